What follows belongs to an exercise in optimizing a design on an open flow for small area; a production flow would make more cautious choices.
Where RTL was checked, it was by simulation tests only, not by an equivalence proof against the original.
The runs stand in the order in which they began. Some may have run side by side, so a run need not build on the results above it, and the first need not be the original design.
Some runs may be left out. An edit can pass the tests and still lose a function that they never use.
Only the layout flow was run in run 4; the RTL was not checked for function there.
No activity file was given, so power comes from the tool's default toggle rates.

==> design/flow/design.v <==
module regfile_sb #(
  parameter int N  = 5,
  parameter int W  = 32,
  parameter int NR = 2
) (
  input  logic            clk,
  input  logic            rst,
  input  logic [NR*N-1:0] rd_addr,
  output logic [NR*W-1:0] rd_data,
  output logic [NR-1:0]   rd_ready,
  input  logic            we,
  input  logic [N-1:0]    wr_addr,
  input  logic [W-1:0]    wr_data,
  input  logic            alloc,
  input  logic [N-1:0]    alloc_addr,
  input  logic            clear_req,
  output logic            clear_busy,
  output logic            clear_done
);
  localparam int DEPTH = 2**N;
  logic [W-1:0]     r_regs [1:DEPTH-1];
  logic [DEPTH-1:0] r_valid;
  logic [DEPTH-1:0] r_busy;
  logic [N-1:0]     r_cnt;
  logic             r_clear_busy;
  logic             r_clear_done;
  logic [DEPTH-1:0] wr_dec;
  logic [DEPTH-1:0] al_dec;
  always_comb begin
    for (int i = 0; i < DEPTH; i++) begin
      wr_dec[i] = we    && (wr_addr    == N'(i)) && (i != 0);
      al_dec[i] = alloc && (alloc_addr == N'(i)) && (i != 0);
    end
  end
  for (genvar i = 1; i < DEPTH; i++) begin : g_regs
    always_ff @(posedge clk) begin
      if (wr_dec[i]) r_regs[i] <= wr_data;
    end
  end
  always_ff @(posedge clk or negedge rst) begin
    if (!rst) begin
      r_valid      <= '0;
      r_busy       <= '0;
      r_cnt        <= '0;
      r_clear_busy <= 1'b0;
      r_clear_done <= 1'b0;
    end else begin
      r_clear_done <= 1'b0;
      if (!r_clear_busy) begin
        r_valid <= r_valid | wr_dec;
        r_busy  <= (r_busy & ~wr_dec) | al_dec;
        if (clear_req) r_clear_busy <= 1'b1;
      end else begin
        r_valid <= '0;
        r_busy  <= '0;
        r_cnt   <= r_cnt + N'(1);
        if (r_cnt == N'(DEPTH - 1)) begin
          r_clear_busy <= 1'b0;
          r_clear_done <= 1'b1;
        end
      end
    end
  end
  always_comb begin : read_ports
    logic [N-1:0] ra;
    logic         az, fwd;
    logic [W-1:0] d;
    logic         rdy;
    rd_data  = '0;
    rd_ready = '0;
    for (int k = 0; k < NR; k++) begin
      ra  = rd_addr[k*N +: N];
      az  = (ra == '0);
      fwd = we && (wr_addr == ra);
      d   = {W{fwd && !az && !r_clear_busy}} & wr_data;
      rdy = 1'b0;
      for (int i = 1; i < DEPTH; i++) begin
        d   = d | ({W{(ra == N'(i)) && r_valid[i] && !fwd && !r_clear_busy}} & r_regs[i]);
        rdy = rdy | ((ra == N'(i)) && !r_busy[i]);
      end
      rd_data[k*W +: W] = d;
      rd_ready[k]       = az || (!r_clear_busy && (fwd || rdy));
    end
  end
  assign clear_busy = r_clear_busy;
  assign clear_done = r_clear_done;
endmodule
==> design/flow/run.sh <==
#!/bin/bash
# synth_recipe.tcl (not shown) runs the flow's synth.tcl, then flattens the netlist and writes it again
# the make line also repeats each setting of config.mk as NAME=value (left out here)
make -C /OpenROAD-flow-scripts/flow DESIGN_CONFIG=/design/flow/config.mk WORK_HOME=/design/flow/orfs CLKGATE_MAP_FILE= SYNTH_SCRIPT=/design/flow/synth_recipe.tcl finish
==> design/flow/config.mk <==
export PLATFORM = sky130hd
export DESIGN_NAME = regfile_sb
export DESIGN_NICKNAME = regfile_sb
export VERILOG_FILES = /design/flow/design.v
export SDC_FILE = /design/flow/constraint.sdc
export NUM_CORES = 4
export LEC_CHECK = 0
export CAP_MARGIN = 20
export CORE_MARGIN = 2
export CORE_UTILIZATION = 30
export SLEW_MARGIN = 20
==> design/flow/constraint.sdc <==
create_clock -name core_clock -period 6.5 [get_ports {clk}]
set_input_delay 1.3000 -clock core_clock [delete_from_list [all_inputs] [get_ports {clk}]]
set_output_delay 1.3000 -clock core_clock [all_outputs]
set_load 0.01 [all_outputs]
==> summary.txt, run 1 <==
Synth
  • Synth cell types: 83
  • Cell taking the most area after synthesis: edfxtp_1
  • Cells taking the most area after synthesis: edfxtp_1, a22oi_1, dfrtp_1
  • Synthesized net count: 3,630
  • Seq/Total Area, Yosys: 66.3%
  • Post-synthesis register bit count: 1,061
  • Yosys top cell area share: 62.7%
  • Main synth FF type: edfxtp_1
  • Asr flop ratio synth: 6.50%
  • Count leader, synth: edfxtp_1
  • Synth Warn #: 2
  • Post-Syn Area: 47,500 um2
  • Syn avg cell area: 13.3 um2
  • Post-synth top cells: edfxtp_1, a22oi_1, nand2_1
  • Syn Inst Count: 3,571
  • Post-synth EDFFs: 992

Timing
  • Fin crit share: 100%
  • Final setup fails: 1
  • Endpoints failing hold: 0
  • Fin crit period: 6.52 ns
  • Worst Tran Pin Value: 1.31 ns
  • Max-slew violation count: 0
  • Fmax: 0.153 GHz
  • RSZ-0062 raised after global routing: no
  • Max Clock Skew: 0.0321 ns
  • Slew Limit Headroom: 12.7%
  • Final WS setup: -0.0225 ns

Status
  • Violated layout checks: negative setup slack
  • Outcome: finished with violations

Critical path
  • Nature of the critical path startpoint: input pin
  • CP dominant cell by count: buf_4
  • Worst Path Buf+Inv: 8
  • CP delay by family, top: buffers and inverters
  • Crit path cell chain: clkdlybuf4s50_1 -> buf_4 -> buf_4 -> buf_4 -> nand4_1 -> buf_4 -> a211oi_4 -> buf_4 -> and2_1 -> buf_12 -> a221oi_1 -> nand3b_1 -> clkdlybuf4s50_1
  • Critical path arrival: 5.22 ns
  • Crit. End Element: primary output
  • Required time worst endpoint: 5.20 ns
  • Worst r2r src: r_valid[28]
  • CP startpoint: rd_addr[7]
  • CP Depth: 13
  • Largest fanout on the critical path: 21
  • Largest stage delay on the critical path: 0.64 ns
  • Setup Crit Path Kind: input pin to primary output
  • R2R depth: 3
  • Slowest cell on the critical path: clkdlybuf4s50_1

Clock tree
  • CTS max path bufs: 3
  • Post-CTS setup buffers: 0
  • Htree depth: 3
  • Clock tree sinks: 1,061
  • Worst-path clk slew: 0.06 ns
  • Clock latency on the worst-skew pair: 0.79 ns
  • CTS tree: done
  • Root Driver: clkbuf_16
  • Cts bufs inserted: 112
  • Hold bufs inserted after CTS: 0
  • Post-CTS resize count: 1

Global route
  • Initial antenna violation count: 29
  • First-pass GRT wire length: 388,000 um
  • Vias in the first global route: 40,500
  • GR Overflow Total: 0
  • Pin count of the biggest net entering global routing: 48
  • Total GRT Usage: 35.9%

Detailed routing
  • DR WL/cell: 49.4 um
  • Avg Vias per Cell: 7.31
  • DR vias: 44,550
  • Drt pass-1 iters: 11
  • Routed WL: 301,000 um
  • Initial DRC count: 9,949
  • # DRC: 0
  • Final ANT Viol Nets: 0

Placement
  • Inst Count DP: 5,860
  • Port bufs: 124
  • GP Congestion: 1.06
  • Dpl ws: -0.0658 ns
  • Placed instance area: 54,500 um2
  • Post-DP HPWL: 195,000 um

Floorplan
  • Standard-cell rows: 146
  • Core area: 158,000 um2
  • I/O pins: 125
  • Die Ht: 402 um
  • Die ar.: 162,000 um2
  • Initial core utilization: 30.1%
  • Die width: 402 um

Worst hold path
  • Cell count of the worst hold path: 1
  • Hold Path Class: flop to flop
  • Hold Startpoint: r_cnt[3]

Power and ir drop
  • Power Density: 270 nW/um2
  • Pleak: 18.2 nW
  • Worst IR drop on VDD: 0.000227 V

Final layout
  • Proportion of layout cells with a drive suffix above 1: 18.4%
  • Post-layout nets: 3,961
  • Synthesis-to-layout area growth: 23.2%
  • Post-Layout Inst Area: 58,500 um2
  • Post-Layout Cell Count: 6,092

Flow run
  • Max-cap violations: 0
==> through the flow <==
stage	setup TNS (ns)	total power, mW	hold WS [ns]	util (%)
3_5_place_dp	-0.0658	8.76	0.465	34.5
4_1_cts	0	15.7	0.477	37.0
3_3_place_gp	-0.129	8.76	0.455	34.5
6_report	-0.0225	15.8	0.468	37.1
5_1_grt	0	16.0	0.496	37.0
2_1_floorplan	0	8.08	0.439	-
==> flip-flops by register name (all words and copies together) (netlist names) <==
register      flops
r_regs          992
r_busy           31
r_valid          31
r_cnt             5
r_clear_busy      1
r_clear_done      1
==> layout by cell type, fill, tap and decap left out, drive strengths merged, types with 85 or more instances in the layout <==
cell type | Yosys | routed
a22o | 120 | 120
clkbuf | 176 | 132
a221oi | 175 | 175
a21oi | 138 | 138
edfxtp | 992 | 992
a22oi | 344 | 344
buf | 157 | 429
o21ai | 97 | 97
nand2 | 195 | 195
a32oi | 92 | 92
nor2 | 154 | 154
nand4 | 85 | 85
nand3 | 148 | 148
clkdlybuf4s50 | 0 | 120
==> report_power, final <==
part | switching, mW | leakage, nW | internal [mW] | total [mW]
combinational | 0.766 | 6.35 | 0.239 | 1.01
sequential | 0.112 | 9.88 | 7.57 | 7.68
clock | 2.97 | 1.92 | 4.15 | 7.12
total | 3.85 | 18.2 | 12.0 | 15.8
==> final timing paths <==
check / end / slack (ns)
min: r_cnt[3] / 0.47
min reg2reg: r_cnt[3] / 0.47
max: rd_data[40] / -0.02
max reg2reg: r_valid[28] / 4.72
max in group asynchronous: r_valid[20] / 4.97
min in group asynchronous: r_valid[17] / 0.50
==> cell type report <==
class,count,area [um2]
Antenna cell,23,57.6
Inverter,12,45.0
Multi-Input combinational cell,2165,15100
Timing Repair Buffer,550,5170
Fill cell,15082,99300
Clock inverter,77,1060
Sequential cell,1061,31500
Tap cell,2072,2590
Clock buffer,132,2930
==> logic make-up (layout without fill, tap and decap cells) <==
group	count (synthesis)	count (layout)	share of synthesized area, %
DFF	1061	1061	66.3
AOI/OAI and AO/OA	1323	1323	21.1
other	0	23	0
muxes	7	7	0.155
adders and majority gates	2	2	0.0527
xor gates and xnor gates	13	13	0.287
buffers and inverters	345	771	3.14
and+or+nand+nor	820	820	8.92
==> worst register-to-register path: stages, from the launching register on <==
cell and delay [ns]:
dfrtp_2 0.97, buf_4 0.52, nor2_1 0.10, nor2_1 0.12
==> layer usage <==
layer	share of wire (%)	vias up	GRT usage (%)
li1	-	15680	-
met1	34	22099	43.6
met2	40	5239	50.7
met3	16	1504	14.7
met4	9.6	28	27.3
met5	0.10	-	0.565
==> run 2, diff against run 1 <==
--- a/design/flow/design.v
+++ b/design/flow/design.v
@@ -27,4 +27,6 @@
   logic [DEPTH-1:0] wr_dec;
   logic [DEPTH-1:0] al_dec;
+  logic [DEPTH-1:0] wr_dec_n;
+  assign wr_dec_n = ~wr_dec;
   always_comb begin
     for (int i = 0; i < DEPTH; i++) begin
@@ -34,7 +36,9 @@
   end
   for (genvar i = 1; i < DEPTH; i++) begin : g_regs
-    always_ff @(posedge clk) begin
-      if (wr_dec[i]) r_regs[i] <= wr_data;
+    logic [W-1:0] nxt;
+    for (genvar b = 0; b < W; b++) begin : g_bit
+      regfile_sb_a22o u_hold (.a1(wr_dec[i]), .a2(wr_data[b]), .b1(wr_dec_n[i]), .b2(r_regs[i][b]), .y(nxt[b]));
     end
+    always_ff @(posedge clk) r_regs[i] <= nxt;
   end
   always_ff @(posedge clk or negedge rst) begin
@@ -62,26 +66,91 @@
     end
   end
-  always_comb begin : read_ports
-    logic [N-1:0] ra;
-    logic         az, fwd;
-    logic [W-1:0] d;
-    logic         rdy;
-    rd_data  = '0;
-    rd_ready = '0;
-    for (int k = 0; k < NR; k++) begin
-      ra  = rd_addr[k*N +: N];
-      az  = (ra == '0);
-      fwd = we && (wr_addr == ra);
-      d   = {W{fwd && !az && !r_clear_busy}} & wr_data;
-      rdy = 1'b0;
+  logic [DEPTH-1:0] rd_ok;
+  always_comb begin
+    rd_ok[0] = 1'b0;
+    for (int i = 1; i < DEPTH; i++) rd_ok[i] = r_valid[i] && !wr_dec[i] && !r_clear_busy;
+  end
+  for (genvar k = 0; k < NR; k++) begin : g_rd
+    logic [N-1:0]     ra;
+    logic             az, fwd;
+    logic [DEPTH-1:0] ra_dec;
+    logic [DEPTH-1:0] sel;
+    logic             rdy;
+    assign ra = rd_addr[k*N +: N];
+    assign az = (ra == '0);
+    assign fwd = we && (wr_addr == ra);
+    always_comb begin
+      for (int i = 0; i < DEPTH; i++) ra_dec[i] = (ra == N'(i));
+      sel[0] = fwd && !az && !r_clear_busy;
+      rdy    = 1'b0;
       for (int i = 1; i < DEPTH; i++) begin
-        d   = d | ({W{(ra == N'(i)) && r_valid[i] && !fwd && !r_clear_busy}} & r_regs[i]);
-        rdy = rdy | ((ra == N'(i)) && !r_busy[i]);
+        sel[i] = ra_dec[i] && rd_ok[i];
+        rdy    = rdy | (ra_dec[i] && !r_busy[i]);
       end
-      rd_data[k*W +: W] = d;
-      rd_ready[k]       = az || (!r_clear_busy && (fwd || rdy));
     end
+    for (genvar b = 0; b < W; b++) begin : g_bit
+      logic [DEPTH-1:0] col;
+      assign col[0] = wr_data[b];
+      for (genvar i = 1; i < DEPTH; i++) begin : g_col
+        assign col[i] = r_regs[i][b];
+      end
+      regfile_sb_rdbit u_rd (.s(sel), .d(col), .y(rd_data[k*W + b]));
+    end
+    assign rd_ready[k] = az || (!r_clear_busy && (fwd || rdy));
   end
   assign clear_busy = r_clear_busy;
   assign clear_done = r_clear_done;
 endmodule
+module regfile_sb_a22o (
+  input  logic a1, a2, b1, b2,
+  output logic y
+);
+  assign y = (a1 & a2) | (b1 & b2);
+endmodule
+module regfile_sb_aoi222 (
+  input  logic a1, a2, b1, b2, c1, c2,
+  output logic y
+);
+  assign y = ~((a1 & a2) | (b1 & b2) | (c1 & c2));
+endmodule
+module regfile_sb_aoi22 (
+  input  logic a1, a2, b1, b2,
+  output logic y
+);
+  assign y = ~((a1 & a2) | (b1 & b2));
+endmodule
+module regfile_sb_nand4 (
+  input  logic a, b, c, d,
+  output logic y
+);
+  assign y = ~(a & b & c & d);
+endmodule
+module regfile_sb_nand3 (
+  input  logic a, b, c,
+  output logic y
+);
+  assign y = ~(a & b & c);
+endmodule
+module regfile_sb_or3 (
+  input  logic a, b, c,
+  output logic y
+);
+  assign y = a | b | c;
+endmodule
+module regfile_sb_rdbit (
+  input  logic [31:0] s,
+  input  logic [31:0] d,
+  output logic        y
+);
+  logic [10:0] n;
+  for (genvar g = 0; g < 10; g++) begin : g_aoi
+    regfile_sb_aoi222 u (.a1(s[3*g]), .a2(d[3*g]), .b1(s[3*g+1]), .b2(d[3*g+1]),
+                         .c1(s[3*g+2]), .c2(d[3*g+2]), .y(n[g]));
+  end
+  regfile_sb_aoi22 u_last (.a1(s[30]), .a2(d[30]), .b1(s[31]), .b2(d[31]), .y(n[10]));
+  logic [2:0] o;
+  regfile_sb_nand4 u_n0 (.a(n[0]), .b(n[1]), .c(n[2]),  .d(n[3]), .y(o[0]));
+  regfile_sb_nand4 u_n1 (.a(n[4]), .b(n[5]), .c(n[6]),  .d(n[7]), .y(o[1]));
+  regfile_sb_nand3 u_n2 (.a(n[8]), .b(n[9]), .c(n[10]), .y(o[2]));
+  regfile_sb_or3   u_o  (.a(o[0]), .b(o[1]), .c(o[2]), .y(y));
+endmodule
==> design/flow/flow/run.sh (new file) <==
#!/bin/bash
# Own layout flow: the standard flow (standard.sh), with these changes to the
# ORFS steps it runs:
#  - port buffers use the smallest buffer cell (every port still gets a buffer);
#  - clock tree synthesis clusters more sinks per buffer and inserts no dummy loads;
#  - after global routing, gates on paths with positive slack are downsized
#    (ORFS's RECOVER_POWER step).
# Each tool's output goes to a log file of its own in this folder.
set -euo pipefail
export BUFFER_PORTS_ARGS="-buffer_cell sky130_fd_sc_hd__buf_1"
export CTS_ARGS="-sink_clustering_enable -repair_clock_nets -dont_use_dummy_load -sink_clustering_size 16 -sink_clustering_max_diameter 60 -buf_list sky130_fd_sc_hd__clkbuf_8"
export RECOVER_POWER=100
bash standard.sh synth > synth.log 2>&1
bash standard.sh > layout.log 2>&1
==> design/flow/standard.sh (new file) <==
#!/bin/bash
# synth_recipe.tcl (not shown) runs the flow's synth.tcl, then flattens the netlist and writes it again
# the make line also repeats each setting of config.mk as NAME=value (left out here)
make -C /OpenROAD-flow-scripts/flow DESIGN_CONFIG=/design/flow/config.mk WORK_HOME=/design/flow/orfs CLKGATE_MAP_FILE= SYNTH_SCRIPT=/design/flow/synth_recipe.tcl "${@:-finish}"
--- a/design/flow/config.mk
+++ b/design/flow/config.mk
@@ -6,6 +6,8 @@
 export NUM_CORES = 4
 export LEC_CHECK = 0
-export CAP_MARGIN = 20
+export CAP_MARGIN = 10
 export CORE_MARGIN = 2
-export CORE_UTILIZATION = 30
-export SLEW_MARGIN = 20
+export CORE_UTILIZATION = 55
+export SETUP_SLACK_MARGIN = 0.3
+export SLEW_MARGIN = 10
+export SYNTH_HIERARCHICAL = 1
removed: design/flow/run.sh
==> run 2 against run 1 <==
Compared with the run above: fails the layout checks on max-capacitance violations, max-slew violations, negative setup slack; sequential power rose by 14%; first-iteration DRC count grew 11%; routed wire length is 32% lower; flip-flop and latch count unchanged; die area shrank 52%; register-to-register slack improved by 0.30 ns; sequential share of layout area down 7.1 points; clock-buffer cell count decreased by 47; synthesized cell count shrank 2.0%; area after synthesis shrank 12%; maximum frequency fell by 2.0%; total power shrank 13%; critical endpoint is now r_regs[12][6]; largest power group unchanged.
==> summary.txt, run 2 <==
Clock tree
  • Clock latency on the worst-skew pair: 0.76 ns (was 0.79 ns)
  • CTS tree: done (unchanged)
  • Cts bufs inserted: 85 (was 112)
  • Clock tree sinks: 1,061 (unchanged)
  • Post-CTS setup buffers: 0 (unchanged)
  • Worst-path clk slew: 0.10 ns (was 0.06 ns)
  • CTS max path bufs: 3 (unchanged)
  • Htree depth: 3 (unchanged)
  • Root Driver: clkbuf_8 (was clkbuf_16)

Critical path
  • Critical path arrival: 7.26 ns (was 5.22 ns)
  • CP startpoint: wr_addr[3] (was rd_addr[7])
  • Setup Crit Path Kind: input pin to flop (was input pin to primary output)
  • Nature of the critical path startpoint: input pin (unchanged)
  • Largest fanout on the critical path: 34 (was 21)
  • Worst r2r src: r_clear_busy (was r_valid[28])
  • Required time worst endpoint: 7.10 ns (was 5.20 ns)
  • Crit. End Element: flop (was primary output)

Placement
  • Placed instance area: 45,300 um2 (was 54,500 um2)
  • GP Congestion: 0.970 (was 1.06)
  • Inst Count DP: 4,749 (was 5,860)
  • Port bufs: 124 (unchanged)
  • Post-DP HPWL: 118,000 um (was 195,000 um)

Synth
  • Syn avg cell area: 11.9 um2 (was 13.3 um2)
  • Asr flop ratio synth: 6.50% (unchanged)
  • Post-synth EDFFs: 0 (was 992)
  • Syn Inst Count: 3,498 (was 3,571)
  • XOR/XNOR Fraction of Synth Area: 0.273% (was 0.287%)
  • Adder-cell share of the synthesized area: 0.0600% (was 0.0527%)
  • Synth Warn #: 9 (was 2)
  • Post-synth top cells: a22o_1, dfxtp_1, a222oi_1 (was edfxtp_1, a22oi_1, nand2_1)
  • Main synth FF type: dfxtp_1 (was edfxtp_1)
  • Post-Syn Area: 41,700 um2 (was 47,500 um2)
  • Mux contribution to synthesized area: 0.363% (was 0.155%)
  • Post-synthesis simple-gate area fraction: 6.90% (was 8.92%)
  • Seq/Total Area, Yosys: 51.8% (was 66.3%)
  • Cell taking the most area after synthesis: dfxtp_1 (was edfxtp_1)
  • Compound-Gate Fraction of Synth Area: 39.9% (was 21.1%)
  • Synth cell types: 57 (was 83)
  • Yosys top cell area share: 47.6% (was 62.7%)
  • Cells taking the most area after synthesis: dfxtp_1, a22o_1, a222oi_1 (was edfxtp_1, a22oi_1, dfrtp_1)
  • Post-synthesis register bit count: 1,061 (unchanged)
  • Synthesized net count: 3,557 (was 3,630)
  • Largest family of logic cells by synthesized area: compound AO/OA/AOI/OAI gates (unchanged)

Power and ir drop
  • Pleak: 18.4 nW (was 18.2 nW)
  • Design Power: 13.7 mW (was 15.8 mW)
  • Switching power total: 3.92 mW (was 3.85 mW)
  • Power Density: 297 nW/um2 (was 270 nW/um2)
  • Clock Power Share: 24.3% (was 45.0%)
  • Worst IR drop on VDD: 0.000226 V (was 0.000227 V)
  • Pint: 9.80 mW (was 12.0 mW)
  • Sequential power share: 64.1% (was 48.6%)
  • Logic pwr share: 11.6% (was 6.4%)
  • Switching part of the total: 28.6% (was 24.3%)

Final layout
  • Post-Layout Cell Count: 4,839 (was 6,092)
  • Post-Layout Inst Area: 46,200 um2 (was 58,500 um2)
  • Biggest regs: r_regs: 992 flops, r_busy: 31 flops, r_valid: 31 flops (unchanged)
  • Post-layout nets: 3,926 (was 3,961)
  • Commonest non-fill, non-tap cells in the layout: a22o_1, dfxtp_1, a222oi_1 (was edfxtp_1, buf_4, a22oi_1)
  • Synthesis-to-layout area growth: 10.8% (was 23.2%)
  • Top reg by flops: r_regs (unchanged)
  • Max FFs per register: 992 (unchanged)
  • Final Util: 61.8% (was 37.1%)
  • Proportion of layout cells with a drive suffix above 1: 9.78% (was 18.4%)

Timing
  • Endpoints failing hold: 0 (unchanged)
  • Fin crit period: 6.66 ns (was 6.52 ns)
  • RSZ-0062 raised after global routing: no (unchanged)
  • Slew Limit Headroom: -158% (was 12.7%)
  • Final WS setup: -0.159 ns (was -0.0225 ns)
  • Fmax: 0.150 GHz (was 0.153 GHz)
  • Max-slew violation count: 1,673 (was 0)
  • Fin crit share: 102% (was 100%)
  • Worst Tran Pin Value: 3.86 ns (was 1.31 ns)
  • Final setup fails: 18 (was 1)
  • Max Clock Skew: 0.0429 ns (was 0.0321 ns)

Global route
  • GR Layer Usage met1: 62.0% (was 43.6%)
  • GR Overflow Total: 0 (unchanged)
  • Total GRT Usage: 50.2% (was 35.9%)
  • GRT Max-Usage Layer: met2 (unchanged)
  • First-pass GRT wire length: 291,000 um (was 388,000 um)
  • Pin count of the biggest net entering global routing: 70 (was 48)
  • Vias in the first global route: 42,017 (was 40,500)
  • Met2 Usage GRT: 69.8% (was 50.7%)
  • Initial antenna violation count: 14 (was 29)
  • GR Layer Usage met3: 18.7% (was 14.7%)

Detailed routing
  • # DRC: 0 (unchanged)
  • DR WL/cell: 42.2 um (was 49.4 um)
  • Avg Vias per Cell: 8.94 (was 7.31)
  • Routed WL: 204,000 um (was 301,000 um)
  • Initial DRC count: 11,008 (was 9,949)
  • Final ANT Viol Nets: 0 (unchanged)
  • Drt pass-1 iters: 15 (was 11)
  • DR vias: 43,238 (was 44,550)

Worst hold path
  • Hold Path Class: flop to flop (unchanged)
  • Hold Startpoint: r_cnt[3] (unchanged)

Floorplan
  • Standard-cell rows: 100 (was 146)
  • Die ar.: 78,000 um2 (was 162,000 um2)
  • Initial core utilization: 55.8% (was 30.1%)
  • Die Ht: 279 um (was 402 um)
  • I/O pins: 125 (unchanged)
  • Die width: 279 um (was 402 um)
  • Core area: 74,700 um2 (was 158,000 um2)

Flow run
  • Max-cap violations: 51 (was 0)

Status
  • Outcome: finished with violations (unchanged)
  • Violated layout checks: max-capacitance violations, max-slew violations, negative setup slack (was negative setup slack)
run 2: cell count changes after synthesis, moves of 109 or more:
cell,before,now
dfxtp_1,0,992
edfxtp_1,992,0
a22o_1,120,992
a222oi_1,61,640
a22oi_1,344,23
a221oi_1,174,0
clkbuf_1,176,28
a21oi_1,137,4
nand2_1,194,85
run 2: kinds of logic after synthesis:
kind of cell | after synthesis
muxes | 13
adders and majority gates | 2
AOI/OAI and AO/OA | 1794
and+or+nand+nor | 541
xor gates and xnor gates | 13
DFF | 1061
buffers and inverters | 74
run 2: critical path, cell delays in order:
cell,delay (ns)
clkbuf_1,0.15
and2_0,0.45
nand2_2,0.17
clkbuf_1,2.44
inv_1,1.51
clkbuf_2,0.78
a22o_1,0.41
run 2: final timing paths:
path / end / slack, ns / cells after the start
min: r_cnt[3] / 0.48 / 1
min in group asynchronous: r_cnt[1] / 2.00 / 2
max in group asynchronous: r_clear_busy / 2.05 / 2
min reg2reg: r_cnt[3] / 0.48 / 1
max: r_regs[12][6] / -0.16 / 7
max reg2reg: r_valid[20] / 5.02 / 3
run 2: routing by layer:
layer	vias to the layer above	share of wire [%]
met5	-	0.025
met4	8	10
met3	1262	17
met2	4703	40
met1	20614	33
li1	16651	-
run 2: metrics by stage:
step / setup TNS [ns] / hold slack, ns / setup WS [ns]
finish: -2.29 / 0.483 / -0.159
CTS: 0 / 0.482 / 0.648
detailed placement: 0 / 0.464 / 0.650
global route: 0 / 0.505 / 0.187
floorplan: 0 / 0.439 / 0.358
global placement: 0 / 0.452 / 0.575
run 2: modules after synthesis (local to each module, per instance), excerpt:
| module | cells | flops+latches |
|---|---|---|
| regfile_sb_aoi222 | 1 | 0 |
| regfile_sb_nand3 | 1 | 0 |
| regfile_sb_aoi22 | 1 | 0 |
| regfile_sb_nand4 | 1 | 0 |
| regfile_sb_a22o | 1 | 0 |
| regfile_sb_or3 | 1 | 0 |
run 2: timing repair:
item / 4_1_cts / 5_1_grt
hold buffers: 0 / 0
gates resized for setup: 0 / 3
endpoints found under the setup margin: 0 / 3
run 2: layout make-up:
| class | instances | area [um2] |
|---|---|---|
| Antenna cell | 5 | 12.5 |
| Timing Repair Buffer | 320 | 1890 |
| Tap cell | 969 | 1210 |
| Inverter | 36 | 135 |
| Fill cell | 6151 | 28500 |
| Sequential cell | 1061 | 21600 |
| Multi-Input combinational cell | 2363 | 20200 |
| Clock buffer | 85 | 1170 |
run 2: power groups by stage:
stage          Sequential (mW)  Clock [mW]  Combinational [mW]
2_1_floorplan             8.57           0                1.12
3_3_place_gp              8.76           0                1.47
3_5_place_dp              8.85           0                1.55
4_1_cts                   8.73        3.30                1.56
5_1_grt                   8.90        3.54                1.70
6_report                  8.79        3.34                1.59
==> run 3, diff against run 2 <==
==> design/flow/flow/run.sh (replaced) <==
#!/bin/bash
# Own layout flow: the standard flow (standard.sh), with these changes to the
# ORFS steps it runs:
#  - port buffers use the smallest buffer cell (every port still gets a buffer);
#  - clock tree synthesis clusters more sinks per buffer and inserts no dummy loads;
# Each tool's output goes to a log file of its own in this folder.
set -euo pipefail
export BUFFER_PORTS_ARGS="-buffer_cell sky130_fd_sc_hd__buf_1"
export CTS_ARGS="-sink_clustering_enable -repair_clock_nets -dont_use_dummy_load -sink_clustering_size 16 -sink_clustering_max_diameter 60 -buf_list sky130_fd_sc_hd__clkbuf_8"
bash standard.sh synth > synth.log 2>&1
bash standard.sh > layout.log 2>&1
==> run 3 against run 2 <==
Compared with the run above: the run now finishes clean; largest cell class unchanged; area after synthesis is the same; sequential share of layout area shrank 0.28 points; flip-flop and latch count did not move; register-to-register slack hardly changed; highest routed layer unchanged; via count up 0.79%; total power about the same; largest power group unchanged; first-iteration DRC count is 4.0% higher; global-route usage did not move.
==> summary.txt, run 3 <==
Synth
  • Post-Syn Area: 41,700 um2 (unchanged)
  • Asr flop ratio synth: 6.50% (unchanged)
  • Adder-cell share of the synthesized area: 0.0600% (unchanged)
  • Mux contribution to synthesized area: 0.363% (unchanged)
  • Post-synthesis register bit count: 1,061 (unchanged)
  • Syn avg cell area: 11.9 um2 (unchanged)
  • Synth Warn #: 9 (unchanged)
  • Syn Inst Count: 3,498 (unchanged)
  • Post-synth top cells: a22o_1, dfxtp_1, a222oi_1 (unchanged)
  • XOR/XNOR Fraction of Synth Area: 0.273% (unchanged)
  • Main synth FF type: dfxtp_1 (unchanged)
  • Post-synth EDFFs: 0 (unchanged)
  • Post-synthesis simple-gate area fraction: 6.90% (unchanged)
  • Seq/Total Area, Yosys: 51.8% (unchanged)
  • Yosys top cell area share: 47.6% (unchanged)
  • Largest family of logic cells by synthesized area: compound AO/OA/AOI/OAI gates (unchanged)
  • Synthesized net count: 3,557 (unchanged)
  • Synth cell types: 57 (unchanged)
  • Cells taking the most area after synthesis: dfxtp_1, a22o_1, a222oi_1 (unchanged)
  • Compound-Gate Fraction of Synth Area: 39.9% (unchanged)
  • Cell taking the most area after synthesis: dfxtp_1 (unchanged)

Critical path
  • Crit. End Element: primary output (was flop)
  • Nature of the critical path startpoint: input pin (unchanged)
  • Critical path arrival: 4.85 ns (was 7.26 ns)
  • CP dominant cell by count: buf_4 (was clkbuf_1)
  • Largest stage delay on the critical path: 0.65 ns (was 2.44 ns)
  • Slowest cell on the critical path: nand4_1 (was clkbuf_1)
  • CP startpoint: rd_addr[0] (was wr_addr[3])
  • Required time worst endpoint: 5.20 ns (was 7.10 ns)
  • Setup Crit Path Kind: input pin to primary output (was input pin to flop)
  • Crit path cell chain: buf_1 -> buf_4 -> nor2_2 -> nand2_1 -> nor3_2 -> nor3_2 -> buf_4 -> buf_4 -> a222oi_1 -> nand4_1 -> or3_1 -> buf_1 (was clkbuf_1 -> and2_0 -> nand2_2 -> clkbuf_1 -> inv_1 -> clkbuf_2 -> a22o_1)
  • Largest fanout on the critical path: 17 (was 34)
  • Worst r2r src: r_clear_busy (unchanged)

Detailed routing
  • # DRC: 0 (unchanged)
  • Final ANT Viol Nets: 0 (unchanged)
  • Routed WL: 205,000 um (was 204,000 um)
  • Avg Vias per Cell: 9.00 (was 8.94)
  • DR vias: 43,579 (was 43,238)
  • Drt pass-1 iters: 14 (was 15)
  • Initial DRC count: 11,450 (was 11,008)
  • DR WL/cell: 42.3 um (was 42.2 um)

Global route
  • Vias in the first global route: 42,017 (unchanged)
  • Initial antenna violation count: 14 (unchanged)
  • Pin count of the biggest net entering global routing: 70 (unchanged)
  • Total GRT Usage: 50.2% (unchanged)
  • GR Overflow Total: 0 (unchanged)
  • First-pass GRT wire length: 291,000 um (unchanged)

Timing
  • Max Clock Skew: 0.0464 ns (was 0.0429 ns)
  • RSZ-0062 raised after global routing: no (unchanged)
  • Slew Limit Headroom: 11.4% (was -158%)
  • Fmax: 0.163 GHz (was 0.150 GHz)
  • Fin Setup TNS: 0 ns (was -2.29 ns)
  • Endpoints failing hold: 0 (unchanged)
  • Final setup fails: 0 (was 18)
  • Fin crit share: 94.6% (was 102%)
  • Worst Tran Pin Value: 1.33 ns (was 3.86 ns)
  • Fin crit period: 6.15 ns (was 6.66 ns)
  • Max-slew violation count: 0 (was 1,673)

Power and ir drop
  • Pleak: 18.6 nW (was 18.4 nW)
  • Switching power total: 3.92 mW (about the same)
  • Power Density: 295 nW/um2 (was 297 nW/um2)
  • Pint: 9.80 mW (about the same)
  • Sequential power share: 64.0% (was 64.1%)
  • Logic pwr share: 11.6% (about the same)
  • Worst IR drop on VDD: 0.000228 V (was 0.000226 V)
  • Switching part of the total: 28.6% (about the same)
  • Clock Power Share: 24.3% (about the same)

Placement
  • Port bufs: 124 (unchanged)
  • Post-DP HPWL: 118,000 um (unchanged)
  • GP Congestion: 0.970 (unchanged)
  • Placed instance area: 45,300 um2 (unchanged)

Final layout
  • Max FFs per register: 992 (unchanged)
  • Filler instances: 6,078 (was 6,151)
  • Commonest non-fill, non-tap cells in the layout: a22o_1, dfxtp_1, a222oi_1 (unchanged)
  • Post-Layout Inst Area: 46,500 um2 (was 46,200 um2)
  • Top reg by flops: r_regs (unchanged)
  • Post-layout nets: 3,926 (unchanged)
  • Proportion of layout cells with a drive suffix above 1: 11.5% (was 9.78%)
  • Synthesis-to-layout area growth: 11.5% (was 10.8%)
  • Biggest regs: r_regs: 992 flops, r_busy: 31 flops, r_valid: 31 flops (unchanged)

Clock tree
  • Root Driver: clkbuf_8 (unchanged)
  • CTS max path bufs: 3 (unchanged)
  • Worst-path clk slew: 0.10 ns (about the same)
  • CTS tree: done (unchanged)
  • Cts bufs inserted: 85 (unchanged)
  • Clock latency on the worst-skew pair: 0.76 ns (about the same)
  • Htree depth: 3 (unchanged)
  • Post-CTS setup buffers: 0 (unchanged)
  • Clock tree sinks: 1,061 (unchanged)

Floorplan
  • Die ar.: 78,000 um2 (unchanged)
  • Initial core utilization: 55.8% (unchanged)
  • Core area: 74,700 um2 (unchanged)
  • Die Ht: 279 um (unchanged)
  • Die width: 279 um (unchanged)
  • I/O pins: 125 (unchanged)
  • Standard-cell rows: 100 (unchanged)

Worst hold path
  • Hold Path Class: flop to flop (unchanged)
  • Hold Startpoint: r_cnt[3] (unchanged)

Status
  • Outcome: timing/DRC/antenna clean (was finished with violations)

Flow run
  • Max-cap violations: 0 (was 51)
## run 3: cell counts after synthesis
Identical to the previous run, type by type.
## run 3: Yosys stat by module, one instance, submodules excluded, a selection
module	cell area [um2]	flip-flops and latches
regfile_sb	24300	1061
regfile_sb_a22o	8.76	0
regfile_sb_aoi22	12.5	0
regfile_sb_aoi222	10.0	0
regfile_sb_nand3	5.00	0
regfile_sb_nand4	6.26	0
regfile_sb_or3	6.26	0
## run 3: power groups by stage
stage	Sequential, mW	Combinational, mW	Clock (mW)
global placement	8.76	1.47	0
global route	8.90	1.70	3.54
finish	8.79	1.60	3.34
detailed placement	8.85	1.55	0
floorplan	8.57	1.12	0
CTS	8.73	1.56	3.30
## run 3: worst max-delay path: cells and delay by family
family          cells  cell delay (ns)
compound gates      1             0.43
buf+inv             5             1.13
simple gates        6             1.95
## run 3: repair_timing
action,in CTS,in global routing
hold buffers,0,0
gates resized for setup,0,3
endpoints found under the setup margin,0,3
## run 3: metal layers
layer / routed length, um / global-route usage [%] / up-vias / part of all wire (%)
met5: 90 / 0.813 / - / 0.044
met4: 21100 / 40.5 / 10 / 10
met3: 34900 / 18.7 / 1276 / 17
met2: 80900 / 69.8 / 4794 / 40
met1: 67600 / 62.0 / 20865 / 33
li1: - / - / 16634 / -
## run 3: layout make-up
type | count | area, um2 | area share, %
clock buffers | 85 | 1170 | 2.52
repair buffers | 320 | 2130 | 4.59
inverters | 36 | 135 | 0.291
flip-flops and latches | 1061 | 21600 | 46.4
well taps | 969 | 1210 | 2.61
multi-input cells | 2363 | 20200 | 43.5
diodes | 7 | 17.5 | 0.0377
## run 3: cells by family after synthesis
family,Yosys count
xor+xnor,13
simple gates,541
flops,1061
mux,13
fa+ha+maj,2
compound gates,1794
buf+inv,74
## run 3: worst paths after layout
path / endpoint / slack, ns / cells past startpoint
max: rd_data[19] / 0.35 / 12
max reg2reg: r_valid[20] / 5.01 / 3
min in group asynchronous: r_busy[11] / 0.78 / 2
min: r_cnt[3] / 0.48 / 1
min reg2reg: r_cnt[3] / 0.48 / 1
max in group asynchronous: r_busy[26] / 5.07 / 2
## run 3: stage by stage
stage | instances | total power [mW] | hold WS, ns | worst slack, ns | utilization [%]
3_5_place_dp | 4749 | 10.4 | 0.464 | 0.650 | 60.6
5_1_grt | 4836 | 14.1 | 0.505 | 0.341 | 62.2
2_1_floorplan | 3498 | 9.69 | 0.439 | 0.358 | -
6_report | 4841 | 13.7 | 0.483 | 0.348 | 62.2
4_1_cts | 4834 | 13.6 | 0.482 | 0.648 | 62.2
3_3_place_gp | 4749 | 10.2 | 0.452 | 0.575 | 60.6
==> run 4, diff against run 3 <==
--- a/design/flow/design.v
+++ b/design/flow/design.v
@@ -28,10 +28,16 @@
   logic [DEPTH-1:0] al_dec;
   logic [DEPTH-1:0] wr_dec_n;
-  assign wr_dec_n = ~wr_dec;
+  logic [3:0] wr_lo;
+  logic [DEPTH/4-1:0] wr_hi;
   always_comb begin
-    for (int i = 0; i < DEPTH; i++) begin
-      wr_dec[i] = we    && (wr_addr    == N'(i)) && (i != 0);
-      al_dec[i] = alloc && (alloc_addr == N'(i)) && (i != 0);
-    end
+    for (int m = 0; m < 4; m++) wr_lo[m] = (wr_addr[1:0] == 2'(m));
+    for (int j = 0; j < DEPTH/4; j++) wr_hi[j] = we && (wr_addr[N-1:2] == (N-2)'(j));
+    for (int i = 0; i < DEPTH; i++) al_dec[i] = alloc && (alloc_addr == N'(i)) && (i != 0);
+  end
+  assign wr_dec[0]   = 1'b0;
+  assign wr_dec_n[0] = 1'b1;
+  for (genvar i = 1; i < DEPTH; i++) begin : g_wdec
+    regfile_sb_and2  u_en  (.a(wr_hi[i/4]), .b(wr_lo[i%4]), .y(wr_dec[i]));
+    regfile_sb_nand2 u_enn (.a(wr_hi[i/4]), .b(wr_lo[i%4]), .y(wr_dec_n[i]));
   end
   for (genvar i = 1; i < DEPTH; i++) begin : g_regs
@@ -76,4 +82,6 @@
     logic [DEPTH-1:0] ra_dec;
     logic [DEPTH-1:0] sel;
+    logic [3:0]       ra_lo;
+    logic [DEPTH/4-1:0] ra_hi;
     logic             rdy;
     assign ra = rd_addr[k*N +: N];
@@ -81,11 +89,13 @@
     assign fwd = we && (wr_addr == ra);
     always_comb begin
+      for (int m = 0; m < 4; m++) ra_lo[m] = (ra[1:0] == 2'(m));
+      for (int j = 0; j < DEPTH/4; j++) ra_hi[j] = (ra[N-1:2] == (N-2)'(j));
       for (int i = 0; i < DEPTH; i++) ra_dec[i] = (ra == N'(i));
-      sel[0] = fwd && !az && !r_clear_busy;
       rdy    = 1'b0;
-      for (int i = 1; i < DEPTH; i++) begin
-        sel[i] = ra_dec[i] && rd_ok[i];
-        rdy    = rdy | (ra_dec[i] && !r_busy[i]);
-      end
+      for (int i = 1; i < DEPTH; i++) rdy = rdy | (ra_dec[i] && !r_busy[i]);
+    end
+    assign sel[0] = fwd && !az && !r_clear_busy;
+    for (genvar i = 1; i < DEPTH; i++) begin : g_sel
+      regfile_sb_and3 u_sel (.a(ra_hi[i/4]), .b(ra_lo[i%4]), .c(rd_ok[i]), .y(sel[i]));
     end
     for (genvar b = 0; b < W; b++) begin : g_bit
@@ -108,4 +118,22 @@
   assign y = (a1 & a2) | (b1 & b2);
 endmodule
+module regfile_sb_and2 (
+  input  logic a, b,
+  output logic y
+);
+  assign y = a & b;
+endmodule
+module regfile_sb_nand2 (
+  input  logic a, b,
+  output logic y
+);
+  assign y = ~(a & b);
+endmodule
+module regfile_sb_and3 (
+  input  logic a, b, c,
+  output logic y
+);
+  assign y = a & b & c;
+endmodule
 module regfile_sb_aoi222 (
   input  logic a1, a2, b1, b2, c1, c2,
@@ -114,9 +142,9 @@
   assign y = ~((a1 & a2) | (b1 & b2) | (c1 & c2));
 endmodule
-module regfile_sb_aoi22 (
-  input  logic a1, a2, b1, b2,
+module regfile_sb_aoi211 (
+  input  logic a1, a2, b1, c1,
   output logic y
 );
-  assign y = ~((a1 & a2) | (b1 & b2));
+  assign y = ~((a1 & a2) | b1 | c1);
 endmodule
 module regfile_sb_nand4 (
@@ -126,16 +154,4 @@
   assign y = ~(a & b & c & d);
 endmodule
-module regfile_sb_nand3 (
-  input  logic a, b, c,
-  output logic y
-);
-  assign y = ~(a & b & c);
-endmodule
-module regfile_sb_or3 (
-  input  logic a, b, c,
-  output logic y
-);
-  assign y = a | b | c;
-endmodule
 module regfile_sb_rdbit (
   input  logic [31:0] s,
@@ -143,14 +159,14 @@
   output logic        y
 );
-  logic [10:0] n;
-  for (genvar g = 0; g < 10; g++) begin : g_aoi
-    regfile_sb_aoi222 u (.a1(s[3*g]), .a2(d[3*g]), .b1(s[3*g+1]), .b2(d[3*g+1]),
-                         .c1(s[3*g+2]), .c2(d[3*g+2]), .y(n[g]));
+  logic [9:0] g;
+  for (genvar k = 0; k < 10; k++) begin : g_aoi
+    regfile_sb_aoi222 u (.a1(s[3*k+1]), .a2(d[3*k+1]), .b1(s[3*k+2]), .b2(d[3*k+2]),
+                         .c1(s[3*k+3]), .c2(d[3*k+3]), .y(g[k]));
   end
-  regfile_sb_aoi22 u_last (.a1(s[30]), .a2(d[30]), .b1(s[31]), .b2(d[31]), .y(n[10]));
-  logic [2:0] o;
-  regfile_sb_nand4 u_n0 (.a(n[0]), .b(n[1]), .c(n[2]),  .d(n[3]), .y(o[0]));
-  regfile_sb_nand4 u_n1 (.a(n[4]), .b(n[5]), .c(n[6]),  .d(n[7]), .y(o[1]));
-  regfile_sb_nand3 u_n2 (.a(n[8]), .b(n[9]), .c(n[10]), .y(o[2]));
-  regfile_sb_or3   u_o  (.a(o[0]), .b(o[1]), .c(o[2]), .y(y));
+  logic h1, h2, n1, n4;
+  regfile_sb_nand4  u_h1 (.a(g[0]), .b(g[1]), .c(g[2]), .d(g[3]), .y(h1));
+  regfile_sb_nand4  u_h2 (.a(g[4]), .b(g[5]), .c(g[6]), .d(g[7]), .y(h2));
+  regfile_sb_aoi211 u_n1 (.a1(s[0]), .a2(d[0]), .b1(h1), .c1(h2), .y(n1));
+  regfile_sb_nand2  u_n4 (.a(s[31]), .b(d[31]), .y(n4));
+  regfile_sb_nand4  u_y  (.a(n1), .b(g[8]), .c(g[9]), .d(n4), .y(y));
 endmodule
==> design/flow/flow/run.sh (replaced) <==
#!/bin/bash
# Own layout flow: the standard flow (standard.sh), with these changes to the
# ORFS steps it runs:
#  - synthesis: ABC maps with a small output load (ABC_LOAD_IN_FF), so that gates
#    are not upsized in synthesis; placement's repair sizes and buffers nets as needed;
#  - port buffers use the smallest buffer cell (every port still gets a buffer);
#  - clock tree synthesis clusters more sinks per buffer and inserts no dummy loads.
# Each tool's output goes to a log file of its own in this folder.
set -euo pipefail
export BUFFER_PORTS_ARGS="-buffer_cell sky130_fd_sc_hd__buf_1"
export CTS_ARGS="-sink_clustering_enable -repair_clock_nets -dont_use_dummy_load -sink_clustering_size 16 -sink_clustering_max_diameter 60 -buf_list sky130_fd_sc_hd__clkbuf_8"
bash standard.sh ABC_LOAD_IN_FF=0.005 synth > synth.log 2>&1
bash standard.sh ABC_LOAD_IN_FF=0.005 > layout.log 2>&1
--- a/design/flow/config.mk
+++ b/design/flow/config.mk
@@ -8,5 +8,5 @@
 export CAP_MARGIN = 10
 export CORE_MARGIN = 2
-export CORE_UTILIZATION = 55
+export CORE_UTILIZATION = 40
 export SETUP_SLACK_MARGIN = 0.3
 export SLEW_MARGIN = 10
==> run 4 against run 3 <==
Compared with the run above: synthesized cell count decreased by 0.40%; non-clock buffer count down 9; clock power is 6.6% higher; routed wire length down 0.88%; still clean on timing, DRC and antenna.
==> summary.txt, run 4 <==
Synth
  • Count leader, synth: a22o_1
  • Syn Inst Count: 3,484 (was 3,498)
  • Synth cell types: 57 (unchanged)
  • Syn avg cell area: 11.9 um2 (about the same)
  • Post-synth top cells: a22o_1, dfxtp_1, a222oi_1 (unchanged)
  • Post-Syn Area: 41,500 um2 (was 41,700 um2)
  • Yosys top cell area share: 47.9% (was 47.6%)
  • Seq/Total Area, Yosys: 52.0% (was 51.8%)
  • Cells taking the most area after synthesis: dfxtp_1, a22o_1, a222oi_1 (unchanged)
  • Main synth FF type: dfxtp_1 (unchanged)
  • Synth Warn #: 9 (unchanged)
  • Cell taking the most area after synthesis: dfxtp_1 (unchanged)
  • Post-synthesis register bit count: 1,061 (unchanged)
  • Post-synth EDFFs: 0 (unchanged)
  • Asr flop ratio synth: 6.50% (unchanged)
  • Synthesized net count: 3,543 (was 3,557)

Detailed routing
  • Drt pass-1 iters: 22 (was 14)
  • DR vias: 41,256 (was 43,579)
  • # DRC: 0 (unchanged)
  • Routed WL: 203,000 um (was 205,000 um)
  • DR WL/cell: 38.7 um (was 42.3 um)
  • Avg Vias per Cell: 7.87 (was 9.00)
  • Initial DRC count: 9,309 (was 11,450)
  • Final ANT Viol Nets: 0 (unchanged)

Power and ir drop
  • Sequential power share: 63.3% (was 64.0%)
  • Logic pwr share: 11.0% (was 11.6%)
  • Switching power total: 3.93 mW (was 3.92 mW)
  • Power Density: 296 nW/um2 (was 295 nW/um2)
  • Pleak: 18.6 nW (about the same)
  • Pint: 9.92 mW (was 9.80 mW)
  • Clock Power Share: 25.7% (was 24.3%)
  • Worst IR drop on VDD: 0.000164 V (was 0.000228 V)
  • Switching part of the total: 28.4% (was 28.6%)

Status
  • Outcome: timing/DRC/antenna clean (unchanged)

Clock tree
  • Clock latency on the worst-skew pair: 0.76 ns (about the same)
  • Root Driver: clkbuf_8 (unchanged)
  • CTS tree: done (unchanged)
  • Worst-path clk slew: 0.06 ns (was 0.10 ns)
  • Hold bufs inserted after CTS: 0 (unchanged)
  • Htree depth: 3 (unchanged)
  • Clock tree sinks: 1,061 (unchanged)
  • Cts bufs inserted: 95 (was 85)
  • CTS max path bufs: 3 (unchanged)

Critical path
  • Worst Path Buf+Inv: 2 (was 5)
  • CP delay by family, top: simple AND/OR/NAND/NOR gates (unchanged)
  • Largest stage delay on the critical path: 0.77 ns (was 0.65 ns)
  • Crit. End Element: primary output (unchanged)
  • Required time worst endpoint: 5.20 ns (about the same)
  • Flop2flop setup slack: 4.15 ns (was 5.01 ns)
  • Largest fanout on the critical path: 32 (was 17)
  • Critical path arrival: 5.01 ns (was 4.85 ns)
  • Slowest cell on the critical path: a222oi_1 (was nand4_1)
  • Setup Crit Path Kind: input pin to primary output (unchanged)
  • Nature of the critical path startpoint: input pin (unchanged)
  • Crit path cell chain: buf_1 -> nor2_1 -> and3_2 -> a222oi_1 -> nand4_1 -> a211oi_1 -> nand4_1 -> buf_1 (was buf_1 -> buf_4 -> nor2_2 -> nand2_1 -> nor3_2 -> nor3_2 -> buf_4 -> buf_4 -> a222oi_1 -> nand4_1 -> or3_1 -> buf_1)

Floorplan
  • Standard-cell rows: 118 (was 100)
  • Die width: 326 um (was 279 um)
  • I/O pins: 125 (unchanged)
  • Initial core utilization: 40.2% (was 55.8%)
  • Die ar.: 106,000 um2 (was 78,000 um2)
  • Core area: 103,000 um2 (was 74,700 um2)
  • Die Ht: 326 um (was 279 um)

Global route
  • Vias in the first global route: 38,882 (was 42,017)
  • Initial antenna violation count: 5 (was 14)
  • Total GRT Usage: 36.3% (was 50.2%)
  • GR Overflow Total: 0 (unchanged)
  • First-pass GRT wire length: 285,000 um (was 291,000 um)
  • Pin count of the biggest net entering global routing: 70 (unchanged)

Final layout
  • Max FFs per register: 992 (unchanged)
  • Biggest regs: r_regs: 992 flops, r_busy: 31 flops, r_valid: 31 flops (unchanged)
  • Proportion of layout cells with a drive suffix above 1: 12.0% (was 11.5%)
  • Commonest non-fill, non-tap cells in the layout: a22o_1, dfxtp_1, a222oi_1 (unchanged)
  • Post-layout nets: 3,925 (was 3,926)
  • Top reg by flops: r_regs (unchanged)
  • Post-Layout Cell Count: 5,245 (was 4,841)
  • Most common cell after layout, fill and taps aside: a22o_1
  • Synthesis-to-layout area growth: 12.7% (was 11.5%)

Timing
  • Hold WS: 0.474 ns (was 0.483 ns)
  • Max-slew violation count: 0 (unchanged)
  • Fin Setup TNS: 0 ns (unchanged)
  • Endpoints failing hold: 0 (unchanged)
  • Fin crit period: 6.31 ns (was 6.15 ns)
  • Worst Tran Pin Value: 1.29 ns (was 1.33 ns)
  • Max Clock Skew: 0.0485 ns (was 0.0464 ns)
  • Slew Limit Headroom: 14.0% (was 11.4%)
  • Final setup fails: 0 (unchanged)
  • Fin crit share: 97.1% (was 94.6%)
  • Fmax: 0.158 GHz (was 0.163 GHz)
  • RSZ-0062 raised after global routing: yes (was no)

Flow run
  • Max-cap violations: 0 (unchanged)

Placement
  • Inst Count DP: 5,149 (was 4,749)
  • Port bufs: 124 (unchanged)
  • GP Congestion: 0.968 (was 0.970)
  • Post-DP HPWL: 118,000 um (about the same)

Worst hold path
  • Hold Path Class: flop to flop (unchanged)
[run 4: changes by cell type after synthesis, moves of 23 or more]
cell	previous run	this run
or3_1	68	0
a22oi_2	64	0
nand4_1	129	193
and2_0	0	63
nand3_1	74	4
a22o_1	992	1015
o21a_1	28	2
a211oi_1	3	65
nor3_1	75	11
nor2_1	57	115
and3_1	2	68
[run 4: cell type report]
| cell class | instances | area, um2 |
|---|---|---|
| antenna | 1 | 2.50 |
| multi-input combinational | 2384 | 20100 |
| fill | 9469 | 56500 |
| timing repair buffer | 311 | 1990 |
| inverter | 13 | 48.8 |
| sequential | 1061 | 21600 |
| clock buffer | 95 | 1310 |
| tap | 1380 | 1730 |
[run 4: metrics by stage]
| stage | power (mW) | cell area [um2] | setup slack [ns] | util, % |
|---|---|---|---|---|
| 2_1_floorplan | 9.66 | 41500 | 0.638 | - |
| 3_3_place_gp | 10.2 | 45200 | 0.0879 | 43.8 |
| 3_5_place_dp | 10.3 | 45200 | 0.0670 | 43.8 |
| 4_1_cts | 13.7 | 46500 | 0.306 | 45.1 |
| 5_1_grt | 14.3 | 46700 | 0.217 | 45.3 |
| 6_report | 13.8 | 46700 | 0.186 | 45.3 |
[run 4: cells by family (layout without fill, tap and decap cells)]
| logic type | after synthesis | in the layout | synth area share (%) |
|---|---|---|---|
| simple gates | 593 | 593 | 7.62 |
| mux | 21 | 21 | 0.718 |
| compound gates | 1755 | 1755 | 38.7 |
| flops | 1061 | 1061 | 52.0 |
| xor+xnor | 13 | 13 | 0.275 |
| fa+ha+maj | 2 | 2 | 0.0603 |
| buf+inv | 39 | 419 | 0.540 |
| other cells | 0 | 1 | 0 |
[run 4: power groups by stage]
stage          clock (mW)  combinational (mW)  sequential (mW)
6_report             3.56                1.52             8.76
5_1_grt              3.78                1.64             8.89
4_1_cts              3.56                1.48             8.70
3_5_place_dp            0                1.49             8.82
3_3_place_gp            0                1.43             8.82
2_1_floorplan           0                1.11             8.55
[run 4: what timing repair did]
action | CTS | global route
pin swaps | 1 | 34
setup buffers | 0 | 0
gates resized for setup | 8 | 49
setup endpoints to repair | 8 | 55
[run 4: path summary, 6_finish.rpt]
check                                   from            to  cells after the start
min in group asynchronous                rst  r_clear_done                      1
worst min register to register      r_cnt[3]      r_cnt[3]                      1
worst max-delay path              rd_addr[1]   rd_data[26]                      8
max in group asynchronous                rst  r_clear_busy                      1
worst min-delay path                r_cnt[3]      r_cnt[3]                      1
worst max register to register  r_clear_busy    r_busy[11]                      3
[run 4: layer usage]
metal,GRT usage [%],up-vias,routed length [um]
met5,2.97,-,489
met4,20.4,12,12600
met3,13.9,817,31200
met2,53.1,3559,84900
met1,45.4,20281,73700
li1,-,16587,-
[run 4: per-module statistics from Yosys (local to each module, per instance), excerpt]
module,copies in the design,cells inside,flops+latches
regfile_sb_and3,62,1,0
regfile_sb_and2,31,1,0
regfile_sb,1,1408,1061
regfile_sb_a22o,992,1,0
regfile_sb_aoi211,64,1,0
regfile_sb_nand2,95,1,0
regfile_sb_aoi222,640,1,0
regfile_sb_nand4,192,1,0
==> run 5, diff against run 4 <==
--- a/design/flow/design.v
+++ b/design/flow/design.v
@@ -142,9 +142,9 @@
   assign y = ~((a1 & a2) | (b1 & b2) | (c1 & c2));
 endmodule
-module regfile_sb_aoi211 (
-  input  logic a1, a2, b1, c1,
+module regfile_sb_aoi22 (
+  input  logic a1, a2, b1, b2,
   output logic y
 );
-  assign y = ~((a1 & a2) | b1 | c1);
+  assign y = ~((a1 & a2) | (b1 & b2));
 endmodule
 module regfile_sb_nand4 (
@@ -154,4 +154,16 @@
   assign y = ~(a & b & c & d);
 endmodule
+module regfile_sb_nand3 (
+  input  logic a, b, c,
+  output logic y
+);
+  assign y = ~(a & b & c);
+endmodule
+module regfile_sb_or3 (
+  input  logic a, b, c,
+  output logic y
+);
+  assign y = a | b | c;
+endmodule
 module regfile_sb_rdbit (
   input  logic [31:0] s,
@@ -159,14 +171,14 @@
   output logic        y
 );
-  logic [9:0] g;
-  for (genvar k = 0; k < 10; k++) begin : g_aoi
-    regfile_sb_aoi222 u (.a1(s[3*k+1]), .a2(d[3*k+1]), .b1(s[3*k+2]), .b2(d[3*k+2]),
-                         .c1(s[3*k+3]), .c2(d[3*k+3]), .y(g[k]));
+  logic [10:0] n;
+  for (genvar g = 0; g < 10; g++) begin : g_aoi
+    regfile_sb_aoi222 u (.a1(s[3*g]), .a2(d[3*g]), .b1(s[3*g+1]), .b2(d[3*g+1]),
+                         .c1(s[3*g+2]), .c2(d[3*g+2]), .y(n[g]));
   end
-  logic h1, h2, n1, n4;
-  regfile_sb_nand4  u_h1 (.a(g[0]), .b(g[1]), .c(g[2]), .d(g[3]), .y(h1));
-  regfile_sb_nand4  u_h2 (.a(g[4]), .b(g[5]), .c(g[6]), .d(g[7]), .y(h2));
-  regfile_sb_aoi211 u_n1 (.a1(s[0]), .a2(d[0]), .b1(h1), .c1(h2), .y(n1));
-  regfile_sb_nand2  u_n4 (.a(s[31]), .b(d[31]), .y(n4));
-  regfile_sb_nand4  u_y  (.a(n1), .b(g[8]), .c(g[9]), .d(n4), .y(y));
+  regfile_sb_aoi22 u_last (.a1(s[30]), .a2(d[30]), .b1(s[31]), .b2(d[31]), .y(n[10]));
+  logic [2:0] o;
+  regfile_sb_nand4 u_n0 (.a(n[0]), .b(n[1]), .c(n[2]),  .d(n[3]), .y(o[0]));
+  regfile_sb_nand4 u_n1 (.a(n[4]), .b(n[5]), .c(n[6]),  .d(n[7]), .y(o[1]));
+  regfile_sb_nand3 u_n2 (.a(n[8]), .b(n[9]), .c(n[10]), .y(o[2]));
+  regfile_sb_or3   u_o  (.a(o[0]), .b(o[1]), .c(o[2]), .y(y));
 endmodule
==> design/flow/flow/run.sh (replaced) <==
#!/bin/bash
# Own layout flow: the standard flow (standard.sh), with these changes to the
# ORFS steps it runs:
#  - port buffers use the smallest buffer cell (every port still gets a buffer);
#  - clock tree synthesis clusters more sinks per buffer and inserts no dummy loads;
# Each tool's output goes to a log file of its own in this folder.
set -euo pipefail
export BUFFER_PORTS_ARGS="-buffer_cell sky130_fd_sc_hd__buf_1"
export CTS_ARGS="-sink_clustering_enable -repair_clock_nets -dont_use_dummy_load -sink_clustering_size 16 -sink_clustering_max_diameter 60 -buf_list sky130_fd_sc_hd__clkbuf_8"
bash standard.sh synth > synth.log 2>&1
bash standard.sh > layout.log 2>&1
==> run 5 against run 4 <==
Compared with the run above: clock-buffer cell count decreased by 11; area after synthesis increased by 0.93%; maximum frequency increased by 2.9%; critical path depth increased by 3; die area increased by 0.92%; first-iteration DRC count increased by 6.6%; worst hold slack improved by 0.0025 ns.
==> summary.txt, run 5 <==
Synth
  • Syn Inst Count: 3,484 (unchanged)
  • Count leader, synth: a22o_1 (unchanged)
  • Yosys top cell area share: 47.4% (was 47.9%)
  • Seq/Total Area, Yosys: 51.6% (was 52.0%)
  • Main synth FF type: dfxtp_1 (unchanged)
  • Synth cell types: 59 (was 57)
  • Synthesized net count: 3,543 (unchanged)
  • Cells taking the most area after synthesis: dfxtp_1, a22o_1, a222oi_1 (unchanged)
  • Cell taking the most area after synthesis: dfxtp_1 (unchanged)
  • Asr flop ratio synth: 6.50% (unchanged)
  • Post-synth EDFFs: 0 (unchanged)
  • Post-Syn Area: 41,900 um2 (was 41,500 um2)
  • Syn avg cell area: 12.0 um2 (was 11.9 um2)
  • Post-synth top cells: a22o_1, dfxtp_1, a222oi_1 (unchanged)
  • Post-synthesis register bit count: 1,061 (unchanged)
  • Synth Warn #: 9 (unchanged)

Timing
  • Final setup fails: 0 (unchanged)
  • RSZ-0062 raised after global routing: yes (unchanged)
  • Fmax: 0.163 GHz (was 0.158 GHz)
  • Endpoints failing hold: 0 (unchanged)
  • Fin crit share: 94.4% (was 97.1%)
  • Final WS setup: 0.364 ns (was 0.186 ns)
  • Max-slew violation count: 0 (unchanged)
  • Max Clock Skew: 0.0558 ns (was 0.0485 ns)
  • Worst Tran Pin Value: 1.31 ns (was 1.29 ns)
  • Fin crit period: 6.14 ns (was 6.31 ns)
  • Fin Setup TNS: 0 ns (unchanged)
  • Hold WS: 0.476 ns (was 0.474 ns)
  • Slew Limit Headroom: 12.3% (was 14.0%)

Clock tree
  • Clock tree sinks: 1,061 (unchanged)
  • Post-CTS setup buffers: 0 (unchanged)
  • Clock latency on the worst-skew pair: 0.75 ns (was 0.76 ns)
  • Hold bufs inserted after CTS: 0 (unchanged)
  • CTS max path bufs: 3 (unchanged)
  • Cts bufs inserted: 84 (was 95)
  • Root Driver: clkbuf_8 (unchanged)
  • Worst-path clk slew: 0.06 ns (about the same)
  • Htree depth: 3 (unchanged)
  • CTS tree: done (unchanged)

Detailed routing
  • # DRC: 0 (unchanged)
  • DR vias: 41,141 (was 41,256)
  • Final ANT Viol Nets: 0 (unchanged)
  • Initial DRC count: 9,919 (was 9,309)
  • DR WL/cell: 38.1 um (was 38.7 um)
  • Routed WL: 198,000 um (was 203,000 um)
  • Avg Vias per Cell: 7.92 (was 7.87)
  • Drt pass-1 iters: 15 (was 22)

Global route
  • GR Overflow Total: 0 (unchanged)
  • Initial antenna violation count: 8 (was 5)
  • First-pass GRT wire length: 278,000 um (was 285,000 um)
  • Total GRT Usage: 35.0% (was 36.3%)
  • Vias in the first global route: 38,511 (was 38,882)
  • Pin count of the biggest net entering global routing: 70 (unchanged)

Final layout
  • Top reg by flops: r_regs (unchanged)
  • Synthesis-to-layout area growth: 11.0% (was 12.7%)
  • Most common cell after layout, fill and taps aside: a22o_1 (unchanged)
  • Max FFs per register: 992 (unchanged)
  • Biggest regs: r_regs: 992 flops, r_busy: 31 flops, r_valid: 31 flops (unchanged)
  • Commonest non-fill, non-tap cells in the layout: a22o_1, dfxtp_1, a222oi_1 (unchanged)
  • Post-layout nets: 3,872 (was 3,925)
  • Proportion of layout cells with a drive suffix above 1: 11.2% (was 12.0%)

Critical path
  • Setup Crit Path Kind: input pin to primary output (unchanged)
  • CP delay by family, top: simple AND/OR/NAND/NOR gates (unchanged)
  • Nature of the critical path startpoint: input pin (unchanged)
  • Largest stage delay on the critical path: 0.58 ns (was 0.77 ns)
  • Required time worst endpoint: 5.20 ns (about the same)
  • Critical path arrival: 4.84 ns (was 5.01 ns)
  • Largest fanout on the critical path: 32 (unchanged)
  • Crit path cell chain: buf_1 -> nand2b_1 -> nor2_1 -> and2_2 -> nor2_1 -> and2_1 -> and3_2 -> a222oi_1 -> nand4_1 -> or3_1 -> buf_1 (was buf_1 -> nor2_1 -> and3_2 -> a222oi_1 -> nand4_1 -> a211oi_1 -> nand4_1 -> buf_1)
  • Worst Path Buf+Inv: 2 (unchanged)
  • Slowest cell on the critical path: and3_2 (was a222oi_1)
  • Crit. End Element: primary output (unchanged)

Placement
  • GP Congestion: 0.913 (was 0.968)
  • Dpl ws: 0.418 ns (was 0.0670 ns)
  • Port bufs: 124 (unchanged)
  • Post-DP HPWL: 114,000 um (was 118,000 um)

Power and ir drop
  • Power Density: 293 nW/um2 (was 296 nW/um2)
  • Sequential power share: 64.4% (was 63.3%)
  • Design Power: 13.6 mW (was 13.8 mW)
  • Pleak: 18.7 nW (was 18.6 nW)
  • Logic pwr share: 11.0% (about the same)
  • Worst IR drop on VDD: 0.000179 V (was 0.000164 V)
  • Switching part of the total: 28.1% (was 28.4%)
  • Switching power total: 3.83 mW (was 3.93 mW)
  • Clock Power Share: 24.6% (was 25.7%)
  • Pint: 9.78 mW (was 9.92 mW)

Floorplan
  • I/O pins: 125 (unchanged)
  • Die width: 328 um (was 326 um)
  • Initial core utilization: 40.4% (was 40.2%)
  • Standard-cell rows: 118 (unchanged)
  • Die ar.: 107,000 um2 (was 106,000 um2)
  • Die Ht: 328 um (was 326 um)
  • Core area: 104,000 um2 (was 103,000 um2)

Flow run
  • Max-cap violations: 0 (unchanged)

Worst hold path
  • Hold Path Class: flop to flop (unchanged)

Status
  • Outcome: timing/DRC/antenna clean (unchanged)
-- run 5: area by class of cell --
class	count	area [um2]
diodes	4	10.0
clock buffers	84	1160
fillers	9650	57200
inverters	13	48.8
multi-input cells	2384	20200
flip-flops and latches	1061	21600
well taps	1380	1730
repair buffers	269	1700
-- run 5: Yosys stat by module, one instance, submodules excluded, a selection --
| module | copies in the design | flops+latches |
|---|---|---|
| regfile_sb_and2 | 31 | 0 |
| regfile_sb | 1 | 1061 |
| regfile_sb_and3 | 62 | 0 |
| regfile_sb_or3 | 64 | 0 |
| regfile_sb_aoi22 | 64 | 0 |
| regfile_sb_a22o | 992 | 0 |
| regfile_sb_nand4 | 128 | 0 |
| regfile_sb_nand2 | 31 | 0 |
| regfile_sb_aoi222 | 640 | 0 |
| regfile_sb_nand3 | 64 | 0 |
-- run 5: stage by stage --
stage          cells  util [%]  instance area [um2]
2_1_floorplan   3484         -                41900
3_3_place_gp    5107      43.7                45300
3_5_place_dp    5107      43.7                45300
4_1_cts         5191      44.8                46400
5_1_grt         5192      44.8                46500
6_report        5195      44.8                46500
-- run 5: worst register-to-register path: stages (launching register included) --
cell and delay [ns]:
dfrtp_2 0.76, buf_4 0.38, nand2b_1 0.25, nor4b_1 0.98, a32o_1 0.30
-- run 5: path summary, 6_finish.rpt --
check / start / endpoint / slack, ns / cells after the start
setup / recovery: wr_addr[3] / rd_data[27] / 0.36 / 11
hold / removal: r_cnt[3] / r_cnt[3] / 0.48 / 1
setup reg to reg: r_clear_busy / r_busy[7] / 3.78 / 4
hold reg to reg: r_cnt[3] / r_cnt[3] / 0.48 / 1
max in group asynchronous: rst / r_busy[29] / 5.02 / 2
min in group asynchronous: rst / r_busy[10] / 0.79 / 2
-- run 5: metal layers --
metal | share of wire [%] | global-route usage (%) | routed length [um] | up-vias
li1 | - | - | - | 16502
met1 | 38 | 48.2 | 74700 | 19981
met5 | 0.020 | 0.133 | 40 | -
met2 | 39 | 47.5 | 78100 | 3925
met4 | 6.9 | 20.9 | 13600 | 6
met3 | 16 | 11.2 | 31500 | 727
-- run 5: cell families (layout without fill, tap and decap cells) --
logic type	Yosys count	in the layout	synth area share, %
XOR/XNOR	13	13	0.272
other	0	4	0
adder cells (fa/ha/maj)	2	2	0.0598
AO/OA/AOI/OAI	1755	1755	39.2
flip-flops	1061	1061	51.6
multiplexers	21	21	0.711
AND/OR/NAND/NOR	593	593	7.75
buffers and inverters	39	366	0.466
-- run 5: power by group through the flow --
stage | combinational (mW) | clock, mW | sequential (mW)
global placement | 1.41 | 0 | 8.83
detailed placement | 1.47 | 0 | 8.83
CTS | 1.47 | 3.36 | 8.71
global route | 1.62 | 3.60 | 8.90
finish | 1.50 | 3.34 | 8.77
floorplan | 1.11 | 0 | 8.57
-- run 5: repair_timing --
item / in CTS / in global routing
setup endpoints to repair: 0 / 16
resized for setup: 0 / 3
hold endpoints to repair: 0 / 0
==> run 6, diff against run 5 <==
--- a/design/flow/design.v
+++ b/design/flow/design.v
@@ -142,10 +142,4 @@
   assign y = ~((a1 & a2) | (b1 & b2) | (c1 & c2));
 endmodule
-module regfile_sb_aoi22 (
-  input  logic a1, a2, b1, b2,
-  output logic y
-);
-  assign y = ~((a1 & a2) | (b1 & b2));
-endmodule
 module regfile_sb_nand4 (
   input  logic a, b, c, d,
@@ -153,10 +147,4 @@
 );
   assign y = ~(a & b & c & d);
-endmodule
-module regfile_sb_nand3 (
-  input  logic a, b, c,
-  output logic y
-);
-  assign y = ~(a & b & c);
 endmodule
 module regfile_sb_or3 (
@@ -171,14 +159,15 @@
   output logic        y
 );
-  logic [10:0] n;
-  for (genvar g = 0; g < 10; g++) begin : g_aoi
-    regfile_sb_aoi222 u (.a1(s[3*g]), .a2(d[3*g]), .b1(s[3*g+1]), .b2(d[3*g+1]),
-                         .c1(s[3*g+2]), .c2(d[3*g+2]), .y(n[g]));
+  logic [11:0] g;
+  for (genvar k = 0; k < 10; k++) begin : g_aoi
+    regfile_sb_aoi222 u (.a1(s[3*k]), .a2(d[3*k]), .b1(s[3*k+1]), .b2(d[3*k+1]),
+                         .c1(s[3*k+2]), .c2(d[3*k+2]), .y(g[k]));
   end
-  regfile_sb_aoi22 u_last (.a1(s[30]), .a2(d[30]), .b1(s[31]), .b2(d[31]), .y(n[10]));
-  logic [2:0] o;
-  regfile_sb_nand4 u_n0 (.a(n[0]), .b(n[1]), .c(n[2]),  .d(n[3]), .y(o[0]));
-  regfile_sb_nand4 u_n1 (.a(n[4]), .b(n[5]), .c(n[6]),  .d(n[7]), .y(o[1]));
-  regfile_sb_nand3 u_n2 (.a(n[8]), .b(n[9]), .c(n[10]), .y(o[2]));
-  regfile_sb_or3   u_o  (.a(o[0]), .b(o[1]), .c(o[2]), .y(y));
+  regfile_sb_nand2 u_n30 (.a(s[30]), .b(d[30]), .y(g[10]));
+  regfile_sb_nand2 u_n31 (.a(s[31]), .b(d[31]), .y(g[11]));
+  logic [2:0] h;
+  for (genvar k = 0; k < 3; k++) begin : g_nand
+    regfile_sb_nand4 u (.a(g[4*k]), .b(g[4*k+1]), .c(g[4*k+2]), .d(g[4*k+3]), .y(h[k]));
+  end
+  regfile_sb_or3 u_o (.a(h[0]), .b(h[1]), .c(h[2]), .y(y));
 endmodule
==> run 6 against run 5 <==
Compared with the run above: still clean; synthesized cell count grew 1.8%; sequential power barely moved; worst hold slack worse by 0.0052 ns; maximum frequency shrank 1.8%; final area shrank 0.38%; sequential share of layout area grew 0.18 points; via count is 1.5% higher; area after synthesis down 0.57%; register-to-register slack about the same; first-iteration DRC count fell by 0.65%; largest cell class unchanged; largest power group unchanged; cell count is 1.4% higher.
==> summary.txt, run 6 <==
Final layout
  • Proportion of layout cells with a drive suffix above 1: 9.75% (was 11.2%)
  • Max FFs per register: 992 (unchanged)
  • Post-layout nets: 3,937 (was 3,872)
  • Synthesis-to-layout area growth: 11.2% (was 11.0%)
  • Top reg by flops: r_regs (unchanged)
  • Biggest regs: r_regs: 992 flops, r_busy: 31 flops, r_valid: 31 flops (unchanged)
  • Commonest non-fill, non-tap cells in the layout: a22o_1, dfxtp_1, a222oi_1 (unchanged)
  • Filler instances: 9,717 (was 9,650)
  • Most common cell after layout, fill and taps aside: a22o_1 (unchanged)
  • Final Util: 44.8% (about the same)

Power and ir drop
  • Logic pwr share: 11.1% (was 11.0%)
  • Worst IR drop on VDD: 0.000216 V (was 0.000179 V)
  • Switching part of the total: 28.3% (was 28.1%)
  • Pint: 9.83 mW (was 9.78 mW)
  • Pleak: 18.6 nW (was 18.7 nW)
  • Switching power total: 3.89 mW (was 3.83 mW)
  • Power Density: 296 nW/um2 (was 293 nW/um2)
  • Sequential power share: 63.8% (was 64.4%)
  • Clock Power Share: 25.1% (was 24.6%)

Synth
  • Synth cell types: 58 (was 59)
  • Synthesized net count: 3,607 (was 3,543)
  • Seq/Total Area, Yosys: 51.9% (was 51.6%)
  • Post-synthesis register bit count: 1,061 (unchanged)
  • Post-synth EDFFs: 0 (unchanged)
  • Syn Inst Count: 3,548 (was 3,484)
  • Yosys top cell area share: 47.7% (was 47.4%)
  • Post-synth top cells: a22o_1, dfxtp_1, a222oi_1 (unchanged)
  • Cell taking the most area after synthesis: dfxtp_1 (unchanged)
  • Synth Warn #: 9 (unchanged)
  • Cells taking the most area after synthesis: dfxtp_1, a22o_1, a222oi_1 (unchanged)
  • Syn avg cell area: 11.7 um2 (was 12.0 um2)
  • Asr flop ratio synth: 6.50% (unchanged)
  • Count leader, synth: a22o_1 (unchanged)
  • Main synth FF type: dfxtp_1 (unchanged)
  • Post-Syn Area: 41,600 um2 (was 41,900 um2)

Global route
  • First-pass GRT wire length: 287,000 um (was 278,000 um)
  • GR Overflow Total: 0 (unchanged)
  • Vias in the first global route: 39,182 (was 38,511)
  • Total GRT Usage: 36.5% (was 35.0%)
  • Initial antenna violation count: 11 (was 8)
  • Pin count of the biggest net entering global routing: 70 (unchanged)

Detailed routing
  • DR WL/cell: 38.9 um (was 38.1 um)
  • # DRC: 0 (unchanged)
  • Avg Vias per Cell: 7.93 (was 7.92)
  • Drt pass-1 iters: 14 (was 15)
  • Initial DRC count: 9,855 (was 9,919)
  • DR vias: 41,756 (was 41,141)
  • Final ANT Viol Nets: 0 (unchanged)
  • Routed WL: 205,000 um (was 198,000 um)

Floorplan
  • Die width: 327 um (was 328 um)
  • Standard-cell rows: 118 (unchanged)
  • Core area: 103,000 um2 (was 104,000 um2)
  • I/O pins: 125 (unchanged)
  • Die ar.: 107,000 um2 (about the same)
  • Die Ht: 327 um (was 328 um)
  • Initial core utilization: 40.3% (was 40.4%)

Timing
  • Endpoints failing hold: 0 (unchanged)
  • Fin crit share: 96.1% (was 94.4%)
  • Max Clock Skew: 0.0835 ns (was 0.0558 ns)
  • RSZ-0062 raised after global routing: yes (unchanged)
  • Fin Setup TNS: 0 ns (unchanged)
  • Max-slew violation count: 0 (unchanged)
  • Fin crit period: 6.25 ns (was 6.14 ns)
  • Final setup fails: 0 (unchanged)
  • Worst Tran Pin Value: 1.30 ns (was 1.31 ns)
  • Hold WS: 0.471 ns (was 0.476 ns)
  • Final WS setup: 0.255 ns (was 0.364 ns)
  • Fmax: 0.160 GHz (was 0.163 GHz)
  • Slew Limit Headroom: 12.8% (was 12.3%)

Clock tree
  • Htree depth: 3 (unchanged)
  • CTS max path bufs: 3 (unchanged)
  • Clock latency on the worst-skew pair: 0.78 ns (was 0.75 ns)
  • Post-CTS setup buffers: 0 (unchanged)
  • Cts bufs inserted: 88 (was 84)
  • Clock tree sinks: 1,061 (unchanged)
  • Root Driver: clkbuf_8 (unchanged)
  • Worst-path clk slew: 0.06 ns (about the same)
  • CTS tree: done (unchanged)

Critical path
  • Required time worst endpoint: 5.20 ns (about the same)
  • Crit. End Element: primary output (unchanged)
  • Critical path arrival: 4.95 ns (was 4.84 ns)
  • Largest fanout on the critical path: 21 (was 32)
  • Setup Crit Path Kind: input pin to primary output (unchanged)
  • Nature of the critical path startpoint: input pin (unchanged)

Placement
  • GP Congestion: 0.914 (was 0.913)
  • Port bufs: 124 (unchanged)
  • Dpl ws: 0.323 ns (was 0.418 ns)
  • Post-DP HPWL: 117,000 um (was 114,000 um)

Status
  • Outcome: timing/DRC/antenna clean (unchanged)

Flow run
  • Max-cap violations: 0 (unchanged)

Worst hold path
  • Hold Path Class: flop to flop (unchanged)
==> run 6: cell count changes after synthesis, sizes merged <==
cell / delta
a22oi: -64
nand2: +128
nand4: +64
nand3: -64
==> run 6: logic make-up (layout without fill, tap and decap cells) <==
| group | count (synthesis) | after routing | share of synthesized area, % |
|---|---|---|---|
| mux | 21 | 21 | 0.715 |
| compound gates | 1691 | 1691 | 37.5 |
| fa+ha+maj | 2 | 2 | 0.0601 |
| other cells | 0 | 10 | 0 |
| flops | 1061 | 1061 | 51.9 |
| buf+inv | 39 | 367 | 0.469 |
| xor+xnor | 13 | 13 | 0.274 |
| simple gates | 721 | 721 | 9.14 |
==> run 6: critical path: stages <==
cell      delay (ns)
buf_1           0.12
nand2b_1        0.30
nor2_1          0.25
buf_4           0.20
and2_2          0.16
nor2_1          0.08
and2_1          0.25
and3_2          0.51
buf_4           0.36
a222oi_1        0.37
nand4_1         0.33
or3_1           0.52
buf_1           0.17
==> run 6: per-stage QoR <==
stage                     total power, mW  area (um2)  instances
after global placement               10.2       45000       5168
final                                13.7       46300       5266
after detailed placement             10.3       45000       5168
after global routing                 14.2       46300       5260
after CTS                            13.6       46200       5256
after floorplan                      9.65       41600       3548
==> run 6: path summary, 6_finish.rpt <==
path | to | cells past startpoint | start | slack [ns]
max | rd_data[48] | 13 | wr_addr[4] | 0.25
min | r_cnt[3] | 1 | r_cnt[3] | 0.47
max reg2reg | r_busy[7] | 4 | r_clear_busy | 3.79
min reg2reg | r_cnt[3] | 1 | r_cnt[3] | 0.47
max in group asynchronous | r_clear_busy | 2 | rst | 5.01
min in group asynchronous | r_valid[9] | 2 | rst | 0.77
==> run 6: final cells by class <==
| cell class | count | area (um2) | share of cell area (%) |
|---|---|---|---|
| flip-flops and latches | 1061 | 21600 | 46.6 |
| multi-input cells | 2448 | 20100 | 43.3 |
| well taps | 1380 | 1730 | 3.73 |
| repair buffers | 266 | 1640 | 3.54 |
| clock buffers | 88 | 1210 | 2.62 |
| inverters | 13 | 48.8 | 0.105 |
| diodes | 10 | 25.0 | 0.0541 |
==> run 6: power groups by stage <==
stage                     registers, mW  clock network (mW)  logic [mW]
final                              8.75                3.44        1.52
after detailed placement           8.81                   0        1.49
after global placement             8.81                   0        1.43
after CTS                          8.69                3.42        1.49
after global routing               8.89                3.67        1.64
after floorplan                    8.55                   0        1.10
==> run 6: layer usage <==
metal / track usage, % / routed length (um)
met1: 49.1 / 77000
met2: 49.0 / 79500
met3: 13.9 / 33400
met4: 22.5 / 15000
met5: 0.266 / 33
==> run 6: what timing repair did <==
action                                  CTS  global route
gates resized for setup                   0            15
endpoints found under the setup margin    0            32
hold buffers                              0             0
==> run 6: Yosys stat by module (local to each module, per instance), excerpt <==
module | cells inside | area [um2] | copies in the design
regfile_sb | 1408 | 23700 | 1
regfile_sb_aoi222 | 1 | 10.0 | 640
regfile_sb_a22o | 1 | 8.76 | 992
regfile_sb_and2 | 1 | 6.26 | 31
regfile_sb_and3 | 1 | 6.26 | 62
regfile_sb_nand4 | 1 | 6.26 | 192
regfile_sb_or3 | 1 | 6.26 | 64
regfile_sb_nand2 | 1 | 3.75 | 159
==> run 7, diff against run 6 <==
--- a/design/flow/config.mk
+++ b/design/flow/config.mk
@@ -9,4 +9,5 @@
 export CORE_MARGIN = 2
 export CORE_UTILIZATION = 40
+export PLACE_DENSITY = 0.75
 export SETUP_SLACK_MARGIN = 0.3
 export SLEW_MARGIN = 10
==> run 7 against run 6 <==
Compared with the run above: sequential share of layout area is 0.18 points higher; routed wire length decreased by 4.8%; worst hold slack lost 0.0039 ns; cell count shrank 0.11%; via count increased by 2.4%; global-route usage fell by 2.1 points; area after synthesis unchanged; clock skew down 0.012 ns; synthesized cell count is the same; first-iteration DRC count rose by 12%; largest cell class unchanged.
==> summary.txt, run 7 <==
Status
  • Outcome: timing/DRC/antenna clean (unchanged)

Critical path
  • Slowest cell on the critical path: a222oi_1 (was or3_1)
  • Crit. End Element: primary output (unchanged)
  • Largest fanout on the critical path: 32 (was 21)
  • Crit path cell chain: clkbuf_2 -> nand2b_1 -> nor2_1 -> buf_4 -> and2_2 -> nor2_1 -> and2_1 -> and3_2 -> a222oi_1 -> nand4_1 -> or3_1 -> buf_1 (was buf_1 -> nand2b_1 -> nor2_1 -> buf_4 -> and2_2 -> nor2_1 -> and2_1 -> and3_2 -> buf_4 -> a222oi_1 -> nand4_1 -> or3_1 -> buf_1)
  • Critical path arrival: 5.07 ns (was 4.95 ns)
  • Worst Path Buf+Inv: 3 (was 4)
  • Nature of the critical path startpoint: input pin (unchanged)
  • Flop2flop setup slack: 4.14 ns (was 3.79 ns)
  • Required time worst endpoint: 5.20 ns (about the same)
  • Largest stage delay on the critical path: 0.88 ns (was 0.52 ns)
  • CP delay by family, top: simple AND/OR/NAND/NOR gates (unchanged)
  • CP dominant cell by count: nor2_1
  • Setup Crit Path Kind: input pin to primary output (unchanged)

Floorplan
  • Die ar.: 107,000 um2 (unchanged)
  • Initial core utilization: 40.3% (unchanged)
  • Die Ht: 327 um (unchanged)
  • I/O pins: 125 (unchanged)
  • Core area: 103,000 um2 (unchanged)
  • Die width: 327 um (unchanged)
  • Standard-cell rows: 118 (unchanged)

Timing
  • Fin Setup TNS: 0 ns (unchanged)
  • Fin crit period: 6.37 ns (was 6.25 ns)
  • Fmax: 0.157 GHz (was 0.160 GHz)
  • Endpoints failing hold: 0 (unchanged)
  • Worst Tran Pin Value: 1.32 ns (was 1.30 ns)
  • Max-slew violation count: 0 (unchanged)
  • RSZ-0062 raised after global routing: yes (unchanged)
  • Final setup fails: 0 (unchanged)
  • Slew Limit Headroom: 12.0% (was 12.8%)
  • Fin crit share: 98.0% (was 96.1%)
  • Final WS setup: 0.132 ns (was 0.255 ns)
  • Max Clock Skew: 0.0720 ns (was 0.0835 ns)

Detailed routing
  • Routed WL: 195,000 um (was 205,000 um)
  • Drt pass-1 iters: 15 (was 14)
  • Final ANT Viol Nets: 0 (unchanged)
  • Initial DRC count: 11,042 (was 9,855)
  • # DRC: 0 (unchanged)
  • DR vias: 42,776 (was 41,756)
  • DR WL/cell: 37.1 um (was 38.9 um)
  • Avg Vias per Cell: 8.13 (was 7.93)

Synth
  • Cells taking the most area after synthesis: dfxtp_1, a22o_1, a222oi_1 (unchanged)
  • Syn Inst Count: 3,548 (unchanged)
  • Main synth FF type: dfxtp_1 (unchanged)
  • Post-synth top cells: a22o_1, dfxtp_1, a222oi_1 (unchanged)
  • Syn avg cell area: 11.7 um2 (unchanged)
  • Synth cell types: 58 (unchanged)
  • Post-synth EDFFs: 0 (unchanged)
  • Seq/Total Area, Yosys: 51.9% (unchanged)
  • Cell taking the most area after synthesis: dfxtp_1 (unchanged)
  • Post-Syn Area: 41,600 um2 (unchanged)
  • Asr flop ratio synth: 6.50% (unchanged)
  • Count leader, synth: a22o_1 (unchanged)
  • Post-synthesis register bit count: 1,061 (unchanged)
  • Yosys top cell area share: 47.7% (unchanged)
  • Synth Warn #: 9 (unchanged)
  • Synthesized net count: 3,607 (unchanged)

Placement
  • Dpl ws: 0.322 ns (was 0.323 ns)
  • Post-DP HPWL: 108,000 um (was 117,000 um)
  • Port bufs: 124 (unchanged)
  • GP Congestion: 0.993 (was 0.914)
  • Placed instance area: 44,900 um2 (was 45,000 um2)

Global route
  • First-pass GRT wire length: 275,000 um (was 287,000 um)
  • GR Overflow Total: 0 (unchanged)
  • Initial antenna violation count: 14 (was 11)
  • Total GRT Usage: 34.5% (was 36.5%)
  • Vias in the first global route: 40,249 (was 39,182)
  • Pin count of the biggest net entering global routing: 70 (unchanged)

Flow run
  • Max-cap violations: 0 (unchanged)

Clock tree
  • Post-CTS resize count: 0 (unchanged)
  • Hold bufs inserted after CTS: 0 (unchanged)
  • Cts bufs inserted: 81 (was 88)
  • Worst-path clk slew: 0.06 ns (about the same)
  • Root Driver: clkbuf_8 (unchanged)
  • Htree depth: 3 (unchanged)
  • Clock latency on the worst-skew pair: 0.74 ns (was 0.78 ns)
  • Clock tree sinks: 1,061 (unchanged)
  • CTS max path bufs: 3 (unchanged)
  • Post-CTS setup buffers: 0 (unchanged)
  • CTS tree: done (unchanged)

Final layout
  • Commonest non-fill, non-tap cells in the layout: a22o_1, dfxtp_1, a222oi_1 (unchanged)
  • Final Util: 44.6% (was 44.8%)
  • Synthesis-to-layout area growth: 10.8% (was 11.2%)
  • Max FFs per register: 992 (unchanged)
  • Post-Layout Inst Area: 46,100 um2 (was 46,300 um2)
  • Biggest regs: r_regs: 992 flops, r_busy: 31 flops, r_valid: 31 flops (unchanged)
  • Proportion of layout cells with a drive suffix above 1: 9.01% (was 9.75%)
  • Post-layout nets: 3,935 (was 3,937)
  • Most common cell after layout, fill and taps aside: a22o_1 (unchanged)
  • Filler instances: 9,615 (was 9,717)
  • Top reg by flops: r_regs (unchanged)

Power and ir drop
  • Worst IR drop on VDD: 0.000190 V (was 0.000216 V)
  • Power Density: 294 nW/um2 (was 296 nW/um2)
  • Pleak: 18.6 nW (about the same)

Worst hold path
  • Hold Path Class: flop to flop (unchanged)
run 7: kinds of logic (layout without fill, tap and decap cells):
logic type	Yosys count	count (layout)	synth area share, %
flops	1061	1061	51.9
simple gates	721	721	9.14
xor+xnor	13	13	0.274
other cells	0	6	0
mux	21	21	0.715
fa+ha+maj	2	2	0.0601
compound gates	1691	1691	37.5
buf+inv	39	365	0.469
run 7: final timing paths:
kind | to | from | depth (start not counted)
max in group asynchronous | r_busy[7] | rst | 2
worst max-delay path | rd_data[50] | wr_addr[3] | 12
worst min-delay path | r_cnt[3] | r_cnt[3] | 1
min in group asynchronous | r_valid[10] | rst | 2
worst min register to register | r_cnt[3] | r_cnt[3] | 1
worst max register to register | r_busy[7] | r_clear_busy | 3
run 7: routing by layer:
layer | share of wire (%) | up-vias | track usage (%)
li1 | - | 16600 | -
met1 | 34 | 20291 | 43.4
met2 | 38 | 4774 | 45.5
met3 | 19 | 1093 | 16.0
met4 | 9.0 | 18 | 25.1
met5 | 0.11 | - | 1.29
run 7: stage by stage:
stage                     std cells  power [mW]  hold WS, ns
after floorplan                3548        9.65        0.439
after global placement         5173        10.2        0.453
after detailed placement       5173        10.3        0.460
after CTS                      5254        13.4        0.472
after global routing           5256        14.0        0.487
final                          5260        13.5        0.467
run 7: layout make-up:
| type | count | area, um2 | share of cell area [%] |
|---|---|---|---|
| inverters | 13 | 48.8 | 0.106 |
| clock buffers | 81 | 1110 | 2.42 |
| repair buffers | 271 | 1630 | 3.53 |
| well taps | 1380 | 1730 | 3.74 |
| flip-flops and latches | 1061 | 21600 | 46.8 |
| multi-input cells | 2448 | 20000 | 43.4 |
| diodes | 6 | 15.0 | 0.0326 |
run 7: Yosys stat by module (local to each module, per instance), a selection:
module	cell area, um2	cells inside	flops+latches
regfile_sb_nand2	3.75	1	0
regfile_sb_and2	6.26	1	0
regfile_sb_or3	6.26	1	0
regfile_sb_nand4	6.26	1	0
regfile_sb_aoi222	10.0	1	0
regfile_sb	23700	1408	1061
regfile_sb_and3	6.26	1	0
regfile_sb_a22o	8.76	1	0
run 7: where the power goes:
group	switching, mW	total, mW	leakage (nW)	internal (mW)
sequential	1.02	8.76	9.20	7.74
combinational	0.648	1.52	8.82	0.873
clock	2.15	3.27	0.582	1.12
==> run 8, diff against run 7 <==
--- a/design/flow/flow/run.sh
+++ b/design/flow/flow/run.sh
@@ -7,5 +7,5 @@
 set -euo pipefail
 export BUFFER_PORTS_ARGS="-buffer_cell sky130_fd_sc_hd__buf_1"
-export CTS_ARGS="-sink_clustering_enable -repair_clock_nets -dont_use_dummy_load -sink_clustering_size 16 -sink_clustering_max_diameter 60 -buf_list sky130_fd_sc_hd__clkbuf_8"
+export CTS_ARGS="-sink_clustering_enable -repair_clock_nets -dont_use_dummy_load -sink_clustering_size 9 -sink_clustering_max_diameter 35 -buf_list sky130_fd_sc_hd__clkbuf_4"
 bash standard.sh synth > synth.log 2>&1
 bash standard.sh > layout.log 2>&1
==> run 8 against run 7 <==
Compared with the run above: flip-flop and latch count did not move; largest power group unchanged; final area up 0.14%; clock-buffer cell count grew 74; largest cell class unchanged; area after synthesis unchanged; still clean; cell count rose by 1.5%.
==> summary.txt, run 8 <==
Status
  • Outcome: timing/DRC/antenna clean (unchanged)

Clock tree
  • Htree depth: 4 (was 3)
  • Hold bufs inserted after CTS: 0 (unchanged)
  • Root Driver: clkbuf_4 (was clkbuf_8)
  • Clock latency on the worst-skew pair: 1.09 ns (was 0.74 ns)
  • CTS tree: done (unchanged)
  • CTS max path bufs: 3 (unchanged)
  • Cts bufs inserted: 155 (was 81)
  • Clock tree sinks: 1,061 (unchanged)
  • Worst-path clk slew: 0.06 ns (about the same)

Detailed routing
  • DR WL/cell: 36.8 um (was 37.1 um)
  • Avg Vias per Cell: 8.12 (was 8.13)
  • # DRC: 0 (unchanged)
  • Drt pass-1 iters: 15 (unchanged)
  • Initial DRC count: 11,216 (was 11,042)
  • Routed WL: 196,000 um (was 195,000 um)
  • DR vias: 43,368 (was 42,776)
  • Final ANT Viol Nets: 0 (unchanged)

Critical path
  • Largest fanout on the critical path: 32 (unchanged)
  • Setup Crit Path Kind: input pin to primary output (unchanged)
  • Required time worst endpoint: 5.20 ns (about the same)
  • Crit. End Element: primary output (unchanged)
  • Nature of the critical path startpoint: input pin (unchanged)
  • Critical path arrival: 5.05 ns (was 5.07 ns)

Timing
  • Endpoints failing hold: 0 (unchanged)
  • RSZ-0062 raised after global routing: yes (unchanged)
  • Fin crit period: 6.35 ns (was 6.37 ns)
  • Max Clock Skew: 0.0871 ns (was 0.0720 ns)
  • Final setup fails: 0 (unchanged)
  • Max-slew violation count: 0 (unchanged)
  • Fmax: 0.157 GHz (about the same)
  • Slew Limit Headroom: 10.6% (was 12.0%)
  • Worst Tran Pin Value: 1.34 ns (was 1.32 ns)
  • Hold WS: 0.473 ns (was 0.467 ns)
  • Fin Setup TNS: 0 ns (unchanged)
  • Fin crit share: 97.7% (was 98.0%)

Synth
  • Cell taking the most area after synthesis: dfxtp_1 (unchanged)
  • Post-synthesis register bit count: 1,061 (unchanged)
  • Post-Syn Area: 41,600 um2 (unchanged)
  • Synthesized net count: 3,607 (unchanged)
  • Syn Inst Count: 3,548 (unchanged)
  • Yosys top cell area share: 47.7% (unchanged)
  • Synth cell types: 58 (unchanged)
  • Seq/Total Area, Yosys: 51.9% (unchanged)
  • Synth Warn #: 9 (unchanged)
  • Syn avg cell area: 11.7 um2 (unchanged)
  • Cells taking the most area after synthesis: dfxtp_1, a22o_1, a222oi_1 (unchanged)
  • Post-synth top cells: a22o_1, dfxtp_1, a222oi_1 (unchanged)
  • Post-synth EDFFs: 0 (unchanged)
  • Count leader, synth: a22o_1 (unchanged)
  • Asr flop ratio synth: 6.50% (unchanged)
  • Main synth FF type: dfxtp_1 (unchanged)

Placement
  • Port bufs: 124 (unchanged)
  • GP Congestion: 0.993 (unchanged)
  • Placed instance area: 44,900 um2 (unchanged)
  • Post-DP HPWL: 108,000 um (unchanged)

Floorplan
  • Die ar.: 107,000 um2 (unchanged)
  • Die Ht: 327 um (unchanged)
  • Initial core utilization: 40.3% (unchanged)
  • Die width: 327 um (unchanged)
  • Core area: 103,000 um2 (unchanged)
  • I/O pins: 125 (unchanged)
  • Standard-cell rows: 118 (unchanged)

Power and ir drop
  • Switching part of the total: 28.8% (was 28.2%)
  • Logic pwr share: 11.2% (about the same)
  • Worst IR drop on VDD: 0.000178 V (was 0.000190 V)
  • Pint: 9.71 mW (was 9.73 mW)
  • Sequential power share: 64.3% (was 64.6%)
  • Pleak: 18.7 nW (was 18.6 nW)
  • Switching power total: 3.92 mW (was 3.82 mW)
  • Clock Power Share: 24.6% (was 24.1%)
  • Power Density: 295 nW/um2 (was 294 nW/um2)

Final layout
  • Synthesis-to-layout area growth: 10.9% (was 10.8%)
  • Proportion of layout cells with a drive suffix above 1: 10.7% (was 9.01%)
  • Most common cell after layout, fill and taps aside: a22o_1 (unchanged)
  • Top reg by flops: r_regs (unchanged)
  • Post-Layout Inst Area: 46,200 um2 (was 46,100 um2)
  • Commonest non-fill, non-tap cells in the layout: a22o_1, dfxtp_1, a222oi_1 (unchanged)
  • Post-layout nets: 4,009 (was 3,935)
  • Biggest regs: r_regs: 992 flops, r_busy: 31 flops, r_valid: 31 flops (unchanged)
  • Max FFs per register: 992 (unchanged)

Global route
  • GR Overflow Total: 0 (unchanged)
  • Vias in the first global route: 40,881 (was 40,249)
  • Pin count of the biggest net entering global routing: 70 (unchanged)
  • Initial antenna violation count: 18 (was 14)
  • Total GRT Usage: 34.7% (was 34.5%)
  • First-pass GRT wire length: 277,000 um (was 275,000 um)

Worst hold path
  • Hold Path Class: flop to flop (unchanged)

Flow run
  • Max-cap violations: 0 (unchanged)
[run 8: path summary, 6_finish.rpt]
| check | cells after the start | slack (ns) | startpoint | end |
|---|---|---|---|---|
| max | 12 | 0.15 | wr_addr[3] | rd_data[50] |
| min | 1 | 0.47 | r_cnt[3] | r_cnt[3] |
| max reg2reg | 3 | 4.26 | r_clear_busy | r_busy[6] |
| min reg2reg | 1 | 0.47 | r_cnt[3] | r_cnt[3] |
| max in group asynchronous | 2 | 5.29 | rst | r_clear_busy |
| min in group asynchronous | 2 | 0.49 | rst | r_valid[5] |
[run 8: metrics by stage]
| stage | setup slack, ns | utilization, % | power [mW] | instances |
|---|---|---|---|---|
| final | 0.146 | 44.7 | 13.6 | 5338 |
| after global routing | 0.227 | 44.7 | 14.1 | 5334 |
| after CTS | 0.322 | 44.6 | 13.5 | 5328 |
| after detailed placement | 0.322 | 43.5 | 10.3 | 5173 |
| after global placement | 0.333 | 43.5 | 10.2 | 5173 |
| after floorplan | 0.729 | - | 9.65 | 3548 |
[run 8: final cells by class]
class                   instances  area [um2]
fillers                      9677       57200
flip-flops and latches       1061       21600
multi-input cells            2448       20000
well taps                    1380        1730
repair buffers                271        1630
clock buffers                 155        1160
inverters                      13        48.8
diodes                         10        25.0
[run 8: cell families after synthesis]
| logic type | synth area share (%) |
|---|---|
| compound gates | 37.5 |
| flops | 51.9 |
| simple gates | 9.14 |
| buf+inv | 0.469 |
| mux | 0.715 |
| xor+xnor | 0.274 |
| fa+ha+maj | 0.0601 |
[run 8: per-layer routing]
| layer | share of wire (%) | GRT usage [%] | vias up |
|---|---|---|---|
| met4 | 9.3 | 26.5 | 26 |
| li1 | - | - | 16819 |
| met5 | 0.21 | 2.26 | - |
| met1 | 34 | 43.0 | 20517 |
| met2 | 38 | 45.3 | 4822 |
| met3 | 19 | 17.2 | 1184 |
[run 8: worst max-delay path, cell delays in order]
cell      delay (ns)
clkbuf_2        0.20
nand2b_1        0.25
nor2_1          0.20
buf_4           0.18
and2_2          0.15
nor2_1          0.09
and2_1          0.23
and3_2          0.62
a222oi_1        0.89
nand4_1         0.25
or3_1           0.51
buf_1           0.17
[run 8: repair_timing]
action                     CTS  global route
gates resized for setup      0            18
setup endpoints to repair    0            34
setup buffers                0             0
[run 8: power by group through the flow]
stage / registers [mW] / logic (mW) / clock network, mW
final: 8.76 / 1.52 / 3.35
after global routing: 8.88 / 1.63 / 3.55
after CTS: 8.69 / 1.47 / 3.31
after detailed placement: 8.81 / 1.48 / 0
after global placement: 8.78 / 1.40 / 0
after floorplan: 8.55 / 1.10 / 0
[run 8: Yosys stat by module, one instance, submodules excluded, a selection]
module             cells  flops+latches
regfile_sb          1408           1061
regfile_sb_a22o        1              0
regfile_sb_and2        1              0
regfile_sb_and3        1              0
regfile_sb_aoi222      1              0
regfile_sb_nand2       1              0
regfile_sb_nand4       1              0
regfile_sb_or3         1              0
==> run 9, diff against run 8 <==
--- a/design/flow/flow/run.sh
+++ b/design/flow/flow/run.sh
@@ -7,5 +7,5 @@
 set -euo pipefail
 export BUFFER_PORTS_ARGS="-buffer_cell sky130_fd_sc_hd__buf_1"
-export CTS_ARGS="-sink_clustering_enable -repair_clock_nets -dont_use_dummy_load -sink_clustering_size 9 -sink_clustering_max_diameter 35 -buf_list sky130_fd_sc_hd__clkbuf_4"
+export CTS_ARGS="-sink_clustering_enable -repair_clock_nets -dont_use_dummy_load -sink_clustering_size 18 -sink_clustering_max_diameter 50 -buf_list sky130_fd_sc_hd__clkbuf_8"
 bash standard.sh synth > synth.log 2>&1
 bash standard.sh > layout.log 2>&1
--- a/design/flow/config.mk
+++ b/design/flow/config.mk
@@ -9,5 +9,5 @@
 export CORE_MARGIN = 2
 export CORE_UTILIZATION = 40
-export PLACE_DENSITY = 0.75
+export PLACE_DENSITY = 0.8
 export SETUP_SLACK_MARGIN = 0.3
 export SLEW_MARGIN = 10
==> run 9 against run 8 <==
Compared with the run above: still clean; combinational power is essentially flat; critical path depth shrank 1; sequential share of layout area shrank 0.30 points; largest cell class unchanged; largest power group unchanged.
==> summary.txt, run 9 <==
Detailed routing
  • # DRC: 0 (unchanged)
  • DR WL/cell: 36.4 um (was 36.8 um)
  • DR vias: 43,583 (was 43,368)
  • Final ANT Viol Nets: 0 (unchanged)
  • Initial DRC count: 11,830 (was 11,216)
  • Drt pass-1 iters: 17 (was 15)
  • Routed WL: 193,000 um (was 196,000 um)
  • Avg Vias per Cell: 8.21 (was 8.12)

Synth
  • Asr flop ratio synth: 6.50% (unchanged)
  • Main synth FF type: dfxtp_1 (unchanged)
  • Post-Syn Area: 41,600 um2 (unchanged)
  • Synth cell types: 58 (unchanged)
  • Cell taking the most area after synthesis: dfxtp_1 (unchanged)
  • Syn avg cell area: 11.7 um2 (unchanged)
  • Post-synthesis register bit count: 1,061 (unchanged)
  • Seq/Total Area, Yosys: 51.9% (unchanged)
  • Cells taking the most area after synthesis: dfxtp_1, a22o_1, a222oi_1 (unchanged)
  • Synth Warn #: 9 (unchanged)
  • Count leader, synth: a22o_1 (unchanged)
  • Post-synth EDFFs: 0 (unchanged)
  • Synthesized net count: 3,607 (unchanged)
  • Syn Inst Count: 3,548 (unchanged)
  • Yosys top cell area share: 47.7% (unchanged)
  • Post-synth top cells: a22o_1, dfxtp_1, a222oi_1 (unchanged)

Clock tree
  • CTS tree: done (unchanged)
  • Clock latency on the worst-skew pair: 0.78 ns (was 1.09 ns)
  • Worst-path clk slew: 0.06 ns (about the same)
  • Clock tree sinks: 1,061 (unchanged)
  • Htree depth: 3 (was 4)
  • Cts bufs inserted: 85 (was 155)
  • CTS max path bufs: 3 (unchanged)
  • Root Driver: clkbuf_8 (was clkbuf_4)

Floorplan
  • Standard-cell rows: 118 (unchanged)
  • Initial core utilization: 40.3% (unchanged)
  • Die ar.: 107,000 um2 (unchanged)
  • I/O pins: 125 (unchanged)
  • Die width: 327 um (unchanged)
  • Die Ht: 327 um (unchanged)
  • Core area: 103,000 um2 (unchanged)

Power and ir drop
  • Design Power: 13.6 mW (about the same)
  • Worst IR drop on VDD: 0.000186 V (was 0.000178 V)
  • Power Density: 293 nW/um2 (was 295 nW/um2)
  • Pleak: 18.8 nW (was 18.7 nW)

Status
  • Outcome: timing/DRC/antenna clean (unchanged)

Worst hold path
  • Hold Path Class: flop to flop (unchanged)

Critical path
  • Setup Crit Path Kind: input pin to primary output (unchanged)
  • Nature of the critical path startpoint: input pin (unchanged)
  • Largest fanout on the critical path: 32 (unchanged)
  • Required time worst endpoint: 5.20 ns (about the same)
  • Crit. End Element: primary output (unchanged)
  • Flop2flop setup slack: 3.91 ns (was 4.26 ns)
  • Critical path arrival: 4.97 ns (was 5.05 ns)

Final layout
  • Top reg by flops: r_regs (unchanged)
  • Max FFs per register: 992 (unchanged)
  • Synthesis-to-layout area growth: 11.6% (was 10.9%)
  • Post-layout nets: 3,979 (was 4,009)
  • Most common cell after layout, fill and taps aside: a22o_1 (unchanged)
  • Biggest regs: r_regs: 992 flops, r_busy: 31 flops, r_valid: 31 flops (unchanged)
  • Filler instances: 9,511 (was 9,677)
  • Commonest non-fill, non-tap cells in the layout: a22o_1, dfxtp_1, a222oi_1 (unchanged)
  • Proportion of layout cells with a drive suffix above 1: 9.11% (was 10.7%)
  • Final Util: 45.0% (was 44.7%)

Timing
  • RSZ-0062 raised after global routing: yes (unchanged)
  • Fin crit period: 6.27 ns (was 6.35 ns)
  • Hold WS: 0.492 ns (was 0.473 ns)
  • Slew Limit Headroom: 13.0% (was 10.6%)
  • Fmax: 0.159 GHz (was 0.157 GHz)
  • Worst Tran Pin Value: 1.30 ns (was 1.34 ns)
  • Fin Setup TNS: 0 ns (unchanged)
  • Max Clock Skew: 0.0528 ns (was 0.0871 ns)
  • Endpoints failing hold: 0 (unchanged)
  • Fin crit share: 96.5% (was 97.7%)
  • Max-slew violation count: 0 (unchanged)
  • Final setup fails: 0 (unchanged)

Placement
  • Post-DP HPWL: 109,000 um (was 108,000 um)
  • Port bufs: 124 (unchanged)
  • GP Congestion: 0.968 (was 0.993)

Global route
  • Vias in the first global route: 41,037 (was 40,881)
  • GR Overflow Total: 0 (unchanged)
  • Total GRT Usage: 34.0% (was 34.7%)
  • Initial antenna violation count: 13 (was 18)
  • Pin count of the biggest net entering global routing: 70 (unchanged)
  • First-pass GRT wire length: 275,000 um (was 277,000 um)

Flow run
  • Max-cap violations: 0 (unchanged)
-- run 9: cell counts after synthesis --
Identical to the previous run, type by type.
-- run 9: Yosys stat by module (local to each module, per instance), excerpt --
module             cells  area, um2  copies in the design  flops+latches
regfile_sb          1408      23700                     1           1061
regfile_sb_aoi222      1       10.0                   640              0
regfile_sb_a22o        1       8.76                   992              0
regfile_sb_and2        1       6.26                    31              0
regfile_sb_and3        1       6.26                    62              0
regfile_sb_nand4       1       6.26                   192              0
regfile_sb_or3         1       6.26                    64              0
regfile_sb_nand2       1       3.75                   159              0
-- run 9: report_power, final --
group	switching [mW]	internal (mW)	total, mW
registers	0.992	7.74	8.73
logic	0.651	0.875	1.53
clock network	2.17	1.17	3.34
total	3.81	9.79	13.6
-- run 9: stage by stage --
stage / setup WS [ns] / cell area [um2] / std cells
final: 0.225 / 46500 / 5308
after global placement: 0.446 / 45200 / 5213
after detailed placement: 0.410 / 45200 / 5213
after CTS: 0.407 / 46400 / 5298
after floorplan: 0.729 / 41600 / 3548
after global routing: 0.214 / 46400 / 5300
-- run 9: cells by family (layout without fill, tap and decap cells) --
family,after synthesis,count (layout),synth area share (%)
AND/OR/NAND/NOR,721,721,9.14
XOR/XNOR,13,13,0.274
adder cells (fa/ha/maj),2,2,0.0601
buffers and inverters,39,409,0.469
other,0,10,0
AO/OA/AOI/OAI,1691,1691,37.5
multiplexers,21,21,0.715
flip-flops,1061,1061,51.9
-- run 9: repair_timing --
action | CTS | global route
endpoints found under the hold margin | 0 | 0
hold buffers | 0 | 0
gates resized for setup | 0 | 14
setup buffers | 0 | 0
setup endpoints to repair | 0 | 17
-- run 9: final cells by class --
class                      instances  area (um2)  share of cell area [%]
antenna                           10        25.0                  0.0539
clock buffer                      85        1170                    2.52
inverter                          13        48.8                   0.105
multi-input combinational       2448       19900                    42.9
sequential                      1061       21600                    46.5
tap                             1380        1730                    3.72
timing repair buffer             311        1960                    4.21
-- run 9: path summary, 6_finish.rpt --
| path | startpoint | endpoint | cells past startpoint |
|---|---|---|---|
| setup / recovery | wr_addr[4] | rd_data[7] | 11 |
| hold / removal | r_cnt[3] | r_cnt[3] | 1 |
| setup reg to reg | r_clear_busy | r_busy[7] | 5 |
| hold reg to reg | r_cnt[3] | r_cnt[3] | 1 |
| max in group asynchronous | rst | r_busy[22] | 2 |
| min in group asynchronous | rst | r_busy[11] | 2 |
-- run 9: metal layers --
layer / vias to the layer above / part of all wire [%] / track usage (%)
li1: 16694 / - / -
met1: 20604 / 33 / 41.8
met2: 4970 / 38 / 44.6
met3: 1297 / 20 / 18.3
met4: 18 / 9.1 / 23.7
met5: - / 0.24 / 2.80
-- run 9: critical path: stages --
cell	delay, ns
buf_1	0.13
nand2b_1	0.31
nor2_1	0.52
and2_2	0.25
nor2_1	0.06
and2_1	0.20
and3_2	0.57
a222oi_1	0.50
nand4_1	0.32
or3_1	0.60
buf_1	0.19
==> run 10, diff against run 9 <==
--- a/design/flow/flow/run.sh
+++ b/design/flow/flow/run.sh
@@ -7,5 +7,5 @@
 set -euo pipefail
 export BUFFER_PORTS_ARGS="-buffer_cell sky130_fd_sc_hd__buf_1"
-export CTS_ARGS="-sink_clustering_enable -repair_clock_nets -dont_use_dummy_load -sink_clustering_size 18 -sink_clustering_max_diameter 50 -buf_list sky130_fd_sc_hd__clkbuf_8"
+export CTS_ARGS="-sink_clustering_enable -repair_clock_nets -dont_use_dummy_load -sink_clustering_size 16 -sink_clustering_max_diameter 60 -buf_list sky130_fd_sc_hd__clkbuf_8"
 bash standard.sh synth > synth.log 2>&1
 bash standard.sh > layout.log 2>&1
--- a/design/flow/config.mk
+++ b/design/flow/config.mk
@@ -6,9 +6,9 @@
 export NUM_CORES = 4
 export LEC_CHECK = 0
-export CAP_MARGIN = 10
+export CAP_MARGIN = 3
 export CORE_MARGIN = 2
 export CORE_UTILIZATION = 40
-export PLACE_DENSITY = 0.8
+export PLACE_DENSITY = 0.75
 export SETUP_SLACK_MARGIN = 0.3
-export SLEW_MARGIN = 10
+export SLEW_MARGIN = 3
 export SYNTH_HIERARCHICAL = 1
==> run 10 against run 9 <==
Compared with the run above: area after synthesis unchanged; clock power barely moved; synthesized cell count did not move; worst hold slack got worse by 0.015 ns; final area decreased by 0.61%; via count down 1.8%; utilization fell by 0.28 points; global-route usage up 0.58 points; cell count down 0.75%.
==> summary.txt, run 10 <==
Status
  • Outcome: timing/DRC/antenna clean (unchanged)

Timing
  • Fin crit period: 6.30 ns (was 6.27 ns)
  • Final setup fails: 0 (unchanged)
  • Fmax: 0.159 GHz (about the same)
  • Worst Tran Pin Value: 1.28 ns (was 1.30 ns)
  • Fin crit share: 96.9% (was 96.5%)
  • Hold WS: 0.476 ns (was 0.492 ns)
  • Fin Setup TNS: 0 ns (unchanged)
  • Slew Limit Headroom: 14.7% (was 13.0%)
  • Max Clock Skew: 0.0978 ns (was 0.0528 ns)
  • Max-slew violation count: 0 (unchanged)
  • Endpoints failing hold: 0 (unchanged)
  • RSZ-0062 raised after global routing: yes (unchanged)

Synth
  • Post-synth EDFFs: 0 (unchanged)
  • Seq/Total Area, Yosys: 51.9% (unchanged)
  • Yosys top cell area share: 47.7% (unchanged)
  • Post-Syn Area: 41,600 um2 (unchanged)
  • Cell taking the most area after synthesis: dfxtp_1 (unchanged)
  • Syn Inst Count: 3,548 (unchanged)
  • Syn avg cell area: 11.7 um2 (unchanged)
  • Main synth FF type: dfxtp_1 (unchanged)
  • Synth cell types: 58 (unchanged)
  • Asr flop ratio synth: 6.50% (unchanged)
  • Post-synth top cells: a22o_1, dfxtp_1, a222oi_1 (unchanged)
  • Cells taking the most area after synthesis: dfxtp_1, a22o_1, a222oi_1 (unchanged)
  • Post-synthesis register bit count: 1,061 (unchanged)
  • Count leader, synth: a22o_1 (unchanged)
  • Synth Warn #: 9 (unchanged)
  • Synthesized net count: 3,607 (unchanged)

Floorplan
  • Core area: 103,000 um2 (unchanged)
  • I/O pins: 125 (unchanged)
  • Initial core utilization: 40.3% (unchanged)
  • Die Ht: 327 um (unchanged)
  • Standard-cell rows: 118 (unchanged)
  • Die ar.: 107,000 um2 (unchanged)
  • Die width: 327 um (unchanged)

Clock tree
  • CTS max path bufs: 3 (unchanged)
  • Clock latency on the worst-skew pair: 0.77 ns (was 0.78 ns)
  • CTS tree: done (unchanged)
  • Cts bufs inserted: 84 (was 85)
  • Root Driver: clkbuf_8 (unchanged)
  • Htree depth: 3 (unchanged)
  • Clock tree sinks: 1,061 (unchanged)
  • Post-CTS setup buffers: 0 (unchanged)
  • Worst-path clk slew: 0.06 ns (about the same)

Critical path
  • Largest fanout on the critical path: 32 (unchanged)
  • Nature of the critical path startpoint: input pin (unchanged)
  • Setup Crit Path Kind: input pin to primary output (unchanged)
  • Required time worst endpoint: 5.20 ns (about the same)
  • Crit. End Element: primary output (unchanged)
  • Critical path arrival: 5.00 ns (was 4.97 ns)

Worst hold path
  • Hold Path Class: flop to flop (unchanged)

Final layout
  • Post-Layout Cell Count: 5,268 (was 5,308)
  • Biggest regs: r_regs: 992 flops, r_busy: 31 flops, r_valid: 31 flops (unchanged)
  • Commonest non-fill, non-tap cells in the layout: a22o_1, dfxtp_1, a222oi_1 (unchanged)
  • Proportion of layout cells with a drive suffix above 1: 9.10% (was 9.11%)
  • Most common cell after layout, fill and taps aside: a22o_1 (unchanged)
  • Max FFs per register: 992 (unchanged)
  • Post-Layout Inst Area: 46,200 um2 (was 46,500 um2)
  • Top reg by flops: r_regs (unchanged)
  • Synthesis-to-layout area growth: 10.9% (was 11.6%)
  • Post-layout nets: 3,938 (was 3,979)
  • Filler instances: 9,588 (was 9,511)

Detailed routing
  • Avg Vias per Cell: 8.12 (was 8.21)
  • Routed WL: 195,000 um (was 193,000 um)
  • Met2 WL: 74,600 um (was 73,000 um)
  • Drt pass-1 iters: 15 (was 17)
  • Met3 WL post-DR: 36,300 um (was 38,900 um)
  • DR vias: 42,787 (was 43,583)
  • Initial DRC count: 11,217 (was 11,830)
  • Final ANT Viol Nets: 0 (unchanged)
  • # DRC: 0 (unchanged)
  • Wl on met1: 66,700 um (was 63,400 um)
  • Highest Signal Layer: met5 (unchanged)
  • DR WL/cell: 37.0 um (was 36.4 um)

Global route
  • First-pass GRT wire length: 276,000 um (was 275,000 um)
  • Pin count of the biggest net entering global routing: 70 (unchanged)
  • Vias in the first global route: 40,460 (was 41,037)
  • Initial antenna violation count: 26 (was 13)
  • Total GRT Usage: 34.6% (was 34.0%)
  • GR Overflow Total: 0 (unchanged)

Placement
  • Port bufs: 124 (unchanged)
  • Placed instance area: 44,900 um2 (was 45,200 um2)
  • Inst Count DP: 5,173 (was 5,213)
  • Post-DP HPWL: 108,000 um (was 109,000 um)
  • GP Congestion: 0.993 (was 0.968)

Power and ir drop
  • Design Power: 13.6 mW (about the same)
  • Power Density: 295 nW/um2 (was 293 nW/um2)
  • Worst IR drop on VDD: 0.000191 V (was 0.000186 V)
  • Pleak: 18.6 nW (was 18.8 nW)

Flow run
  • Max-cap violations: 0 (unchanged)
==> run 10: changes by cell type in the layout (fill, tap and decap cells not counted), moves of 3 or more <==
cell / previous run / this run
and2_1: 36 / 33
and2_2: 29 / 32
and3_1: 45 / 30
and3_2: 23 / 33
and3_4: 0 / 5
buf_1: 114 / 100
buf_12: 6 / 2
buf_4: 181 / 145
clkbuf_2: 9 / 23
==> run 10: final cells by class <==
class / instances / area [um2] / share of cell area [%]
multi-input cells: 2448 / 20000 / 43.3
inverters: 13 / 48.8 / 0.106
well taps: 1380 / 1730 / 3.74
repair buffers: 271 / 1620 / 3.52
flip-flops and latches: 1061 / 21600 / 46.7
clock buffers: 84 / 1160 / 2.50
diodes: 11 / 27.5 / 0.0596
==> run 10: kinds of logic (layout without fill, tap and decap cells) <==
kind of cell,count (synthesis),after routing,synth area share [%]
adder cells (fa/ha/maj),2,2,0.0601
AO/OA/AOI/OAI,1691,1691,37.5
other,0,11,0
buffers and inverters,39,368,0.469
XOR/XNOR,13,13,0.274
multiplexers,21,21,0.715
AND/OR/NAND/NOR,721,721,9.14
flip-flops,1061,1061,51.9
==> run 10: per-stage QoR <==
stage                     setup slack, ns  utilization (%)
after floorplan                     0.729                -
after global placement              0.333             43.5
after detailed placement            0.365             43.5
final                               0.205             44.7
after global routing                0.257             44.7
after CTS                           0.340             44.6
==> run 10: metal layers <==
metal / vias to the layer above / track usage [%]
li1: 16625 / -
met1: 20410 / 43.0
met2: 4611 / 45.7
met3: 1111 / 17.3
met4: 30 / 24.7
met5: - / 1.02
==> run 10: path summary, 6_finish.rpt <==
check,startpoint,end,slack [ns],cells past startpoint
worst max-delay path,wr_addr[2],rd_data[50],0.20,12
worst min-delay path,r_cnt[3],r_cnt[3],0.48,1
worst max register to register,r_clear_busy,r_busy[7],4.13,3
worst min register to register,r_cnt[3],r_cnt[3],0.48,1
max in group asynchronous,rst,r_busy[11],5.00,2
min in group asynchronous,rst,r_valid[14],0.78,2
==> run 10: worst max-delay path, stage by stage <==
cell	delay, ns
buf_1	0.36
nand2b_1	0.17
nor2_1	0.21
buf_4	0.18
and2_2	0.15
nor2_1	0.09
and2_1	0.24
and3_2	0.62
a222oi_1	0.77
nand4_1	0.22
or3_1	0.50
buf_1	0.17
==> run 10: repair_timing <==
item / CTS / global route
setup endpoints to repair: 0 / 31
hold buffers: 0 / 0
resized for setup: 0 / 19
==> run 10: power breakdown <==
part           switching (mW)  total (mW)  internal, mW
clock                    2.18        3.33          1.15
sequential               1.02        8.76          7.74
combinational           0.646        1.52         0.872
total                    3.84        13.6          9.77
==> run 10: modules after synthesis (local to each module, per instance), excerpt <==
module	area (um2)	cells	flip-flops and latches	copies in the design
regfile_sb	23700	1408	1061	1
regfile_sb_and2	6.26	1	0	31
regfile_sb_and3	6.26	1	0	62
regfile_sb_aoi222	10.0	1	0	640
regfile_sb_nand2	3.75	1	0	159
regfile_sb_nand4	6.26	1	0	192
regfile_sb_or3	6.26	1	0	64

==> re-timing with driven ports <==
In the flow no input, the clock included, has a driving cell. The finished layouts below were timed again as built, in two steps.
Step 1: set_driving_cell puts a clkbuf_16 on clk and a buf_2 on each other input, an assumption about the parent block.
Step 2 adds t to the input delays and takes it off the output delays; t is the mean of the earliest and latest rising clock arrival at the registers after step 1. Input paths then give back, and output paths get back, about the clock's delay inside the block.
a / b / c = ideal / step 1 / step 2; a / b = the first two.
| run | t (ns) | setup WS [ns] | hold WS [ns] | cell pins on the clock port's net |
|---|---|---|---|---|
| run 1 | 0.847 | -0.023 / -0.048 / -0.048 | 0.468 / 0.451 / 0.468 | 1 |
| run 2 | 0.788 | -0.159 / -0.117 / -0.905 | 0.483 / 0.483 / 0.483 | 1 |
| run 3 | 0.789 | 0.348 / 0.322 / 0.322 | 0.483 / 0.483 / 0.483 | 1 |
| run 4 | 0.830 | 0.186 / 0.152 / 0.157 | 0.474 / 0.474 / 0.474 | 1 |
| run 5 | 0.804 | 0.364 / 0.340 / 0.340 | 0.476 / 0.476 / 0.476 | 1 |
| run 6 | 0.820 | 0.255 / 0.234 / 0.234 | 0.471 / 0.471 / 0.471 | 1 |
| run 7 | 0.814 | 0.132 / 0.108 / 0.108 | 0.467 / 0.467 / 0.467 | 1 |
| run 8 | 1.147 | 0.146 / 0.125 / 0.125 | 0.473 / 0.434 / 0.473 | 1 |
| run 9 | 0.818 | 0.225 / 0.194 / 0.194 | 0.492 / 0.492 / 0.492 | 1 |
| run 10 | 0.815 | 0.205 / 0.181 / 0.181 | 0.476 / 0.476 / 0.476 | 1 |
The setup slack of run 2, which loses most, moves by +0.042 ns with the drivers and by -0.746 ns with both steps.
